This design comes from an exercise in tuning for small area and a short achievable clock period on the open sky130 flow, not from production work. Only simulation tests tie the RTL to the original design; equivalence was not proved. Order is by start time. A run may have started before the one above it ended, and the first run may already hold edits. Some runs may be left out. An edit can pass the tests and still lose a function that they never use. Power and IR drop assume default switching activity.

==> design/flow/run.sh <==
#!/bin/bash
# synth_recipe.tcl (not shown) runs the flow's synth.tcl, then flattens the netlist and writes it again
# the make line also repeats each setting of config.mk as NAME=value (left out here)
make -C /OpenROAD-flow-scripts/flow DESIGN_CONFIG=/design/flow/config.mk WORK_HOME=/design/flow/orfs CLKGATE_MAP_FILE= SYNTH_SCRIPT=/design/flow/synth_recipe.tcl finish
==> design/flow/config.mk <==
export PLATFORM = sky130hd
export DESIGN_NAME = init_cmd_store
export DESIGN_NICKNAME = init_cmd_store
export VERILOG_FILES = /design/flow/design.v
export SDC_FILE = /design/flow/constraint.sdc
export NUM_CORES = 4
export LEC_CHECK = 0
export CAP_MARGIN = 20
export CORE_MARGIN = 2
export CORE_UTILIZATION = 40
export SLEW_MARGIN = 20
==> design/flow/constraint.sdc <==
create_clock -name core_clock -period 4.0 [get_ports {clk}]
set_input_delay 0.8000 -clock core_clock [delete_from_list [all_inputs] [get_ports {clk}]]
set_output_delay 0.8000 -clock core_clock [all_outputs]
set_load 0.01 [all_outputs]
==> design/flow/design.v <==
`default_nettype none
package init_store_pkg;
  typedef enum logic [1:0] {
    ST_NONE   = 2'd0,
    ST_END    = 2'd1,
    ST_RANOUT = 2'd2,
    ST_ABORT  = 2'd3
  } status_e;
  localparam logic [23:0] DEF_END_CODE = 24'hFF_FFFF;
  localparam int DEV_HI = 23;
  localparam int DEV_LO = 16;
  localparam int REG_HI = 15;
  localparam int REG_LO = 8;
  localparam int VAL_HI = 7;
  localparam int VAL_LO = 0;
endpackage
`default_nettype wire
`default_nettype none
module ram_sdp_init #(
  parameter int DATA_W    = 24,
  parameter int ADDR_W    = 6,
  parameter     INIT_FILE = "adv7611.mif"
) (
  input  logic              clk,
  input  logic              rst,
  input  logic              a_we_i,
  input  logic [ADDR_W-1:0] a_addr_i,
  input  logic [DATA_W-1:0] a_wdata_i,
  output logic [DATA_W-1:0] a_rdata_o,
  input  logic              b_en_i,
  input  logic [ADDR_W-1:0] b_addr_i,
  output logic [DATA_W-1:0] b_rdata_o
);
  logic [DATA_W-1:0] mem_q [2**ADDR_W];
  logic [DATA_W-1:0] a_rdata_q;
  logic [DATA_W-1:0] b_rdata_q;
  if (INIT_FILE != "") begin : g_init_image
  end
  always_ff @(posedge clk) begin
    if (a_we_i) begin
      mem_q[a_addr_i] <= a_wdata_i;
    end
  end
  always_ff @(posedge clk) begin
    if (rst) begin
      a_rdata_q <= '0;
    end else begin
      a_rdata_q <= mem_q[a_addr_i];
    end
  end
  always_ff @(posedge clk) begin
    if (b_en_i) begin
      b_rdata_q <= mem_q[b_addr_i];
    end
  end
  assign a_rdata_o = a_rdata_q;
  assign b_rdata_o = b_rdata_q;
endmodule
`default_nettype wire
`default_nettype none
module init_cmd_store #(
  parameter int                DATA_W    = 24,
  parameter int                ADDR_W    = 6,
  parameter                    INIT_FILE = "adv7611.mif",
  parameter logic [DATA_W-1:0] END_CODE  = {DATA_W{1'b1}}
) (
  input  logic              clk,
  input  logic              rst,
  input  logic              host_we,
  input  logic [ADDR_W-1:0] host_addr,
  input  logic [DATA_W-1:0] host_wdata,
  output logic [DATA_W-1:0] host_rdata,
  input  logic              start,
  input  logic [ADDR_W-1:0] start_addr,
  input  logic              abort,
  output logic              busy,
  output logic              done,
  output logic [1:0]        status,
  output logic [ADDR_W:0]   count,
  output logic              m_valid,
  output logic [DATA_W-1:0] m_data,
  input  logic              m_ready
);
  localparam logic [1:0] S_IDLE  = 2'd0;
  localparam logic [1:0] S_RUN   = 2'd1;
  localparam logic [1:0] S_DRAIN = 2'd2;
  logic [1:0]        state_q, state_d;
  logic [ADDR_W:0]   ptr_q, ptr_d;
  logic              infl_q, infl_d;
  logic              infl_last_q, infl_last_d;
  logic [1:0]        occ_q, occ_d;
  logic [DATA_W-1:0] slot0_q, slot0_d;
  logic [DATA_W-1:0] slot1_q, slot1_d;
  logic [ADDR_W:0]   count_q, count_d;
  init_store_pkg::status_e           status_q, status_d;
  logic              done_q, done_d;
  logic [DATA_W-1:0] rd_data;
  logic              pop, ret_valid, ret_end, push, issue;
  logic [1:0]        occ_after_pop;
  logic [2:0]        credit;
  ram_sdp_init #(
    .DATA_W   (DATA_W),
    .ADDR_W   (ADDR_W),
    .INIT_FILE(INIT_FILE)
  ) u_ram (
    .clk      (clk),
    .rst      (rst),
    .a_we_i   (host_we),
    .a_addr_i (host_addr),
    .a_wdata_i(host_wdata),
    .a_rdata_o(host_rdata),
    .b_en_i   (issue),
    .b_addr_i (ptr_q[ADDR_W-1:0]),
    .b_rdata_o(rd_data)
  );
  always_comb begin
    pop           = (occ_q != 2'd0) && m_ready;
    ret_valid     = infl_q && (state_q == S_RUN);
    ret_end       = ret_valid && (rd_data == END_CODE);
    push          = ret_valid && !ret_end;
    occ_after_pop = occ_q - {1'b0, pop};
    credit        = {1'b0, occ_q} + {2'b00, infl_q} - {2'b00, pop};
    issue         = (state_q == S_RUN) && !ptr_q[ADDR_W] && !ret_end && !abort
                    && (credit < 3'd2);
  end
  always_comb begin
    state_d     = state_q;
    ptr_d       = ptr_q;
    infl_d      = 1'b0;
    infl_last_d = 1'b0;
    occ_d       = occ_q + {1'b0, push} - {1'b0, pop};
    slot0_d     = slot0_q;
    slot1_d     = slot1_q;
    count_d     = count_q + {{ADDR_W{1'b0}}, pop};
    status_d    = status_q;
    done_d      = 1'b0;
    if (pop) begin
      slot0_d = slot1_q;
    end
    if (push) begin
      if (occ_after_pop == 2'd0) begin
        slot0_d = rd_data;
      end else begin
        slot1_d = rd_data;
      end
    end
    case (state_q)
      S_IDLE: begin
        if (start && !abort) begin
          state_d  = S_RUN;
          ptr_d    = {1'b0, start_addr};
          count_d  = '0;
          status_d = init_store_pkg::ST_NONE;
          occ_d    = 2'd0;
        end
      end
      S_RUN: begin
        infl_d      = issue;
        infl_last_d = issue && (ptr_q[ADDR_W-1:0] == {ADDR_W{1'b1}});
        if (issue) begin
          ptr_d = ptr_q + 1'b1;
        end
        if (ret_end) begin
          state_d  = S_DRAIN;
          status_d = init_store_pkg::ST_END;
        end else if (ret_valid && infl_last_q) begin
          state_d  = S_DRAIN;
          status_d = init_store_pkg::ST_RANOUT;
        end
      end
      S_DRAIN: begin
        if (occ_q == 2'd0) begin
          state_d = S_IDLE;
          done_d  = 1'b1;
        end
      end
      default: begin
        state_d = S_IDLE;
      end
    endcase
    if (abort && (state_q != S_IDLE)) begin
      state_d  = S_IDLE;
      occ_d    = 2'd0;
      infl_d   = 1'b0;
      status_d = init_store_pkg::ST_ABORT;
      done_d   = 1'b1;
    end
  end
  always_ff @(posedge clk) begin
    if (rst) begin
      state_q     <= S_IDLE;
      ptr_q       <= '0;
      infl_q      <= 1'b0;
      infl_last_q <= 1'b0;
      occ_q       <= 2'd0;
      slot0_q     <= '0;
      slot1_q     <= '0;
      count_q     <= '0;
      status_q    <= init_store_pkg::ST_NONE;
      done_q      <= 1'b0;
    end else begin
      state_q     <= state_d;
      ptr_q       <= ptr_d;
      infl_q      <= infl_d;
      infl_last_q <= infl_last_d;
      occ_q       <= occ_d;
      slot0_q     <= slot0_d;
      slot1_q     <= slot1_d;
      count_q     <= count_d;
      status_q    <= status_d;
      done_q      <= done_d;
    end
  end
  assign busy    = (state_q != S_IDLE);
  assign done    = done_q;
  assign status  = status_q;
  assign count   = count_q;
  assign m_valid = (occ_q != 2'd0);
  assign m_data  = slot0_q;
endmodule
`default_nettype wire
==> reports/results.ini, run 1 <==
[global_route]
grt_pass1_wl_um = 390000
overflow = 0
antenna_found_initial = 23
grt_pass1_vias = 48236
grt_start_max_net_pins = 65
track_usage = 0.291

[timing]
relSlewSlack = 0.101
timing.hold.ws_ps = 188
fin_crit_sh = 0.884
setup_tns_ps = 0
worst_pin_slew_ps = 1330
rsz0062_at_grt = no
fmax_ghz = 0.283
period_needed_ps = 3540
setup_violations = 0
hold_viol = 0
clock_skew_ps = 35.3
slew_violations = 0
setup_slack_ps = 462

[layout]
drive_above_1_share = 0.294
stdcell_count = 7391
syn_to_final_growth_pct = 17.2
final_util = 0.471
fin_area_sq_um = 88100
nNetsFinal = 4786

[power_and_ir_drop]
power_mw = 40.0
p_leak_nw = 27.7
powerDensity_nw_per_um2 = 454
ir_worst_vdd_mv = 0.525

[place]
place_inst = 7054
place_worst_setup_slack_ps = 250
globalplace.congestion = 0.959
dp_hpwl_um = 186000
place_area_sq_um = 82100
io_buffer_count = 101

[floorplanning]
die_h_um = 438
num_io_pins = 102
die_w_um = 438
start_util = 0.402
rows = 159
core_sq_um = 187000
design.die.area_sq_um = 191000

[yosys]
ys.flop_type = edfxtp_1
synth_edf_count = 1560
syn_nets = 4485
ys_top_cells_by_count = 1,560 x edfxtp_1, 504 x mux4_2, 221 x nor2_1
ys_seq_area_frac = 0.648
syn_inst = 4438
yosysTopAreaCellShare = 0.623
async_flop_share = 0
yosys.area.top_type = edfxtp_1
synth.distinct_cells = 71
synthesis.area_sq_um = 75200
yosys_warnings = 2
yosysMostFrequentCell = edfxtp_1
avgSynthCellArea_sq_um = 16.9
ys_ff_latch = 1655
synth.area.top_cells = edfxtp_1 62%, mux4_2 15%, dfxtp_1 2.5%, mux2i_1 2.5%, a221oi_1 2.3%

[drt]
drt-initial-drc-count = 9194
final_antenna_net_count = 0
vias_per_cell = 6.84
wl_um = 284000
num_vias = 50555
drt-pass1-iter-count = 6
drc = 0
wire_per_inst_um = 38.4

[clock_tree]
cts_sinks = 1655
postCtsSetupBuffers = 0
hold_buffers = 0
worstSkewPairLatency_ps = 850
clkTransAtPathRegs_ps = 60
cts_tree = done
cts.htree.levels = 4
cts_root_buf = clkbuf_16
post_cts_resized = 0
numCtsBuffers = 177
cts_buffer_depth = 3

[setup_path]
crit_type = reg -> reg
worst-r2r-setup-slack_ps = 460
cp_num_buf_inv = 2
cpPeakStageDelay_ps = 950
arrival_ps = 4130
path_cells = buf_12, mux4_2, a22oi_1, nand2_1, o21ai_0, a21oi_1, buf_4
cp_max_fo = 29
cp-start-kind = flip-flop
cp-end-kind = flip-flop
required_ps = 4590
critPathTopFamily = compound AO/OA/AOI/OAI gates
cp_slowest_cell = o21ai_0

[job]
maxCapViolCount = 0

[outcome]
outcome = finished clean

[min_path]
hold_path_class = in -> reg

## flip-flops by register name (all words and copies together), names as in the netlist, 7 cells and up
name,count
slot1_q,24
slot0_q,24
u_ram.b_rdata_q,24
u_ram.a_rdata_q,24
count_q,7
ptr_q,7
u_ram.mem_q,1536
## kinds of logic (layout without fill, tap and decap cells)
group	after synthesis	count (layout)	share of synthesized area
other	0	9	0
AOI/OAI and AO/OA	972	972	0.0946
muxes	827	827	0.196
xor gates and xnor gates	8	8	0.000932
buffers and inverters	390	839	0.0246
and+or+nand+nor	581	581	0.0342
adders and majority gates	5	5	0.000932
DFF	1655	1655	0.648
## per-layer routing
| metal | share of wire | vias up | GRT usage |
|---|---|---|---|
| li1 | - | 19384 | - |
| met1 | 0.37 | 26122 | 0.387 |
| met2 | 0.44 | 4280 | 0.433 |
| met3 | 0.14 | 753 | 0.0953 |
| met4 | 0.051 | 16 | 0.134 |
| met5 | 0.00038 | - | 0 |
## worst reg2reg max path, cell delays in order (launching register included)
cell	delay [ps]
dfxtp_4	380
buf_12	260
mux4_2	670
a22oi_1	400
nand2_1	180
o21ai_0	950
a21oi_1	210
buf_4	230
## power by group
part	switching [mW]	leakage, nW	internal [mW]
Sequential	0.147	14.8	19.1
Clock	7.21	2.87	9.57
Combinational	2.54	10.0	1.47
Total	9.89	27.7	30.2
## worst paths after layout
check | from | end | cells after the start
setup reg to reg | ptr_q[0] | u_ram.b_rdata_q[7] | 7
hold / removal | host_wdata[5] | u_ram.mem_q[34][5] | 1
setup / recovery | ptr_q[0] | u_ram.b_rdata_q[7] | 7
hold reg to reg | ptr_q[6] | ptr_q[6] | 2
## cell usage in the layout, fill, tap and decap left out, types with 12 or more instances in the layout
| cell | Yosys | routed |
|---|---|---|
| mux2i_1 | 190 | 190 |
| a31oi_1 | 15 | 15 |
| nand3_1 | 26 | 25 |
| a221o_1 | 31 | 31 |
| bufinv_16 | 0 | 17 |
| a211oi_1 | 26 | 26 |
| a21oi_1 | 173 | 173 |
| nand2_1 | 165 | 165 |
| clkdlybuf4s50_1 | 0 | 73 |
| dfxtp_1 | 95 | 90 |
| a222oi_1 | 13 | 13 |
| and3_1 | 14 | 14 |
| nor2_4 | 0 | 64 |
| a22o_1 | 93 | 93 |
| nor2b_1 | 33 | 23 |
| buf_2 | 148 | 14 |
| mux4_2 | 504 | 504 |
| clkinv_2 | 0 | 21 |
| buf_4 | 26 | 324 |
| clkbuf_16 | 0 | 177 |
| o21ai_0 | 79 | 79 |
| mux2_2 | 131 | 131 |
| clkbuf_1 | 159 | 43 |
| a22oi_1 | 173 | 173 |
| o22ai_1 | 86 | 86 |
| clkinv_1 | 1 | 32 |
| edfxtp_1 | 1560 | 1560 |
| a221oi_1 | 195 | 195 |
| nor2_1 | 221 | 155 |
| nor3_1 | 67 | 61 |
| buf_12 | 0 | 86 |
| nand4_1 | 12 | 12 |
## final cells by class
cell class,instances,area (sq um)
diodes,9,22.5
clock buffers,232,4750
clock inverters,95,1160
fillers,15678,99100
inverters,11,48.8
multi-input cells,2393,25200
flip-flops and latches,1655,48800
well taps,2495,3120
repair buffers,501,5010
==> run 2: changes to the inputs <==
--- a/design/flow/design.v
+++ b/design/flow/design.v
@@ -28,16 +28,27 @@
   input  logic [DATA_W-1:0] a_wdata_i,
   output logic [DATA_W-1:0] a_rdata_o,
-  input  logic              b_en_i,
   input  logic [ADDR_W-1:0] b_addr_i,
   output logic [DATA_W-1:0] b_rdata_o
 );
-  logic [DATA_W-1:0] mem_q [2**ADDR_W];
+  localparam int DEPTH = 2**ADDR_W;
+  logic [DATA_W-1:0] mem_q [DEPTH];
   logic [DATA_W-1:0] a_rdata_q;
-  logic [DATA_W-1:0] b_rdata_q;
-  if (INIT_FILE != "") begin : g_init_image
-  end
-  always_ff @(posedge clk) begin
-    if (a_we_i) begin
-      mem_q[a_addr_i] <= a_wdata_i;
+  logic [DEPTH-1:0]  a_sel, b_sel;
+  logic [DATA_W-1:0] a_rd, b_rd;
+  always_ff @(posedge clk) begin
+    for (int i = 0; i < DEPTH; i++) begin
+      if (a_we_i && (a_addr_i == i[ADDR_W-1:0])) begin
+        mem_q[i] <= a_wdata_i;
+      end
+    end
+  end
+  always_comb begin
+    a_rd = '0;
+    b_rd = '0;
+    for (int i = 0; i < DEPTH; i++) begin
+      a_sel[i] = (a_addr_i == i[ADDR_W-1:0]);
+      b_sel[i] = (b_addr_i == i[ADDR_W-1:0]);
+      a_rd = a_rd | (mem_q[i] & {DATA_W{a_sel[i]}});
+      b_rd = b_rd | (mem_q[i] & {DATA_W{b_sel[i]}});
     end
   end
@@ -46,14 +57,9 @@
       a_rdata_q <= '0;
     end else begin
-      a_rdata_q <= mem_q[a_addr_i];
-    end
-  end
-  always_ff @(posedge clk) begin
-    if (b_en_i) begin
-      b_rdata_q <= mem_q[b_addr_i];
+      a_rdata_q <= a_rd;
     end
   end
   assign a_rdata_o = a_rdata_q;
-  assign b_rdata_o = b_rdata_q;
+  assign b_rdata_o = b_rd;
 endmodule
 `default_nettype wire
@@ -88,5 +94,4 @@
   logic [ADDR_W:0]   ptr_q, ptr_d;
   logic              infl_q, infl_d;
-  logic              infl_last_q, infl_last_d;
   logic [1:0]        occ_q, occ_d;
   logic [DATA_W-1:0] slot0_q, slot0_d;
@@ -95,7 +100,7 @@
   init_store_pkg::status_e           status_q, status_d;
   logic              done_q, done_d;
-  logic [DATA_W-1:0] rd_data;
-  logic              pop, ret_valid, ret_end, push, issue;
-  logic [1:0]        occ_after_pop;
+  logic [DATA_W-1:0] mem_rd, ret_word;
+  logic              pop, ret_valid, ret_end, push, issue, run;
+  logic [1:0]        occ_next;
   logic [2:0]        credit;
   ram_sdp_init #(
@@ -110,37 +115,36 @@
     .a_wdata_i(host_wdata),
     .a_rdata_o(host_rdata),
-    .b_en_i   (issue),
     .b_addr_i (ptr_q[ADDR_W-1:0]),
-    .b_rdata_o(rd_data)
+    .b_rdata_o(mem_rd)
   );
   always_comb begin
-    pop           = (occ_q != 2'd0) && m_ready;
-    ret_valid     = infl_q && (state_q == S_RUN);
-    ret_end       = ret_valid && (rd_data == END_CODE);
-    push          = ret_valid && !ret_end;
-    occ_after_pop = occ_q - {1'b0, pop};
-    credit        = {1'b0, occ_q} + {2'b00, infl_q} - {2'b00, pop};
-    issue         = (state_q == S_RUN) && !ptr_q[ADDR_W] && !ret_end && !abort
-                    && (credit < 3'd2);
+    run       = (state_q == S_RUN);
+    pop       = (occ_q != 2'd0) && m_ready;
+    ret_word  = occ_q[0] ? slot1_q : slot0_q;
+    ret_valid = infl_q && run;
+    ret_end   = ret_valid && (ret_word == END_CODE);
+    push      = ret_valid && !ret_end;
+    occ_next  = occ_q + {1'b0, push} - {1'b0, pop};
+    credit    = {1'b0, occ_q} + {2'b00, infl_q} - {2'b00, pop};
+    issue     = run && !ptr_q[ADDR_W] && !ret_end && !abort && (credit < 3'd2);
   end
   always_comb begin
-    state_d     = state_q;
-    ptr_d       = ptr_q;
-    infl_d      = 1'b0;
-    infl_last_d = 1'b0;
-    occ_d       = occ_q + {1'b0, push} - {1'b0, pop};
-    slot0_d     = slot0_q;
-    slot1_d     = slot1_q;
-    count_d     = count_q + {{ADDR_W{1'b0}}, pop};
-    status_d    = status_q;
-    done_d      = 1'b0;
+    state_d  = state_q;
+    ptr_d    = ptr_q;
+    infl_d   = 1'b0;
+    occ_d    = occ_next;
+    slot0_d  = slot0_q;
+    slot1_d  = slot1_q;
+    count_d  = count_q + {{ADDR_W{1'b0}}, pop};
+    status_d = status_q;
+    done_d   = 1'b0;
     if (pop) begin
       slot0_d = slot1_q;
     end
-    if (push) begin
-      if (occ_after_pop == 2'd0) begin
-        slot0_d = rd_data;
+    if (issue) begin
+      if (occ_next[0]) begin
+        slot1_d = mem_rd;
       end else begin
-        slot1_d = rd_data;
+        slot0_d = mem_rd;
       end
     end
@@ -156,6 +160,5 @@
       end
       S_RUN: begin
-        infl_d      = issue;
-        infl_last_d = issue && (ptr_q[ADDR_W-1:0] == {ADDR_W{1'b1}});
+        infl_d = issue;
         if (issue) begin
           ptr_d = ptr_q + 1'b1;
@@ -164,5 +167,5 @@
           state_d  = S_DRAIN;
           status_d = init_store_pkg::ST_END;
-        end else if (ret_valid && infl_last_q) begin
+        end else if (ret_valid && ptr_q[ADDR_W]) begin
           state_d  = S_DRAIN;
           status_d = init_store_pkg::ST_RANOUT;
@@ -189,26 +192,24 @@
   always_ff @(posedge clk) begin
     if (rst) begin
-      state_q     <= S_IDLE;
-      ptr_q       <= '0;
-      infl_q      <= 1'b0;
-      infl_last_q <= 1'b0;
-      occ_q       <= 2'd0;
-      slot0_q     <= '0;
-      slot1_q     <= '0;
-      count_q     <= '0;
-      status_q    <= init_store_pkg::ST_NONE;
-      done_q      <= 1'b0;
+      state_q  <= S_IDLE;
+      ptr_q    <= '0;
+      infl_q   <= 1'b0;
+      occ_q    <= 2'd0;
+      count_q  <= '0;
+      status_q <= init_store_pkg::ST_NONE;
+      done_q   <= 1'b0;
     end else begin
-      state_q     <= state_d;
-      ptr_q       <= ptr_d;
-      infl_q      <= infl_d;
-      infl_last_q <= infl_last_d;
-      occ_q       <= occ_d;
-      slot0_q     <= slot0_d;
-      slot1_q     <= slot1_d;
-      count_q     <= count_d;
-      status_q    <= status_d;
-      done_q      <= done_d;
-    end
+      state_q  <= state_d;
+      ptr_q    <= ptr_d;
+      infl_q   <= infl_d;
+      occ_q    <= occ_d;
+      count_q  <= count_d;
+      status_q <= status_d;
+      done_q   <= done_d;
+    end
+  end
+  always_ff @(posedge clk) begin
+    slot0_q <= slot0_d;
+    slot1_q <= slot1_d;
   end
   assign busy    = (state_q != S_IDLE);
==> run 2 against run 1 <==
Compared with the run above: the layout now fails its checks (antenna violations, negative setup slack); sequential power is essentially flat; worst hold slack gained 280 ps; register-to-register slack lost 690 ps; critical path depth is 2 higher; critical path type unchanged; critical endpoint is now slot0_q[21]; highest routed layer unchanged.
==> reports/results.ini, run 2 <==
[clock_tree]
cts_sinks = 1630
numCtsBuffers = 178
cts_tree = done
cts_root_buf = clkbuf_16
worstSkewPairLatency_ps = 910
clkTransAtPathRegs_ps = 60
cts_buffer_depth = 3
hold_buffers = 0
cts.htree.levels = 4

[yosys]
ys_seq_area_frac = 0.668
yosys.area.top_type = edfxtp_1
ys_ff_latch = 1630
syn_nets = 5247
async_flop_share = 0
synth_compound_gate_area_share = 0.144
synthAdderAreaFrac = 0.00184
synth_comb_area_leader = simple AND/OR/NAND/NOR gates
yosys_warnings = 3
synth-simple-area-share = 0.150
ys_top_cells_by_count = 1,560 x edfxtp_1, 977 x and3_1, 587 x a22oi_1
ys.flop_type = edfxtp_1
synth_edf_count = 1560
synth_mux_area_frac = 0.00607
synth.distinct_cells = 69
syn_inst = 5195
avgSynthCellArea_sq_um = 13.9
yosysTopAreaCellShare = 0.649
synth_xor_xnor_area_share = 0.000970
synth.area.top_cells = edfxtp_1 65%, and3_1 8.5%, a22oi_1 6.1%, a2111oi_0 3.4%, dfxtp_1 1.9%
yosysMostFrequentCell = edfxtp_1
synthesis.area_sq_um = 72200

[timing]
fmax_ghz = 0.237
clock_skew_ps = 33.5
hold_viol = 0
relSlewSlack = 0.0757
fin_crit_sh = 1.06
setup_tns_ps = -2880
setup_violations = 26
slew_violations = 0
period_needed_ps = 4220
setup_slack_ps = -223
worst_pin_slew_ps = 1390

[floorplanning]
rows = 155
die_w_um = 429
start_util = 0.404
die_h_um = 429
core_sq_um = 179000
num_io_pins = 102
design.die.area_sq_um = 184000

[setup_path]
arrival_ps = 5050
timing.rr.end = slot0_q[21]
cp_max_fo = 9
path_cells = inv_1, ha_1, nand3_2, nor2_2, buf_4, a2111oi_1, nand4_1, or4_4, mux2_2
cp-start-kind = flip-flop
cpPeakStageDelay_ps = 1190
cp-end-kind = flip-flop
crit_type = reg -> reg
r2r_cells = 9
required_ps = 4830
worst-r2r-setup-slack_ps = -220
reg2reg_from = ptr_q[0]
cp_slowest_cell = nor2_2

[layout]
final_cell_mix = 1,560 x edfxtp_1, 915 x and3_1, 587 x a22oi_1, 489 x buf_4, 275 x buf_12
top_register = u_ram.mem_q
regArea_sq_um = 48300
syn_to_final_growth_pct = 25.6
fillers = 15299
drive_above_1_share = 0.229
stdcell_count = 8505
largest_reg_flops = 1536
multi_input_area_sq_um = 22800
nNetsFinal = 5838
final_common_cell = edfxtp_1

[drt]
wire_per_inst_um = 66.8
drt-initial-drc-count = 20609
final_antenna_net_count = 1
drt-pass1-iter-count = 17
num_vias = 75788
vias_per_cell = 8.91
drc = 0
wl_um = 568000

[place]
io_buffer_count = 101
place_inst = 7958
globalplace.congestion = 1.09
dp_hpwl_um = 369000

[power_and_ir_drop]
p_leak_nw = 33.3
ir_worst_vdd_mv = 0.353
powerDensity_nw_per_um2 = 445

[global_route]
grt_util_met2 = 0.741
grt_pass1_wl_um = 700000
grt_pass1_vias = 62843
overflow = 0
top_usage_layer = met2
track_usage = 0.598
grt_start_max_net_pins = 86
grt.met1_usage = 0.683
antenna_found_initial = 143
gr-usage-met3 = 0.389

[outcome]
outcome = failed layout checks
so_faults = antenna violations, negative setup slack

[min_path]
hold_path_class = in -> reg
hold_depth = 1
worstHoldStart = host_wdata[12]
worstHoldEndpoint = u_ram.mem_q[5][12]

[job]
maxCapViolCount = 0

## run 2: cell count changes in the layout (fill, tap and decap cells not counted), sizes merged, moves of 103 or more
| cell | delta |
|---|---|
| nor2 | -125 |
| mux2 | -103 |
| a22oi | +414 |
| buf | +361 |
| a21oi | -163 |
| a2111oi | +293 |
| mux2i | -180 |
| nand4 | +163 |
| nand3 | +177 |
| nand2 | -121 |
| diode | +201 |
| mux4 | -504 |
| and3 | +965 |
## run 2: critical path, delay by kind of cell (launching register included)
family	cells	cell delay [ps]
AO/OA/AOI/OAI	1	230
adder cells (fa/ha/maj)	1	470
buffers and inverters	2	760
flip-flops	1	340
multiplexers	1	210
AND/OR/NAND/NOR	4	2100
## run 2: power breakdown
part | leakage [nW] | total [mW] | internal (mW) | switching [mW]
sequential | 14.6 | 19.2 | 19.0 | 0.251
clock | 2.89 | 17.4 | 9.66 | 7.75
combinational | 15.8 | 3.69 | 1.11 | 2.58
total | 33.3 | 40.3 | 29.7 | 10.6
## run 2: area by class of cell
| cell class | instances | share of cell area |
|---|---|---|
| clock buffer | 223 | 0.0527 |
| antenna | 210 | 0.00580 |
| multi-input combinational | 3102 | 0.251 |
| clock inverter | 111 | 0.0133 |
| tap | 2355 | 0.0325 |
| sequential | 1630 | 0.532 |
| inverter | 10 | 0.000414 |
| timing repair buffer | 864 | 0.112 |
## run 2: metrics by stage
step	setup slack, ps	hold WS, ps	utilization	instance area (sq um)	power (mW)
after floorplan	20.7	460	-	72200	20.5
after global placement	-246	478	0.470	84000	22.9
after detailed placement	-279	484	0.470	84000	22.9
after CTS	21.5	468	0.503	90000	39.7
after global routing	-6.03	507	0.505	90200	40.5
final	-223	469	0.507	90700	40.3
## run 2: cell families after synthesis
kind of cell	Yosys count
AO/OA/AOI/OAI	1277
XOR/XNOR	8
adder cells (fa/ha/maj)	10
buffers and inverters	463
flip-flops	1630
multiplexers	40
AND/OR/NAND/NOR	1767
## run 2: what timing repair did
| item | 4_1_cts | 5_1_grt |
|---|---|---|
| resized for setup | 3 | 7 |
| setup endpoints to repair | 4 | 9 |
| setup buffers | 0 | 0 |
| endpoints found under the hold margin | 0 | 0 |
| gates cloned | 0 | 0 |
| pin swaps | 0 | 0 |
## run 2: worst max path at each step
stage | start | endpoint | cells after the start
floorplan | occ_q[1] | slot0_q[10] | 14
global placement | ptr_q[0] | slot0_q[2] | 10
detailed placement | ptr_q[0] | slot0_q[2] | 10
CTS | ptr_q[0] | slot1_q[8] | 12
global route | ptr_q[0] | slot1_q[8] | 12
finish | ptr_q[0] | slot0_q[21] | 9
## run 2: metal layers
layer / up-vias / routed length, um
met5: - / 1210
met4: 55 / 68600
met3: 3911 / 107000
met2: 11377 / 207000
met1: 36945 / 184000
li1: 23500 / -
==> run 3: changes to the inputs <==
--- a/design/flow/design.v
+++ b/design/flow/design.v
@@ -17,4 +17,37 @@
 `default_nettype wire
 `default_nettype none
+module ram_ao3 (
+  input  logic [2:0] s,
+  input  logic [2:0] d,
+  output logic       y_n
+);
+  assign y_n = ~((s[0] & d[0]) | (s[1] & d[1]) | (s[2] & d[2]));
+endmodule
+module ram_col (
+  input  logic [63:0] s,
+  input  logic [63:0] d,
+  output logic        y
+);
+  logic [21:0] leaf_n;
+  for (genvar g = 0; g < 21; g++) begin : g_leaf
+    ram_ao3 u_ao3 (
+      .s  (s[3*g +: 3]),
+      .d  (d[3*g +: 3]),
+      .y_n(leaf_n[g])
+    );
+  end
+  assign leaf_n[21] = ~(s[63] & d[63]);
+  assign y = ~(&leaf_n);
+endmodule
+module ram_dec (
+  input  logic [5:0]  a,
+  output logic [63:0] sel
+);
+  always_comb begin
+    for (int i = 0; i < 64; i++) begin
+      sel[i] = (a == i[5:0]);
+    end
+  end
+endmodule
 module ram_sdp_init #(
   parameter int DATA_W    = 24,
@@ -35,4 +68,5 @@
   logic [DATA_W-1:0] a_rdata_q;
   logic [DEPTH-1:0]  a_sel, b_sel;
+  logic [DEPTH-1:0]  col [DATA_W];
   logic [DATA_W-1:0] a_rd, b_rd;
   always_ff @(posedge clk) begin
@@ -43,13 +77,12 @@
     end
   end
-  always_comb begin
-    a_rd = '0;
-    b_rd = '0;
-    for (int i = 0; i < DEPTH; i++) begin
-      a_sel[i] = (a_addr_i == i[ADDR_W-1:0]);
-      b_sel[i] = (b_addr_i == i[ADDR_W-1:0]);
-      a_rd = a_rd | (mem_q[i] & {DATA_W{a_sel[i]}});
-      b_rd = b_rd | (mem_q[i] & {DATA_W{b_sel[i]}});
-    end
+  ram_dec u_dec_a (.a(a_addr_i), .sel(a_sel));
+  ram_dec u_dec_b (.a(b_addr_i), .sel(b_sel));
+  for (genvar b = 0; b < DATA_W; b++) begin : g_bit
+    for (genvar i = 0; i < DEPTH; i++) begin : g_row
+      assign col[b][i] = mem_q[i][b];
+    end
+    ram_col u_col_a (.s(a_sel), .d(col[b]), .y(a_rd[b]));
+    ram_col u_col_b (.s(b_sel), .d(col[b]), .y(b_rd[b]));
   end
   always_ff @(posedge clk) begin
--- a/design/flow/config.mk
+++ b/design/flow/config.mk
@@ -10,2 +10,4 @@
 export CORE_UTILIZATION = 40
 export SLEW_MARGIN = 20
+export SYNTH_HIERARCHICAL = 1
+export SYNTH_MINIMUM_KEEP_SIZE = 0
==> run 3 against run 2 <==
Compared with the run above: the layout fails its checks (negative setup slack); sequential power about the same; sequential share of layout area up 8.1 points; clock power down 8%; area after synthesis down 12%; critical path depth up 2; register-to-register slack better by 230 ps; worst hold slack worse by 210 ps; wire length down 55%; via count down 36%; largest power group unchanged.
==> reports/results.ini, run 3 <==
[outcome]
outcome = failed layout checks
so_faults = negative setup slack

[yosys]
yosys_warnings = 13
yosysMostFrequentCell = edfxtp_1
ys_top_cells_by_count = 1,560 x edfxtp_1, 1,008 x a222oi_1, 243 x nor2_1
synthesis.area_sq_um = 63700
syn_nets = 3678
synth_edf_count = 1560
ys.flop_type = edfxtp_1
ys_ff_latch = 1630
synth.distinct_cells = 52
avgSynthCellArea_sq_um = 17.5
syn_inst = 3632
synth.area.top_cells = edfxtp_1 74%, a222oi_1 16%, dfxtp_1 2.2%, nand4_1 2.0%, nor2_1 1.4%
yosys.area.top_type = edfxtp_1
async_flop_share = 0
ys_seq_area_frac = 0.757
yosysTopAreaCellShare = 0.735

[floorplanning]
core_sq_um = 158000
die_w_um = 403
num_io_pins = 102
start_util = 0.402
design.die.area_sq_um = 163000
die_h_um = 403
rows = 146

[layout]
drive_above_1_share = 0.219
final_cell_mix = 1,560 x edfxtp_1, 1,008 x a222oi_1, 376 x buf_4, 208 x nand4_1, 171 x clkbuf_16
largest_reg_flops = 1536
final_common_cell = edfxtp_1
fillers = 12939
top_register = u_ram.mem_q
fin_area_sq_um = 78700
nNetsFinal = 4399
syn_to_final_growth_pct = 23.5

[clock_tree]
clkTransAtPathRegs_ps = 60
hold_buffers = 0
cts_root_buf = clkbuf_16
worstSkewPairLatency_ps = 840
post_cts_resized = 0
cts_tree = done
cts.htree.levels = 4
postCtsSetupBuffers = 0
numCtsBuffers = 169
cts_sinks = 1630
cts_buffer_depth = 3

[drt]
drt-pass1-iter-count = 14
wl_um = 254000
wire_per_inst_um = 38.7
drt-initial-drc-count = 14049
num_vias = 48400
final_antenna_net_count = 0
vias_per_cell = 7.37
drc = 0

[timing]
period_needed_ps = 4100
rsz0062_at_grt = no
relSlewSlack = 0.151
setup_tns_ps = -103
worst_pin_slew_ps = 1270
setup_violations = 1
fin_crit_sh = 1.03
setup_slack_ps = -103
clock_skew_ps = 52.3
slew_violations = 0
hold_viol = 0
fmax_ghz = 0.244
timing.hold.ws_ps = 261

[place]
place_area_sq_um = 73000
place_worst_setup_slack_ps = -666
dp_hpwl_um = 164000
io_buffer_count = 101
globalplace.congestion = 0.992

[min_path]
hold_path_class = in -> reg

[setup_path]
arrival_ps = 4790
cp-end-kind = flip-flop
cp_max_fo = 17
cp-start-kind = input pin
crit_type = in -> reg
required_ps = 4690

[global_route]
grt_pass1_vias = 44981
grt_pass1_wl_um = 347000
grt_start_max_net_pins = 65
track_usage = 0.303
overflow = 0
antenna_found_initial = 22

[power_and_ir_drop]
p_leak_nw = 24.9
power_mw = 37.5
ir_worst_vdd_mv = 0.459
powerDensity_nw_per_um2 = 476

[job]
maxCapViolCount = 0

run 3: critical path, cell delays in order:
cell             delay [ps]
clkdlybuf4s50_1         620
buf_4                   300
nand2b_1                200
buf_4                   180
nor2_2                  190
buf_4                   240
a222oi_1                480
nand4_1                 470
nor4_1                  890
nand2_1                 200
nor2b_1                 200
run 3: path summary, 6_finish.rpt:
kind,startpoint,end,slack (ps),depth (start not counted)
worst max register to register,ptr_q[1],slot0_q[22],10,9
worst max-delay path,host_addr[0],u_ram.a_rdata_q[5],-100,11
worst min register to register,status_q[1],status_q[1],440,2
worst min-delay path,rst,ptr_q[6],260,2
run 3: cells by family (layout without fill, tap and decap cells):
kind of cell,count (synthesis),count (layout),share of synthesized area
AND/OR/NAND/NOR,821,821,0.0669
other,0,8,0
XOR/XNOR,8,8,0.00110
buffers and inverters,58,916,0.00403
flip-flops,1630,1630,0.757
AO/OA/AOI/OAI,1111,1111,0.170
adder cells (fa/ha/maj),4,4,0.000903
run 3: cell type report:
type,count,area [sq um],area share
flip-flops and latches,1630,48200,0.613
multi-input cells,1944,15900,0.203
clock inverters,90,1080,0.0138
diodes,8,20.0,0.000254
inverters,8,30.0,0.000382
clock buffers,218,4550,0.0578
well taps,2072,2590,0.0329
repair buffers,600,6240,0.0792
run 3: modules after synthesis, one instance, submodules excluded, a selection:
module          area [sq um]  cells inside  times used  flops+latches
ram_dec                  465            95           2              0
ram_ao3                 10.0             1        1008              0
init_cmd_store          3010           323           1             70
ram_col                 51.3             9          48              0
run 3: where the power goes:
part / switching, mW / leakage, nW / internal (mW)
Clock: 6.83 / 2.70 / 9.13
Sequential: 0.204 / 14.6 / 18.9
Combinational: 1.58 / 7.57 / 0.796
Total: 8.61 / 24.9 / 28.9
run 3: through the flow:
stage	instances	util
final	6570	0.497
after global routing	6565	0.497
after CTS	6561	0.497
after detailed placement	6253	0.461
after global placement	6251	0.461
after floorplan	3632	-
run 3: routing by layer:
metal	vias up	GRT usage	routed length [um]
li1	19024	-	-
met5	-	0.0146	483
met2	4527	0.445	109000
met3	686	0.114	42200
met1	24137	0.396	88300
met4	26	0.143	14200
==> run 4: changes to the inputs <==
--- a/design/flow/design.v
+++ b/design/flow/design.v
@@ -61,5 +61,6 @@
   input  logic [DATA_W-1:0] a_wdata_i,
   output logic [DATA_W-1:0] a_rdata_o,
-  input  logic [ADDR_W-1:0] b_addr_i,
+  input  logic [7:0]        b_hi_i,
+  input  logic [7:0]        b_lo_i,
   output logic [DATA_W-1:0] b_rdata_o
 );
@@ -78,5 +79,9 @@
   end
   ram_dec u_dec_a (.a(a_addr_i), .sel(a_sel));
-  ram_dec u_dec_b (.a(b_addr_i), .sel(b_sel));
+  always_comb begin
+    for (int i = 0; i < DEPTH; i++) begin
+      b_sel[i] = b_hi_i[i / 8] & b_lo_i[i % 8];
+    end
+  end
   for (genvar b = 0; b < DATA_W; b++) begin : g_bit
     for (genvar i = 0; i < DEPTH; i++) begin : g_row
@@ -125,5 +130,7 @@
   localparam logic [1:0] S_DRAIN = 2'd2;
   logic [1:0]        state_q, state_d;
-  logic [ADDR_W:0]   ptr_q, ptr_d;
+  logic [7:0]        phi_q, phi_d;
+  logic [7:0]        plo_q, plo_d;
+  logic              pend_q, pend_d;
   logic              infl_q, infl_d;
   logic [1:0]        occ_q, occ_d;
@@ -148,5 +155,6 @@
     .a_wdata_i(host_wdata),
     .a_rdata_o(host_rdata),
-    .b_addr_i (ptr_q[ADDR_W-1:0]),
+    .b_hi_i   (phi_q),
+    .b_lo_i   (plo_q),
     .b_rdata_o(mem_rd)
   );
@@ -160,9 +168,11 @@
     occ_next  = occ_q + {1'b0, push} - {1'b0, pop};
     credit    = {1'b0, occ_q} + {2'b00, infl_q} - {2'b00, pop};
-    issue     = run && !ptr_q[ADDR_W] && !ret_end && !abort && (credit < 3'd2);
+    issue     = run && !pend_q && !ret_end && !abort && (credit < 3'd2);
   end
   always_comb begin
     state_d  = state_q;
-    ptr_d    = ptr_q;
+    phi_d    = phi_q;
+    plo_d    = plo_q;
+    pend_d   = pend_q;
     infl_d   = 1'b0;
     occ_d    = occ_next;
@@ -186,5 +196,7 @@
         if (start && !abort) begin
           state_d  = S_RUN;
-          ptr_d    = {1'b0, start_addr};
+          phi_d    = 8'd1 << start_addr[5:3];
+          plo_d    = 8'd1 << start_addr[2:0];
+          pend_d   = 1'b0;
           count_d  = '0;
           status_d = init_store_pkg::ST_NONE;
@@ -195,10 +207,14 @@
         infl_d = issue;
         if (issue) begin
-          ptr_d = ptr_q + 1'b1;
+          plo_d = {plo_q[6:0], plo_q[7]};
+          if (plo_q[7]) begin
+            phi_d  = {phi_q[6:0], 1'b0};
+            pend_d = phi_q[7];
+          end
         end
         if (ret_end) begin
           state_d  = S_DRAIN;
           status_d = init_store_pkg::ST_END;
-        end else if (ret_valid && ptr_q[ADDR_W]) begin
+        end else if (ret_valid && pend_q) begin
           state_d  = S_DRAIN;
           status_d = init_store_pkg::ST_RANOUT;
@@ -226,5 +242,4 @@
     if (rst) begin
       state_q  <= S_IDLE;
-      ptr_q    <= '0;
       infl_q   <= 1'b0;
       occ_q    <= 2'd0;
@@ -234,5 +249,4 @@
     end else begin
       state_q  <= state_d;
-      ptr_q    <= ptr_d;
       infl_q   <= infl_d;
       occ_q    <= occ_d;
@@ -243,4 +257,7 @@
   end
   always_ff @(posedge clk) begin
+    phi_q   <= phi_d;
+    plo_q   <= plo_d;
+    pend_q  <= pend_d;
     slot0_q <= slot0_d;
     slot1_q <= slot1_d;
--- a/design/flow/config.mk
+++ b/design/flow/config.mk
@@ -8,5 +8,7 @@
 export CAP_MARGIN = 20
 export CORE_MARGIN = 2
-export CORE_UTILIZATION = 40
+export CORE_UTILIZATION = 65
+export PLACE_DENSITY = 0.75
+export SETUP_SLACK_MARGIN = 0.3
 export SLEW_MARGIN = 20
 export SYNTH_HIERARCHICAL = 1
==> run 4 against run 3 <==
Compared with the run above: the run now finishes clean; clock skew shrank 28 ps; sequential power is essentially flat; global-route usage grew 20 points; register-to-register slack gained 100 ps; first-iteration DRC count grew 34%; final cell count shrank 13%; utilization grew 28 points; area after synthesis grew 0.71%; flip-flop and latch count grew 10; cell area shrank 3.0%; largest power group unchanged.
==> reports/results.ini, run 4 <==
[setup_path]
r2r_cells = 8
reg2reg_from = plo_q[2]
arrival_ps = 4560
cp_max_fo = 13
cp-end-kind = flip-flop
worst-r2r-setup-slack_ps = 110
cp-start-kind = flip-flop
crit_end = slot0_q[8]
required_ps = 4670
timing.rr.end = slot0_q[8]
crit_type = reg -> reg
crit_path_start = plo_q[2]

[yosys]
ys_top_cells_by_count = 1,577 x edfxtp_1, 1,008 x a222oi_1, 203 x nand4_1
yosys_warnings = 13
synth.distinct_cells = 52
ys_seq_area_frac = 0.758
synthesis.area_sq_um = 64200
ys_ff_latch = 1640
syn_inst = 3598
synth.area.top_cells = edfxtp_1 74%, a222oi_1 16%, nand4_1 2.0%, dfxtp_1 2.0%, nand2_1 1.1%
avgSynthCellArea_sq_um = 17.8
ys.flop_type = edfxtp_1
yosysTopAreaCellShare = 0.738
syn_nets = 3643
yosysMostFrequentCell = edfxtp_1
async_flop_share = 0
synth_edf_count = 1577
yosys.area.top_type = edfxtp_1

[global_route]
overflow = 0
antenna_found_initial = 26
grt_start_max_net_pins = 65
track_usage = 0.504
grt_pass1_vias = 47861
grt_pass1_wl_um = 358000

[clock_tree]
cts_root_buf = clkbuf_16
hold_buffers = 0
cts_tree = done
numCtsBuffers = 160
cts.htree.levels = 4
clkTransAtPathRegs_ps = 70
worstSkewPairLatency_ps = 790
cts_sinks = 1640
cts_buffer_depth = 3

[floorplanning]
rows = 115
core_sq_um = 98100
start_util = 0.654
die_h_um = 318
design.die.area_sq_um = 101000
num_io_pins = 102
die_w_um = 318

[layout]
top_register = u_ram.mem_q
nNetsFinal = 4340
final_util = 0.778
final_common_cell = edfxtp_1
largest_reg_flops = 1536
drive_above_1_share = 0.206
final_cell_mix = 1,577 x edfxtp_1, 1,008 x a222oi_1, 420 x buf_4, 203 x nand4_1, 184 x nand2_1
syn_to_final_growth_pct = 19.0

[drt]
final_antenna_net_count = 0
vias_per_cell = 8.94
drt-initial-drc-count = 18866
wl_um = 260000
num_vias = 51198
wire_per_inst_um = 45.5
drt-pass1-iter-count = 22
drc = 0

[timing]
worst_pin_slew_ps = 1350
relSlewSlack = 0.0958
fmax_ghz = 0.257
period_needed_ps = 3890
slew_violations = 0
fin_crit_sh = 0.972
clock_skew_ps = 24.1
rsz0062_at_grt = yes
setup_violations = 0
timing.hold.ws_ps = 490
hold_viol = 0

[power_and_ir_drop]
p_leak_nw = 24.3
ir_worst_vdd_mv = 0.494
power_mw = 36.9
powerDensity_nw_per_um2 = 483

[outcome]
outcome = finished clean

[place]
io_buffer_count = 101
globalplace.congestion = 1.04
dp_hpwl_um = 161000

[min_path]
hold_path_class = reg -> reg

[job]
maxCapViolCount = 0

run 4: changes by cell type after synthesis, moves of 9 or more:
cell	before	now
nor2_1	243	143
and2_1	1	67
a31oi_1	26	0
nand2_1	158	184
mux2_4	0	20
edfxtp_1	1560	1577
clkbuf_1	40	29
a22o_1	0	9
run 4: final cells by class:
cell class,instances,area [sq um]
clock buffer,212,4440
multi-input combinational,1915,16000
inverter,9,33.8
clock inverter,81,644
fill,5461,21800
tap,1287,1610
sequential,1640,48600
antenna,14,35.0
timing repair buffer,569,5000
run 4: worst min path at each step:
| stage | startpoint | to | depth (start not counted) |
|---|---|---|---|
| floorplan | count_q[0] | count_q[0] | 2 |
| global placement | count_q[0] | count_q[0] | 2 |
| detailed placement | count_q[0] | count_q[0] | 2 |
| CTS | count_q[0] | count_q[0] | 2 |
| global route | count_q[0] | count_q[0] | 2 |
| finish | count_q[0] | count_q[0] | 2 |
run 4: what timing repair did:
| action | 4_1_cts | 5_1_grt |
|---|---|---|
| pin swaps | 0 | 7 |
| gates cloned | 0 | 0 |
| setup buffers | 0 | 3 |
| endpoints found under the setup margin | 12 | 18 |
| gates resized for setup | 10 | 24 |
run 4: per-layer routing:
| metal | global-route usage | up-vias | routed length (um) |
|---|---|---|---|
| li1 | - | 18857 | - |
| met1 | 0.627 | 24191 | 76700 |
| met2 | 0.708 | 6652 | 107000 |
| met3 | 0.224 | 1476 | 51200 |
| met4 | 0.355 | 22 | 24800 |
| met5 | 0.0165 | - | 340 |
run 4: metrics by stage:
| stage | TNS (ps) | setup slack (ps) | cell area (sq um) | cells |
|---|---|---|---|---|
| 2_1_floorplan | 0 | 592 | 64200 | 3598 |
| 3_3_place_gp | -13330 | -1470 | 70800 | 5408 |
| 3_5_place_dp | -8240 | -681 | 71000 | 5415 |
| 4_1_cts | 0 | 304 | 76100 | 5708 |
| 5_1_grt | 0 | 225 | 76300 | 5714 |
| 6_report | 0 | 113 | 76300 | 5727 |
run 4: worst max-delay path, stage by stage (launching register included):
cell and delay [ps]:
edfxtp_1 610, and2_1 650, buf_4 400, a222oi_1 440, nand4_1 430, nor4_1 540
buf_4 230, nand2_1 140, mux2_4 300
run 4: power breakdown:
| part | internal, mW | switching, mW |
|---|---|---|
| logic | 0.923 | 1.91 |
| registers | 19.0 | 0.198 |
| clock network | 8.38 | 6.46 |
| total | 28.3 | 8.57 |
run 4: logic make-up (layout without fill, tap and decap cells):
logic type,Yosys count,in the layout,synth area share
compound gates,1095,1095,0.167
fa+ha+maj,3,3,0.000702
flops,1640,1640,0.758
buf+inv,43,871,0.00306
simple gates,785,785,0.0650
mux,24,24,0.00538
other cells,0,14,0
xor+xnor,8,8,0.00109
run 4: modules after synthesis, one instance, submodules excluded, a selection:
module          cells inside  flops+latches
init_cmd_store           320             80
ram_ao3                    1              0
ram_col                    9              0
ram_dec                   95              0
==> run 5: changes to the inputs <==
--- a/design/flow/config.mk
+++ b/design/flow/config.mk
@@ -8,7 +8,6 @@
 export CAP_MARGIN = 20
 export CORE_MARGIN = 2
-export CORE_UTILIZATION = 65
-export PLACE_DENSITY = 0.75
-export SETUP_SLACK_MARGIN = 0.3
+export CORE_UTILIZATION = 50
+export SETUP_SLACK_MARGIN = 1.0
 export SLEW_MARGIN = 20
 export SYNTH_HIERARCHICAL = 1
==> run 5 against run 4 <==
Compared with the run above: clock skew rose by 3.5 ps; critical endpoint is now u_ram.a_rdata_q[12]; synthesized cell count stayed put; clock power grew 7%; sequential share of layout area down 1.9 points; via count is 3.4% lower; total power grew 2.9%; largest cell class unchanged; still clean; cell area is 3.1% higher.
==> reports/results.ini, run 5 <==
[layout]
nNetsFinal = 4397
fin_area_sq_um = 78700
final_common_cell = edfxtp_1
drive_above_1_share = 0.240
fillers = 9311
top_register = u_ram.mem_q
final_cell_mix = 1,577 x edfxtp_1, 1,008 x a222oi_1, 411 x buf_4, 203 x nand4_1, 184 x clkbuf_16
stdcell_count = 6161
largest_reg_flops = 1536
syn_to_final_growth_pct = 22.6
final_util = 0.617

[yosys]
synth.distinct_cells = 52
yosysMostFrequentCell = edfxtp_1
synth.area.top_cells = edfxtp_1 74%, a222oi_1 16%, nand4_1 2.0%, dfxtp_1 2.0%, nand2_1 1.1%
yosysTopAreaCellShare = 0.738
syn_nets = 3643
yosys.area.top_type = edfxtp_1
ys_ff_latch = 1640
synthesis.area_sq_um = 64200
avgSynthCellArea_sq_um = 17.8
ys_seq_area_frac = 0.758
synth_edf_count = 1577
ys.flop_type = edfxtp_1
syn_inst = 3598
ys_top_cells_by_count = 1,577 x edfxtp_1, 1,008 x a222oi_1, 203 x nand4_1
yosys_warnings = 13
async_flop_share = 0

[setup_path]
cp-start-kind = input pin
crit_type = in -> reg
arrival_ps = 3900
cp-end-kind = flip-flop
cp_max_fo = 5
cpPeakStageDelay_ps = 860
critPathTopFamily = simple AND/OR/NAND/NOR gates
required_ps = 4650
cp_slowest_cell = nand4_1
path_cells = buf_6, buf_6, buf_6, nand4b_1, buf_6, buf_6, nor2_4, buf_12, a222oi_1, nand4_1, nor4_1, buf_4, nand2_1, nor2b_1
crit_top_cell = buf_6
cp_num_buf_inv = 7
worst-r2r-setup-slack_ps = 860

[clock_tree]
cts_buffer_depth = 3
hold_buffers = 0
cts_tree = done
cts.htree.levels = 4
cts_sinks = 1640
clkTransAtPathRegs_ps = 60
worstSkewPairLatency_ps = 810
cts_root_buf = clkbuf_16
numCtsBuffers = 166

[floorplanning]
die_w_um = 362
start_util = 0.503
rows = 131
die_h_um = 362
num_io_pins = 102
design.die.area_sq_um = 131000
core_sq_um = 128000

[drt]
vias_per_cell = 8.02
wire_per_inst_um = 42.8
wl_um = 263000
drt-initial-drc-count = 15404
final_antenna_net_count = 0
num_vias = 49435
drc = 0
drt-pass1-iter-count = 13

[timing]
fmax_ghz = 0.307
hold_viol = 0
relSlewSlack = 0.132
setup_violations = 0
timing.hold.ws_ps = 469
setup_slack_ps = 746
worst_pin_slew_ps = 1300
rsz0062_at_grt = yes
period_needed_ps = 3250
clock_skew_ps = 27.7
setup_tns_ps = 0
fin_crit_sh = 0.813
slew_violations = 0

[power_and_ir_drop]
power_mw = 38.0
p_leak_nw = 25.1
powerDensity_nw_per_um2 = 482
ir_worst_vdd_mv = 0.389

[place]
io_buffer_count = 101
place_worst_setup_slack_ps = -691
dp_hpwl_um = 163000
globalplace.congestion = 0.963
place_area_sq_um = 71000
place_inst = 5737

[global_route]
grt_pass1_vias = 45295
overflow = 0
antenna_found_initial = 20
grt_start_max_net_pins = 54
track_usage = 0.386
grt_pass1_wl_um = 353000

[job]
maxCapViolCount = 0

[min_path]
hold_path_class = reg -> reg

[outcome]
outcome = finished clean

-- run 5: cell counts after synthesis --
Identical to the previous run, type by type.
-- run 5: cell type report --
cell class | instances | area, sq um | share of cell area
Timing Repair Buffer | 619 | 5940 | 0.0755
Sequential cell | 1640 | 48600 | 0.618
Clock buffer | 203 | 4450 | 0.0566
Inverter | 9 | 33.8 | 0.000429
Multi-Input combinational cell | 1916 | 16500 | 0.210
Antenna cell | 10 | 25.0 | 0.000318
Tap cell | 1662 | 2080 | 0.0264
Clock inverter | 102 | 1020 | 0.0130
-- run 5: kinds of logic after synthesis --
family	after synthesis	synth area share
flops	1640	0.758
compound gates	1095	0.167
simple gates	785	0.0650
buf+inv	43	0.00306
mux	24	0.00538
xor+xnor	8	0.00109
fa+ha+maj	3	0.000702
-- run 5: metal layers --
layer	global-route usage	part of all wire	up-vias	wire (um)
li1	-	-	18994	-
met1	0.512	0.34	24600	89800
met2	0.559	0.42	5008	111000
met3	0.149	0.18	813	46300
met4	0.184	0.060	20	15800
met5	0	0.00050	-	133
-- run 5: timing repair --
item,in CTS,in global routing
pin swaps,46,100
endpoints found under the setup margin,75,51
setup buffers,64,28
gates cloned,4,11
gates resized for setup,152,142
-- run 5: worst paths after layout --
kind,startpoint,end,depth (start not counted)
max,host_addr[4],u_ram.a_rdata_q[12],14
min,count_q[0],count_q[0],2
max reg2reg,plo_q[3],slot0_q[8],10
min reg2reg,count_q[0],count_q[0],2
-- run 5: where the power goes --
| part | leakage [nW] | switching, mW | internal, mW | total [mW] |
|---|---|---|---|---|
| sequential | 14.6 | 0.231 | 19.0 | 19.3 |
| combinational | 7.82 | 1.91 | 1.03 | 2.94 |
| clock | 2.69 | 6.68 | 9.09 | 15.8 |
-- run 5: Yosys stat by module (local to each module, per instance), a selection --
module | flip-flops and latches | times used
init_cmd_store | 80 | 1
ram_dec | 0 | 1
ram_col | 0 | 48
ram_ao3 | 0 | 1008
-- run 5: worst min-delay path: cells and delay by family (launching register included) --
kind / cells / cell delay (ps)
compound gates: 1 / 50
flops: 1 / 320
simple gates: 1 / 50
==> run 6: changes to the inputs <==
==> design/flow/flow/run.sh (new file) <==
#!/bin/bash
# Standard ORFS layout, with the port buffers made as plain buf_4 cells
# instead of the delay-buffer cell buffer_ports picks by default.
set -euo pipefail
bash standard.sh BUFFER_PORTS_ARGS="-buffer_cell sky130_fd_sc_hd__buf_4" finish > standard.log 2>&1
==> design/flow/standard.sh (new file) <==
#!/bin/bash
# synth_recipe.tcl (not shown) runs the flow's synth.tcl, then flattens the netlist and writes it again
# the make line also repeats each setting of config.mk as NAME=value (left out here)
make -C /OpenROAD-flow-scripts/flow DESIGN_CONFIG=/design/flow/config.mk WORK_HOME=/design/flow/orfs CLKGATE_MAP_FILE= SYNTH_SCRIPT=/design/flow/synth_recipe.tcl "${@:-finish}"
removed: design/flow/run.sh
==> run 6 against run 5 <==
Compared with the run above: sequential power barely moved; total power fell by 0.39%; cell area down 2.4%; largest power group unchanged; critical path depth fell by 5; non-clock buffer count fell by 145; first-iteration DRC count up 3.4%; clock power hardly changed; still clean on timing, DRC and antenna; sequential share of layout area rose by 1.5 points; setup slack got worse by 16 ps.
==> reports/results.ini, run 6 <==
[floorplanning]
num_io_pins = 102
start_util = 0.503
die_w_um = 362
rows = 131
design.die.area_sq_um = 131000
core_sq_um = 128000
die_h_um = 362

[drt]
drt-initial-drc-count = 15928
vias_per_cell = 8.06
num_vias = 48493
drt-pass1-iter-count = 14
wire_per_inst_um = 42.6
drc = 0
final_antenna_net_count = 0
wl_um = 257000

[min_path]
worstHoldStart = abort
hold_depth = 2
hold_path_class = in -> reg
worstHoldEndpoint = state_q[1]

[timing]
rsz0062_at_grt = yes
slew_violations = 0
clock_skew_ps = 31.2
setup_slack_ps = 730
relSlewSlack = 0.186
hold_viol = 0
fmax_ghz = 0.306
worst_pin_slew_ps = 1220
setup_violations = 0
period_needed_ps = 3270
setup_tns_ps = 0
fin_crit_sh = 0.817

[global_route]
grt_pass1_vias = 44523
antenna_found_initial = 18
grt_start_max_net_pins = 65
track_usage = 0.378
overflow = 0
grt_pass1_wl_um = 347000

[yosys]
ys_top_cells_by_count = 1,577 x edfxtp_1, 1,008 x a222oi_1, 203 x nand4_1
synthesis.area_sq_um = 64200
ys_seq_area_frac = 0.758
yosys.area.top_type = edfxtp_1
synth.area.top_cells = edfxtp_1 74%, a222oi_1 16%, nand4_1 2.0%, dfxtp_1 2.0%, nand2_1 1.1%
syn_inst = 3598
syn_nets = 3643
synth_edf_count = 1577
yosysMostFrequentCell = edfxtp_1
ys.flop_type = edfxtp_1
async_flop_share = 0
yosysTopAreaCellShare = 0.738
synth.distinct_cells = 52
yosys_warnings = 13
avgSynthCellArea_sq_um = 17.8
ys_ff_latch = 1640

[setup_path]
cp-end-kind = flip-flop
cp_num_buf_inv = 2
crit_type = in -> reg
arrival_ps = 3930
r2r_cells = 8
path_cells = buf_4, nand4b_1, nor2_2, buf_4, a222oi_1, nand4_1, nor4_2, nand2_1, nor2b_1
worstSetupPathDepth = 9
crit_top_cell = buf_4
cp_max_fo = 20
critPathTopFamily = simple AND/OR/NAND/NOR gates
timing.rr.end = slot0_q[10]
required_ps = 4660
cp-start-kind = input pin
cp_slowest_cell = nand4_1
worst-r2r-setup-slack_ps = 930
reg2reg_from = phi_q[3]
cpPeakStageDelay_ps = 790

[layout]
syn_to_final_growth_pct = 19.7
final_cell_mix = 1,577 x edfxtp_1, 1,008 x a222oi_1, 413 x buf_4, 203 x nand4_1, 176 x clkbuf_16
largest_reg_flops = 1536
top_register = u_ram.mem_q
final_common_cell = edfxtp_1
stdcell_count = 6017
fin_area_sq_um = 76800
final_util = 0.603
drive_above_1_share = 0.228
nNetsFinal = 4254

[place]
place_inst = 5646
globalplace.congestion = 0.955
dp_hpwl_um = 156000
io_buffer_count = 101
place_worst_setup_slack_ps = -372
place_area_sq_um = 70000

[power_and_ir_drop]
ir_worst_vdd_mv = 0.415
power_frac_clock = 0.419
sw_frac_of_total = 0.232
powerDensity_nw_per_um2 = 492
comb_power_share = 0.072
p_seq_frac = 0.509
p_sw_mw = 8.76
p_leak_nw = 24.3
intPower_mw = 29.1

[clock_tree]
cts_root_buf = clkbuf_16
cts_buffer_depth = 3
clkTransAtPathRegs_ps = 60
cts_sinks = 1640
cts_tree = done
numCtsBuffers = 168
hold_buffers = 0
worstSkewPairLatency_ps = 820
cts.htree.levels = 4

[outcome]
outcome = finished clean

[job]
maxCapViolCount = 0

run 6: cell types whose count changed in the layout (fill, tap and decap cells not counted), sizes merged, moves of 2 or more:
cell,change
inv,+3
clkbuf,+2
buf,-66
clkinv,-13
clkdlybuf4s50,-71
clkinvlp,+5
run 6: what timing repair did:
action                                  in CTS  in global routing
setup buffers                               31                 16
resized for setup                           63                107
cloned                                       0                  7
pin swaps                                   35                 54
endpoints found under the setup margin      57                 73
run 6: worst max-delay path by stage:
| stage | slack (ps) | start | end |
|---|---|---|---|
| after floorplan | 1030 | m_ready | slot1_q[0] |
| after global placement | -670 | host_addr[3] | u_ram.a_rdata_q[20] |
| after detailed placement | -370 | host_addr[2] | u_ram.a_rdata_q[6] |
| after CTS | 930 | phi_q[3] | slot0_q[10] |
| after global routing | 890 | host_addr[0] | u_ram.a_rdata_q[19] |
| final | 730 | host_addr[5] | u_ram.a_rdata_q[19] |
run 6: Yosys stat by module, one instance, submodules excluded, a selection:
module / copies in the design / flip-flops and latches / area [sq um] / cells inside
init_cmd_store: 1 / 80 / 3530 / 320
ram_dec: 1 / 0 / 465 / 95
ram_col: 48 / 0 / 51.3 / 9
ram_ao3: 1008 / 0 / 10.0 / 1
run 6: layout make-up:
type,instances,area (sq um)
antenna,9,22.5
clock inverter,96,985
tap,1662,2080
sequential,1640,48600
clock buffer,211,4530
fill,9504,50700
timing repair buffer,474,4180
inverter,9,33.8
multi-input combinational,1916,16400
run 6: per-layer routing:
| layer | vias up | GRT usage | wire [um] |
|---|---|---|---|
| met3 | 826 | 0.138 | 44000 |
| li1 | 18680 | - | - |
| met4 | 26 | 0.179 | 14200 |
| met5 | - | 0.000740 | 175 |
| met1 | 23983 | 0.507 | 88100 |
| met2 | 4978 | 0.547 | 110000 |
run 6: through the flow:
stage               hold WS [ps]  total power, mW
finish                       240             37.8
detailed placement           469             22.0
floorplan                    488             20.5
CTS                          183             37.6
global route                 235             38.6
global placement             459             22.0
run 6: power by group through the flow:
stage / registers [mW] / logic [mW] / clock network (mW)
after floorplan: 19.5 / 0.925 / 0
after global placement: 19.6 / 2.40 / 0
after detailed placement: 19.6 / 2.42 / 0
after CTS: 19.2 / 2.52 / 15.9
after global routing: 19.2 / 2.77 / 16.5
final: 19.2 / 2.74 / 15.9
run 6: kinds of logic (layout without fill, tap and decap cells):
family          after synthesis  after routing  synth area share
flops                      1640           1640             0.758
compound gates             1095           1095             0.167
simple gates                785            786            0.0650
buf+inv                      43            790           0.00306
mux                          24             24           0.00538
xor+xnor                      8              8           0.00109
fa+ha+maj                     3              3          0.000702
other cells                   0              9                 0
==> run 7: changes to the inputs <==
--- a/design/flow/design.v
+++ b/design/flow/design.v
@@ -41,4 +41,5 @@
 endmodule
 module ram_dec (
+  input  logic        en,
   input  logic [5:0]  a,
   output logic [63:0] sel
@@ -46,5 +47,5 @@
   always_comb begin
     for (int i = 0; i < 64; i++) begin
-      sel[i] = (a == i[5:0]);
+      sel[i] = en && (a == i[5:0]);
     end
   end
@@ -61,6 +62,5 @@
   input  logic [DATA_W-1:0] a_wdata_i,
   output logic [DATA_W-1:0] a_rdata_o,
-  input  logic [7:0]        b_hi_i,
-  input  logic [7:0]        b_lo_i,
+  input  logic [2**ADDR_W-1:0] b_sel_i,
   output logic [DATA_W-1:0] b_rdata_o
 );
@@ -78,10 +78,6 @@
     end
   end
-  ram_dec u_dec_a (.a(a_addr_i), .sel(a_sel));
-  always_comb begin
-    for (int i = 0; i < DEPTH; i++) begin
-      b_sel[i] = b_hi_i[i / 8] & b_lo_i[i % 8];
-    end
-  end
+  ram_dec u_dec_a (.en(!rst), .a(a_addr_i), .sel(a_sel));
+  assign b_sel = b_sel_i;
   for (genvar b = 0; b < DATA_W; b++) begin : g_bit
     for (genvar i = 0; i < DEPTH; i++) begin : g_row
@@ -92,9 +88,5 @@
   end
   always_ff @(posedge clk) begin
-    if (rst) begin
-      a_rdata_q <= '0;
-    end else begin
-      a_rdata_q <= a_rd;
-    end
+    a_rdata_q <= a_rd;
   end
   assign a_rdata_o = a_rdata_q;
@@ -130,6 +122,5 @@
   localparam logic [1:0] S_DRAIN = 2'd2;
   logic [1:0]        state_q, state_d;
-  logic [7:0]        phi_q, phi_d;
-  logic [7:0]        plo_q, plo_d;
+  logic [63:0]       psel_q, psel_d;
   logic              pend_q, pend_d;
   logic              infl_q, infl_d;
@@ -155,6 +146,5 @@
     .a_wdata_i(host_wdata),
     .a_rdata_o(host_rdata),
-    .b_hi_i   (phi_q),
-    .b_lo_i   (plo_q),
+    .b_sel_i  (psel_q),
     .b_rdata_o(mem_rd)
   );
@@ -172,6 +162,5 @@
   always_comb begin
     state_d  = state_q;
-    phi_d    = phi_q;
-    plo_d    = plo_q;
+    psel_d   = psel_q;
     pend_d   = pend_q;
     infl_d   = 1'b0;
@@ -196,6 +185,5 @@
         if (start && !abort) begin
           state_d  = S_RUN;
-          phi_d    = 8'd1 << start_addr[5:3];
-          plo_d    = 8'd1 << start_addr[2:0];
+          psel_d   = 64'd1 << start_addr;
           pend_d   = 1'b0;
           count_d  = '0;
@@ -207,9 +195,6 @@
         infl_d = issue;
         if (issue) begin
-          plo_d = {plo_q[6:0], plo_q[7]};
-          if (plo_q[7]) begin
-            phi_d  = {phi_q[6:0], 1'b0};
-            pend_d = phi_q[7];
-          end
+          psel_d = {psel_q[62:0], 1'b0};
+          pend_d = psel_q[63];
         end
         if (ret_end) begin
@@ -257,6 +242,5 @@
   end
   always_ff @(posedge clk) begin
-    phi_q   <= phi_d;
-    plo_q   <= plo_d;
+    psel_q  <= psel_d;
     pend_q  <= pend_d;
     slot0_q <= slot0_d;
--- a/design/flow/config.mk
+++ b/design/flow/config.mk
@@ -9,5 +9,7 @@
 export CORE_MARGIN = 2
 export CORE_UTILIZATION = 50
-export SETUP_SLACK_MARGIN = 1.0
+export CTS_CLUSTER_DIAMETER = 60
+export CTS_CLUSTER_SIZE = 20
+export SETUP_SLACK_MARGIN = 1.6
 export SLEW_MARGIN = 20
 export SYNTH_HIERARCHICAL = 1
==> run 7 against run 6 <==
Compared with the run above: register-to-register slack improved by 200 ps; synthesized cell count rose by 1.3%; total power fell by 3.2%; critical path depth rose by 4; die area rose by 2.4%; non-clock buffer count rose by 319; sequential power rose by 3%; final cell count rose by 6.9%; maximum frequency rose by 9.1%; clock power fell by 12%; largest cell class unchanged; largest power group unchanged.
==> reports/results.ini, run 7 <==
[floorplanning]
design.die.area_sq_um = 134000
core_sq_um = 131000
die_h_um = 367
die_w_um = 367
num_io_pins = 102
start_util = 0.502
rows = 133

[drt]
drc = 0
final_antenna_net_count = 0
wl_um = 294000
drt-pass1-iter-count = 14
vias_per_cell = 8.23
num_vias = 52958
wire_per_inst_um = 45.7
drt-initial-drc-count = 17621

[setup_path]
arrival_ps = 3680
cp_slowest_cell = nor4_4
cp-end-kind = flip-flop
required_ps = 4680
crit_type = in -> reg
cp_max_fo = 5
path_cells = buf_12, inv_8, nand3b_1, buf_4, buf_12, nor2_4, buf_4, buf_8, buf_4, a222oi_1, nand4_1, nor4_4, nand2_1
cp-start-kind = input pin
cp_num_buf_inv = 7
cpPeakStageDelay_ps = 690
crit_top_cell = buf_4
critPathTopFamily = simple AND/OR/NAND/NOR gates

[power_and_ir_drop]
power_mw = 36.6
p_leak_nw = 26.7
ir_worst_vdd_mv = 0.491
powerDensity_nw_per_um2 = 444

[yosys]
avgSynthCellArea_sq_um = 18.0
ys_seq_area_frac = 0.761
syn_nets = 3690
syn_inst = 3645
async_flop_share = 0
yosysTopAreaCellShare = 0.742
ys.flop_type = edfxtp_1
synth.area.top_cells = edfxtp_1 74%, a222oi_1 15%, nand4_1 1.9%, dfxtp_1 1.9%, nand2_1 1.1%
yosys_warnings = 13
ys_ff_latch = 1688
yosys.area.top_type = edfxtp_1
synthesis.area_sq_um = 65700
ys_top_cells_by_count = 1,625 x edfxtp_1, 1,008 x a222oi_1, 203 x nand4_1
yosysMostFrequentCell = edfxtp_1
synth_edf_count = 1625
synth.distinct_cells = 59

[timing]
period_needed_ps = 3000
clock_skew_ps = 33.9
worst_pin_slew_ps = 1380
slew_violations = 0
relSlewSlack = 0.0746
hold_viol = 0
fmax_ghz = 0.334
rsz0062_at_grt = yes
setup_violations = 0
fin_crit_sh = 0.750

[layout]
nNetsFinal = 4607
top_register = u_ram.mem_q
reg.largest.list = u_ram.mem_q x1536, psel_q x64
drive_above_1_share = 0.293
largest_reg_flops = 1536
final_util = 0.629
syn_to_final_growth_pct = 25.4
final_common_cell = edfxtp_1
final_cell_mix = 1,625 x edfxtp_1, 1,008 x a222oi_1, 561 x buf_4, 203 x nand4_1, 166 x nand2_1
stdcell_count = 6432

[clock_tree]
cts_sinks = 1688
cts_root_buf = clkbuf_16
cts_tree = done
clkTransAtPathRegs_ps = 90
cts_buffer_depth = 3
numCtsBuffers = 132
cts.htree.levels = 4
hold_buffers = 0
worstSkewPairLatency_ps = 810

[job]
maxCapViolCount = 0

[global_route]
grt_start_max_net_pins = 72
grt_pass1_wl_um = 388000
antenna_found_initial = 24
overflow = 0
grt_pass1_vias = 47574
track_usage = 0.419

[place]
place_inst = 5782
dp_hpwl_um = 169000
globalplace.congestion = 1.02
io_buffer_count = 101

[min_path]
hold_path_class = in -> reg

[outcome]
outcome = finished clean

==> run 7: modules after synthesis (local to each module, per instance), excerpt <==
module          area (sq um)  cells inside  flops+latches
ram_col                 51.3             9              0
ram_dec                  468            93              0
ram_ao3                 10.0             1              0
init_cmd_store          5640           458            128
==> run 7: cells by family (layout without fill, tap and decap cells) <==
family,Yosys count,after routing,share of synthesized area
DFF,1688,1688,0.761
and+or+nand+nor,736,761,0.0591
xor gates and xnor gates,8,8,0.00107
muxes,24,24,0.00525
buffers and inverters,47,1038,0.00354
adders and majority gates,3,3,0.000685
AOI/OAI and AO/OA,1139,1143,0.169
other,0,12,0
==> run 7: area by class of cell <==
class                           instances  area, sq um
Sequential cell                      1688        50100
Fill cell                            9280        48500
Multi-Input combinational cell       1939        17800
Timing Repair Buffer                  793         7760
Clock buffer                          158         3600
Tap cell                             1755         2200
Clock inverter                         79          881
Inverter                                8         40.0
Antenna cell                           12         30.0
==> run 7: worst paths after layout <==
path                                  from                  to  slack, ps  depth (start not counted)
worst max-delay path                   rst  u_ram.a_rdata_q[6]       1000                         13
worst min-delay path                 abort              infl_q        290                          2
worst min register to register  count_q[0]          count_q[0]        470                          2
worst max register to register   psel_q[3]         slot0_q[22]       1130                          8
==> run 7: through the flow <==
step	worst slack [ps]	hold slack, ps	area (sq um)	TNS [ps]
floorplan	1140	457	66400	0
global placement	-1720	455	71700	-12020
detailed placement	-375	461	72000	-2890
CTS	1320	253	80800	0
global route	1120	295	82400	0
finish	1000	291	82400	0
==> run 7: routing by layer <==
metal,routed length (um),GRT usage,up-vias
li1,-,-,19621
met1,93900,0.531,26279
met2,121000,0.589,5927
met3,56600,0.194,1103
met4,22000,0.247,28
met5,368,0,-
==> run 7: report_power, final <==
| group | internal [mW] | leakage, nW | switching, mW |
|---|---|---|---|
| logic | 0.983 | 9.45 | 1.84 |
| clock network | 7.32 | 2.17 | 6.65 |
| registers | 19.6 | 15.1 | 0.244 |
==> run 7: worst reg2reg max path, delay by kind of cell (launching register included) <==
kind | cells | cell delay (ps)
AOI/OAI and AO/OA | 1 | 400
muxes | 1 | 270
buffers and inverters | 3 | 530
DFF | 1 | 510
and+or+nand+nor | 3 | 1030
==> run 7: timing repair <==
item | in CTS | in global routing
gates resized for setup | 326 | 136
endpoints found under the setup margin | 164 | 130
cloned | 29 | 15
setup buffers | 284 | 73
pin swaps | 227 | 197
==> run 8: changes to the inputs <==
==> design/flow/run.sh (new file) <==
#!/bin/bash
# synth_recipe.tcl (not shown) runs the flow's synth.tcl, then flattens the netlist and writes it again
# the make line also repeats each setting of config.mk as NAME=value (left out here)
make -C /OpenROAD-flow-scripts/flow DESIGN_CONFIG=/design/flow/config.mk WORK_HOME=/design/flow/orfs CLKGATE_MAP_FILE= SYNTH_SCRIPT=/design/flow/synth_recipe.tcl finish
--- a/design/flow/config.mk
+++ b/design/flow/config.mk
@@ -9,6 +9,4 @@
 export CORE_MARGIN = 2
 export CORE_UTILIZATION = 50
-export CTS_CLUSTER_DIAMETER = 60
-export CTS_CLUSTER_SIZE = 20
 export SETUP_SLACK_MARGIN = 1.6
 export SLEW_MARGIN = 20
removed: design/flow/flow/run.sh
removed: design/flow/standard.sh
==> run 8 against run 7 <==
Compared with the run above: still clean on timing, DRC and antenna; global-route usage up 0.66 points; flip-flop and latch count unchanged; clock skew up 4.1 ps; via count down 0.23%; sequential share of layout area down 1.6 points; first-iteration DRC count down 1.5%; critical path depth down 6; non-clock buffer count up 37; clock power up 16%; count of clock-buffer cells in the layout up 71; largest cell class unchanged; largest power group unchanged.
==> reports/results.ini, run 8 <==
[floorplanning]
design.die.area_sq_um = 134000
die_h_um = 367
rows = 133
start_util = 0.502
core_sq_um = 131000
die_w_um = 367
num_io_pins = 102

[layout]
stdcell_count = 6552
final_common_cell = edfxtp_1
reg.largest.list = u_ram.mem_q x1536, psel_q x64
top_register = u_ram.mem_q
largest_reg_flops = 1536
final_util = 0.647
final_cell_mix = 1,625 x edfxtp_1, 1,008 x a222oi_1, 452 x buf_4, 203 x nand4_1, 183 x clkbuf_16
syn_to_final_growth_pct = 28.9
drive_above_1_share = 0.285
fin_area_sq_um = 84700
nNetsFinal = 4688

[global_route]
grt_pass1_wl_um = 393000
grt_pass1_vias = 48266
overflow = 0
grt_start_max_net_pins = 72
track_usage = 0.425
antenna_found_initial = 16

[setup_path]
required_ps = 4710
cp-start-kind = flip-flop
crit_type = reg -> reg
cp-end-kind = flip-flop
cp_max_fo = 5
arrival_ps = 3700

[timing]
worst_pin_slew_ps = 1340
setup_slack_ps = 1010
relSlewSlack = 0.0992
rsz0062_at_grt = yes
fin_crit_sh = 0.747
setup_violations = 0
fmax_ghz = 0.335
slew_violations = 0
setup_tns_ps = 0
clock_skew_ps = 38.0
hold_viol = 0
period_needed_ps = 2990

[yosys]
synth_edf_count = 1625
yosysTopAreaCellShare = 0.742
yosysMostFrequentCell = edfxtp_1
yosys.area.top_type = edfxtp_1
ys_top_cells_by_count = 1,625 x edfxtp_1, 1,008 x a222oi_1, 203 x nand4_1
yosys_warnings = 13
async_flop_share = 0
syn_inst = 3645
syn_nets = 3690
ys.flop_type = edfxtp_1
synth.distinct_cells = 59
ys_ff_latch = 1688
avgSynthCellArea_sq_um = 18.0
synthesis.area_sq_um = 65700
synth.area.top_cells = edfxtp_1 74%, a222oi_1 15%, nand4_1 1.9%, dfxtp_1 1.9%, nand2_1 1.1%
ys_seq_area_frac = 0.761

[clock_tree]
cts_sinks = 1688
numCtsBuffers = 171
clkTransAtPathRegs_ps = 60
hold_buffers = 0
cts_buffer_depth = 3
cts_root_buf = clkbuf_16
cts_tree = done
cts.htree.levels = 4
worstSkewPairLatency_ps = 840

[power_and_ir_drop]
powerDensity_nw_per_um2 = 460
ir_worst_vdd_mv = 0.535
p_leak_nw = 27.6

[place]
io_buffer_count = 101
place_worst_setup_slack_ps = -621
globalplace.congestion = 0.993
dp_hpwl_um = 168000
place_area_sq_um = 72800
place_inst = 5821

[drt]
vias_per_cell = 8.06
drc = 0
drt-initial-drc-count = 17362
num_vias = 52834
wire_per_inst_um = 45.3
drt-pass1-iter-count = 15
final_antenna_net_count = 0
wl_um = 297000

[min_path]
hold_path_class = in -> reg

[outcome]
outcome = finished clean

[job]
maxCapViolCount = 0

-- run 8: cell counts after synthesis --
Identical to the previous run, type by type.
-- run 8: final cells by class --
class                           count  area [sq um]
Antenna cell                       11          27.5
Clock inverter                     87           855
Clock buffer                      229          4720
Sequential cell                  1688         50100
Timing Repair Buffer              830          9020
Multi-Input combinational cell   1944         17800
Inverter                            8          37.5
Tap cell                         1755          2200
Fill cell                        9075         46200
-- run 8: through the flow --
stage	hold slack [ps]	total power [mW]
floorplan	457	21.0
finish	227	39.0
CTS	189	38.6
detailed placement	459	22.4
global route	211	39.6
global placement	452	22.4
-- run 8: worst paths after layout --
check / to / slack [ps] / depth (start not counted) / startpoint
worst max-delay path: slot0_q[7] / 1010 / 7 / psel_q[30]
worst min-delay path: u_ram.mem_q[3][21] / 230 / 1 / host_wdata[21]
worst max register to register: slot0_q[7] / 1010 / 7 / psel_q[30]
worst min register to register: count_q[0] / 460 / 2 / count_q[0]
-- run 8: cell families (layout without fill, tap and decap cells) --
family	Yosys count	after routing	synth area share
xor gates and xnor gates	8	8	0.00107
AOI/OAI and AO/OA	1139	1142	0.169
other	0	11	0
buffers and inverters	47	1154	0.00354
adders and majority gates	3	3	0.000685
and+or+nand+nor	736	767	0.0591
DFF	1688	1688	0.761
muxes	24	24	0.00525
-- run 8: worst max-delay path, stage by stage, from the launching register on --
cell      delay (ps)
edfxtp_1         420
buf_6            150
buf_12           140
a222oi_1         560
nand4_1          520
nor4_4           520
nand2_2          230
mux2_4           310
-- run 8: layer usage --
| layer | share of wire | global-route usage |
|---|---|---|
| met3 | 0.19 | 0.192 |
| met5 | 0.0012 | 0.00142 |
| met4 | 0.075 | 0.252 |
| met1 | 0.32 | 0.545 |
| met2 | 0.41 | 0.594 |
-- run 8: modules after synthesis (local to each module, per instance), excerpt --
module	cells	times used	flip-flops and latches
ram_dec	93	1	0
init_cmd_store	458	1	128
ram_col	9	48	0
ram_ao3	1	1008	0
-- run 8: repair_timing --
item,CTS,global route
setup buffers,295,45
cloned,53,11
gates resized for setup,460,133
setup endpoints to repair,398,163
pin swaps,235,176
-- run 8: power by group --
| part | leakage [nW] | internal [mW] | switching [mW] |
|---|---|---|---|
| registers | 15.1 | 19.6 | 0.222 |
| clock network | 2.73 | 9.30 | 6.90 |
| logic | 9.77 | 1.04 | 1.87 |
| total | 27.6 | 30.0 | 9.00 |
==> run 9: changes to the inputs <==
==> design/flow/flow/run.sh (new file) <==
#!/bin/bash
# Standard ORFS layout, with the port buffers made as plain buf_4 cells
# instead of the delay-buffer cell buffer_ports picks by default.
set -euo pipefail
bash standard.sh BUFFER_PORTS_ARGS="-buffer_cell sky130_fd_sc_hd__buf_4" finish > standard.log 2>&1
==> design/flow/standard.sh (new file) <==
#!/bin/bash
# synth_recipe.tcl (not shown) runs the flow's synth.tcl, then flattens the netlist and writes it again
# the make line also repeats each setting of config.mk as NAME=value (left out here)
make -C /OpenROAD-flow-scripts/flow DESIGN_CONFIG=/design/flow/config.mk WORK_HOME=/design/flow/orfs CLKGATE_MAP_FILE= SYNTH_SCRIPT=/design/flow/synth_recipe.tcl "${@:-finish}"
--- a/design/flow/config.mk
+++ b/design/flow/config.mk
@@ -9,6 +9,9 @@
 export CORE_MARGIN = 2
 export CORE_UTILIZATION = 50
-export SETUP_SLACK_MARGIN = 1.6
+export CTS_CLUSTER_DIAMETER = 60
+export CTS_CLUSTER_SIZE = 20
+export SETUP_SLACK_MARGIN = 1.4
 export SLEW_MARGIN = 20
 export SYNTH_HIERARCHICAL = 1
 export SYNTH_MINIMUM_KEEP_SIZE = 0
+export TNS_END_PERCENT = 10
removed: design/flow/run.sh
==> run 9 against run 8 <==
Compared with the run above: still clean on timing, DRC and antenna; utilization fell by 4.4 points; setup slack improved by 44 ps; combinational power decreased by 15%; cell area decreased by 6.8%; synthesized cell count is the same; final cell count fell by 4.7%; largest cell class unchanged; highest routed layer unchanged.
==> reports/results.ini, run 9 <==
[global_route]
grt_start_max_net_pins = 72
overflow = 0
track_usage = 0.393
grt_pass1_vias = 45950
grt_pass1_wl_um = 367000
antenna_found_initial = 14

[setup_path]
crit_top_cell = buf_12
r2r_cells = 8
cp_max_fo = 14
worst-r2r-setup-slack_ps = 1090
cp_slowest_cell = nor4_4
arrival_ps = 3610
reg2reg_from = psel_q[54]
worstSetupPathDepth = 10
crit_end = u_ram.a_rdata_q[7]
crit_type = in -> reg
path_cells = buf_12, clkinvlp_4, nand3b_1, buf_6, nor2_4, buf_12, a222oi_1, nand4_1, nor4_4, nand2_1
critPathTopFamily = simple AND/OR/NAND/NOR gates
cp-end-kind = flip-flop
cp_num_buf_inv = 4
crit_path_start = rst
cp-start-kind = input pin
cpPeakStageDelay_ps = 590
required_ps = 4670
timing.rr.end = slot0_q[21]

[layout]
drive_above_1_share = 0.245
syn_to_final_growth_pct = 20.1
fillers = 9726
fin_area_sq_um = 79000
final_cell_mix = 1,625 x edfxtp_1, 1,008 x a222oi_1, 528 x buf_4, 203 x nand4_1, 179 x nand2_1
nNetsFinal = 4421
top_register = u_ram.mem_q
largest_reg_flops = 1536
final_common_cell = edfxtp_1
reg.largest.list = u_ram.mem_q x1536, psel_q x64

[floorplanning]
start_util = 0.502
design.die.area_sq_um = 134000
die_w_um = 367
core_sq_um = 131000
rows = 133
die_h_um = 367
num_io_pins = 102

[timing]
hold_viol = 0
relSlewSlack = 0.104
setup_violations = 0
fin_crit_sh = 0.736
fmax_ghz = 0.340
rsz0062_at_grt = yes
slew_violations = 0
setup_tns_ps = 0
clock_skew_ps = 33.3
period_needed_ps = 2940
worst_pin_slew_ps = 1330

[yosys]
synth_edf_count = 1625
ys_seq_area_frac = 0.761
ys_ff_latch = 1688
yosys_warnings = 13
syn_inst = 3645
ys_top_cells_by_count = 1,625 x edfxtp_1, 1,008 x a222oi_1, 203 x nand4_1
synth.area.top_cells = edfxtp_1 74%, a222oi_1 15%, nand4_1 1.9%, dfxtp_1 1.9%, nand2_1 1.1%
synthesis.area_sq_um = 65700
yosysTopAreaCellShare = 0.742
yosys.area.top_type = edfxtp_1
synth.distinct_cells = 59
yosysMostFrequentCell = edfxtp_1
ys.flop_type = edfxtp_1
syn_nets = 3690
async_flop_share = 0
avgSynthCellArea_sq_um = 18.0

[power_and_ir_drop]
p_leak_nw = 25.1
powerDensity_nw_per_um2 = 457
ir_worst_vdd_mv = 0.439

[drt]
num_vias = 50534
wire_per_inst_um = 43.9
vias_per_cell = 8.10
drc = 0
wl_um = 274000
drt-pass1-iter-count = 15
final_antenna_net_count = 0
drt-initial-drc-count = 15821

[place]
globalplace.congestion = 1.04
place_area_sq_um = 71500
io_buffer_count = 101
dp_hpwl_um = 165000

[clock_tree]
worstSkewPairLatency_ps = 800
cts.htree.levels = 4
cts_root_buf = clkbuf_16
cts_tree = done
clkTransAtPathRegs_ps = 70
hold_buffers = 0
cts_buffer_depth = 3
numCtsBuffers = 134
cts_sinks = 1688

[outcome]
outcome = finished clean

[job]
maxCapViolCount = 0

[min_path]
hold_path_class = in -> reg

run 9: Yosys stat by module (local to each module, per instance), excerpt:
module	flops+latches	cells inside	cell area, sq um	copies in the design
init_cmd_store	128	458	5640	1
ram_dec	0	93	468	1
ram_col	0	9	51.3	48
ram_ao3	0	1	10.0	1008
run 9: cells by family (layout without fill, tap and decap cells):
family	after synthesis	count (layout)	share of synthesized area
compound gates	1139	1142	0.169
simple gates	736	738	0.0591
flops	1688	1688	0.761
other cells	0	7	0
mux	24	24	0.00525
buf+inv	47	876	0.00354
xor+xnor	8	8	0.00107
fa+ha+maj	3	3	0.000685
run 9: how the worst min path moves through the flow:
stage | endpoint | depth (start not counted) | from | slack [ps]
floorplan | u_ram.a_rdata_q[0] | 2 | u_ram.mem_q[63][0] | 460
global placement | count_q[0] | 2 | count_q[0] | 460
detailed placement | count_q[0] | 2 | count_q[0] | 470
CTS | infl_q | 2 | rst | 170
global route | infl_q | 2 | rst | 170
finish | done_q | 2 | rst | 190
run 9: repair_timing:
item,in CTS,in global routing
pin swaps,83,57
gates resized for setup,145,47
cloned,6,5
setup buffers,197,18
endpoints found under the setup margin,162,155
run 9: layout make-up:
type	count	area, sq um	share of cell area
Timing Repair Buffer	629	5560	0.0704
Tap cell	1755	2200	0.0278
Clock inverter	85	883	0.0112
Multi-Input combinational cell	1915	16700	0.211
Inverter	8	33.8	0.000428
Clock buffer	154	3540	0.0449
Antenna cell	7	17.5	0.000222
Sequential cell	1688	50100	0.634
run 9: stage by stage:
step | hold WS, ps | power [mW] | std cells | setup slack, ps | utilization
floorplan | 457 | 21.0 | 3645 | 1050 | -
global placement | 464 | 22.3 | 5765 | -810 | 0.545
detailed placement | 471 | 22.3 | 5769 | -238 | 0.546
CTS | 173 | 36.0 | 6211 | 1310 | 0.599
global route | 168 | 36.8 | 6236 | 1110 | 0.603
finish | 190 | 36.1 | 6241 | 1060 | 0.603
run 9: power breakdown:
| part | switching, mW | internal, mW |
|---|---|---|
| clock | 6.65 | 7.13 |
| sequential | 0.279 | 19.6 |
| combinational | 1.63 | 0.830 |
run 9: metal layers:
layer / global-route usage / vias to the layer above / share of wire
li1: - / 19204 / -
met1: 0.533 / 25223 / 0.34
met2: 0.559 / 5340 / 0.42
met3: 0.149 / 749 / 0.18
met4: 0.187 / 18 / 0.059
met5: 0.0103 / - / 0.0011
==> run 10: changes to the inputs <==
--- a/design/flow/config.mk
+++ b/design/flow/config.mk
@@ -8,7 +8,8 @@
 export CAP_MARGIN = 20
 export CORE_MARGIN = 2
-export CORE_UTILIZATION = 50
+export CORE_UTILIZATION = 58
 export CTS_CLUSTER_DIAMETER = 60
 export CTS_CLUSTER_SIZE = 20
+export PLACE_DENSITY = 0.68
 export SETUP_SLACK_MARGIN = 1.4
 export SLEW_MARGIN = 20
==> run 10 against run 9 <==
Compared with the run above: setup slack worse by 160 ps; via count decreased by 0.58%; cell area decreased by 1.9%; first-iteration DRC count rose by 7.0%; still clean on timing, DRC and antenna; synthesized cell count is the same; sequential power barely moved; clock skew decreased by 5.9 ps; non-clock buffer count is 94 lower; final cell count fell by 6.0%; sequential share of layout area is 1.3 points higher; area after synthesis did not move; die area down 14%.
==> reports/results.ini, run 10 <==
[min_path]
hold_path_class = in -> reg
worstHoldEndpoint = infl_q
hold_depth = 2
worstHoldStart = abort

[job]
maxCapViolCount = 0

[yosys]
synth_edf_count = 1625
synthesis.area_sq_um = 65700
ys_top_cells_by_count = 1,625 x edfxtp_1, 1,008 x a222oi_1, 203 x nand4_1
syn_inst = 3645
ys_ff_latch = 1688
avgSynthCellArea_sq_um = 18.0
synth.distinct_cells = 59
synth.area.top_cells = edfxtp_1 74%, a222oi_1 15%, nand4_1 1.9%, dfxtp_1 1.9%, nand2_1 1.1%
ys.flop_type = edfxtp_1
yosys.area.top_type = edfxtp_1
yosysTopAreaCellShare = 0.742
yosysMostFrequentCell = edfxtp_1
yosys_warnings = 13
ys_seq_area_frac = 0.761
syn_nets = 3690
async_flop_share = 0

[global_route]
grt_pass1_wl_um = 351000
grt_pass1_vias = 45604
grt_start_max_net_pins = 66
antenna_found_initial = 18
track_usage = 0.435
overflow = 0

[layout]
fillers = 7326
largest_reg_flops = 1536
top_register = u_ram.mem_q
final_cell_mix = 1,625 x edfxtp_1, 1,008 x a222oi_1, 458 x buf_4, 203 x nand4_1, 184 x nand2_1
reg.largest.list = u_ram.mem_q x1536, psel_q x64
nNetsFinal = 4310
stdcell_count = 5868
final_common_cell = edfxtp_1
drive_above_1_share = 0.227
syn_to_final_growth_pct = 17.8

[power_and_ir_drop]
intPower_mw = 27.1
sw_frac_of_total = 0.232
ir_worst_vdd_mv = 0.393
p_sw_mw = 8.19
powerDensity_nw_per_um2 = 456
comb_power_share = 0.066
power_frac_clock = 0.372
p_leak_nw = 24.4
power_mw = 35.3
p_seq_frac = 0.562

[place]
globalplace.congestion = 1.05
place_worst_setup_slack_ps = -91.9
io_buffer_count = 101
place_inst = 5483
dp_hpwl_um = 152000

[timing]
setup_slack_ps = 898
clock_skew_ps = 27.5
relSlewSlack = 0.124
period_needed_ps = 3100
hold_viol = 0
rsz0062_at_grt = yes
worst_pin_slew_ps = 1300
fmax_ghz = 0.322
fin_crit_sh = 0.776
slew_violations = 0
timing.hold.ws_ps = 328
setup_violations = 0
setup_tns_ps = 0

[floorplanning]
die_h_um = 341
num_io_pins = 102
core_sq_um = 112000
rows = 123
design.die.area_sq_um = 116000
start_util = 0.584
die_w_um = 341

[setup_path]
required_ps = 4610
timing.rr.end = slot0_q[23]
arrival_ps = 3710
cp_max_fo = 8
r2r_cells = 8
reg2reg_from = psel_q[45]
cp-end-kind = flip-flop
cp-start-kind = input pin
worst-r2r-setup-slack_ps = 930
crit_type = in -> reg

[drt]
vias_per_cell = 8.56
final_antenna_net_count = 0
num_vias = 50242
drt-pass1-iter-count = 17
wire_per_inst_um = 44.3
drt-initial-drc-count = 16936
wl_um = 260000
drc = 0

[clock_tree]
cts_buffer_depth = 3
clkTransAtPathRegs_ps = 70
cts.htree.levels = 3
cts_root_buf = clkbuf_16
numCtsBuffers = 117
worstSkewPairLatency_ps = 770
cts_sinks = 1688
cts_tree = done

[outcome]
outcome = finished clean

run 10: what timing repair did:
| action | in CTS | in global routing |
|---|---|---|
| setup buffers | 140 | 12 |
| gates resized for setup | 123 | 50 |
| cloned | 9 | 2 |
| pin swaps | 73 | 61 |
| endpoints found under the setup margin | 161 | 159 |
| hold buffers | 0 | 0 |
run 10: cell type report:
cell class | instances | area, sq um | share of cell area
multi-input cells | 1915 | 16600 | 0.214
clock inverters | 80 | 1040 | 0.0134
flip-flops and latches | 1688 | 50100 | 0.646
repair buffers | 535 | 4750 | 0.0613
clock buffers | 131 | 3080 | 0.0398
inverters | 8 | 33.8 | 0.000436
well taps | 1500 | 1880 | 0.0242
diodes | 11 | 27.5 | 0.000355
run 10: critical path, cell delays in order:
cell	delay, ps
buf_8	80
clkinvlp_4	80
buf_12	150
nand3_4	130
buf_12	160
nor2_4	50
buf_12	150
a222oi_1	420
nand4_1	750
nor4_4	810
nand2_1	110
run 10: layer usage:
layer,up-vias,GRT usage,part of all wire
met5,-,0.00449,0.0019
met4,26,0.232,0.075
met3,1026,0.184,0.19
met2,5741,0.617,0.42
met1,24497,0.572,0.31
li1,18952,-,-
run 10: power groups by stage:
stage                     Sequential [mW]  Clock [mW]  Combinational [mW]
after floorplan                      20.3           0               0.675
after global placement               20.4           0                1.82
after detailed placement             20.4           0                1.85
after CTS                            19.8        13.1                2.16
after global routing                 19.9        13.7                2.35
final                                19.9        13.1                2.33
run 10: per-module statistics from Yosys, one instance, submodules excluded, excerpt:
module	flip-flops and latches	cell area [sq um]
ram_col	0	51.3
init_cmd_store	128	5640
ram_dec	0	468
ram_ao3	0	10.0
run 10: worst max path at each step:
stage	start	to	slack, ps	depth (start not counted)
final	rst	u_ram.a_rdata_q[0]	900	11
after global placement	rst	u_ram.a_rdata_q[5]	-580	11
after floorplan	host_addr[4]	u_ram.mem_q[7][0]	1050	4
after global routing	rst	u_ram.a_rdata_q[14]	1080	12
after CTS	rst	u_ram.a_rdata_q[0]	1130	10
after detailed placement	rst	u_ram.a_rdata_q[19]	-90	11
run 10: through the flow:
| stage | cell area (sq um) | util |
|---|---|---|
| 2_1_floorplan | 65800 | - |
| 3_3_place_gp | 70800 | 0.630 |
| 3_5_place_dp | 70900 | 0.630 |
| 4_1_cts | 77000 | 0.685 |
| 5_1_grt | 77400 | 0.688 |
| 6_report | 77500 | 0.688 |
run 10: cells by family (layout without fill, tap and decap cells):
kind of cell | Yosys count | count (layout) | synth area share
multiplexers | 24 | 24 | 0.00525
flip-flops | 1688 | 1688 | 0.761
adder cells (fa/ha/maj) | 3 | 3 | 0.000685
buffers and inverters | 47 | 754 | 0.00354
other | 0 | 11 | 0
XOR/XNOR | 8 | 8 | 0.00107
AND/OR/NAND/NOR | 736 | 737 | 0.0591
AO/OA/AOI/OAI | 1139 | 1143 | 0.169
==> run 11: changes to the inputs <==
--- a/design/flow/design.v
+++ b/design/flow/design.v
@@ -40,4 +40,13 @@
   assign y = ~(&leaf_n);
 endmodule
+module ram_wbit (
+  input  logic row_we,
+  input  logic row_we_n,
+  input  logic wdata,
+  input  logic q,
+  output logic d
+);
+  assign d = (row_we & wdata) | (row_we_n & q);
+endmodule
 module ram_dec (
   input  logic        en,
@@ -67,13 +76,30 @@
   localparam int DEPTH = 2**ADDR_W;
   logic [DATA_W-1:0] mem_q [DEPTH];
+  logic [DATA_W-1:0] mem_d [DEPTH];
+  logic [DEPTH-1:0]  row_we, row_we_n;
   logic [DATA_W-1:0] a_rdata_q;
   logic [DEPTH-1:0]  a_sel, b_sel;
   logic [DEPTH-1:0]  col [DATA_W];
   logic [DATA_W-1:0] a_rd, b_rd;
-  always_ff @(posedge clk) begin
+  always_comb begin
     for (int i = 0; i < DEPTH; i++) begin
-      if (a_we_i && (a_addr_i == i[ADDR_W-1:0])) begin
-        mem_q[i] <= a_wdata_i;
-      end
+      row_we[i]   = a_we_i && (a_addr_i == i[ADDR_W-1:0]);
+      row_we_n[i] = !row_we[i];
+    end
+  end
+  for (genvar i = 0; i < DEPTH; i++) begin : g_wrow
+    for (genvar b = 0; b < DATA_W; b++) begin : g_wbit
+      ram_wbit u_wbit (
+        .row_we  (row_we[i]),
+        .row_we_n(row_we_n[i]),
+        .wdata   (a_wdata_i[b]),
+        .q       (mem_q[i][b]),
+        .d       (mem_d[i][b])
+      );
+    end
+  end
+  always_ff @(posedge clk) begin
+    for (int i = 0; i < DEPTH; i++) begin
+      mem_q[i] <= mem_d[i];
     end
   end
--- a/design/flow/config.mk
+++ b/design/flow/config.mk
@@ -8,11 +8,9 @@
 export CAP_MARGIN = 20
 export CORE_MARGIN = 2
-export CORE_UTILIZATION = 58
+export CORE_UTILIZATION = 50
 export CTS_CLUSTER_DIAMETER = 60
 export CTS_CLUSTER_SIZE = 20
-export PLACE_DENSITY = 0.68
-export SETUP_SLACK_MARGIN = 1.4
+export SETUP_SLACK_MARGIN = 1.6
 export SLEW_MARGIN = 20
 export SYNTH_HIERARCHICAL = 1
 export SYNTH_MINIMUM_KEEP_SIZE = 0
-export TNS_END_PERCENT = 10
==> run 11 against run 10 <==
Compared with the run above: register-to-register slack worse by 40 ps; global-route usage is 7.1 points higher; highest routed layer unchanged; non-clock buffer count is 483 higher; area after synthesis is 2.0% lower; critical endpoint is now slot0_q[7]; largest cell class unchanged; sequential power is 7% higher; die area is 14% higher; largest power group unchanged; worst hold slack worse by 54 ps; cell area is 6.5% higher; setup slack worse by 8.3 ps.
==> reports/results.ini, run 11 <==
[timing]
clock_skew_ps = 23.0
setup_violations = 0
setup_tns_ps = 0
worst_pin_slew_ps = 1300
slew_violations = 0
period_needed_ps = 3110
rsz0062_at_grt = yes
hold_viol = 0
fin_crit_sh = 0.778
relSlewSlack = 0.126
fmax_ghz = 0.321

[layout]
top_register = u_ram.mem_q
fin_area_sq_um = 82500
nNetsFinal = 6457
regArea_sq_um = 34700
largest_reg_flops = 1536
final_cell_mix = 1,593 x dfxtp_1, 1,585 x a22o_1, 1,008 x a222oi_1, 793 x buf_4, 226 x nand2_1
fillers = 9995
reg.largest.list = u_ram.mem_q x1536, psel_q x64
stdcell_count = 8192
final_common_cell = dfxtp_1
final_util = 0.646
multi_input_area_sq_um = 31300
drive_above_1_share = 0.248
syn_to_final_growth_pct = 28.0

[yosys]
synth_comb_area_leader = compound AO/OA/AOI/OAI gates
yosys.area.top_type = dfxtp_1
async_flop_share = 0
syn_nets = 5328
synthesis.area_sq_um = 64400
synthAdderAreaFrac = 0.000699
yosys_warnings = 14
ys_ff_latch = 1688
synth_compound_gate_area_share = 0.381
avgSynthCellArea_sq_um = 12.2
ys_top_cells_by_count = 1,599 x dfxtp_1, 1,585 x a22o_1, 1,008 x a222oi_1
synth_edf_count = 89
syn_inst = 5283
ys.flop_type = dfxtp_1
synth-simple-area-share = 0.0681
synth_xor_xnor_area_share = 0.00109
yosysMostFrequentCell = dfxtp_1
synth.area.top_cells = dfxtp_1 50%, a22o_1 22%, a222oi_1 16%, edfxtp_1 4.1%, nand4_1 2.0%
yosysTopAreaCellShare = 0.497
synth.distinct_cells = 66
ys_seq_area_frac = 0.538
synth_mux_area_frac = 0.00536

[drt]
drt-pass1-iter-count = 19
num_vias = 68402
final_antenna_net_count = 0
vias_per_cell = 8.35
drc = 0
drt-initial-drc-count = 21339
wl_um = 353000
wire_per_inst_um = 43.1

[clock_tree]
hold_buffers = 0
numCtsBuffers = 138
cts_root_buf = clkbuf_16
worstSkewPairLatency_ps = 820
cts_tree = done
cts_sinks = 1688
cts.htree.levels = 4
cts_buffer_depth = 3
clkTransAtPathRegs_ps = 80

[floorplanning]
start_util = 0.505
die_h_um = 363
design.die.area_sq_um = 132000
die_w_um = 363
rows = 131
num_io_pins = 102
core_sq_um = 128000

[power_and_ir_drop]
p_leak_nw = 32.8
powerDensity_nw_per_um2 = 528
power_mw = 43.6
ir_worst_vdd_mv = 0.424

[global_route]
overflow = 0
antenna_found_initial = 14
grt_start_max_net_pins = 72
grt_pass1_wl_um = 478000
track_usage = 0.506
grt_pass1_vias = 60023

[place]
globalplace.congestion = 1.08
io_buffer_count = 101
place_area_sq_um = 71700
place_inst = 7511
dp_hpwl_um = 213000

[outcome]
outcome = finished clean

[setup_path]
path_cells = buf_12, buf_8, buf_6, buf_6, a222oi_1, nand4_1, nor4_1, buf_4, nand2_4, mux2_4
required_ps = 4690
crit_type = reg -> reg
cp_max_fo = 5
cp-start-kind = flip-flop
crit_top_cell = buf_6
arrival_ps = 3810
cpPeakStageDelay_ps = 630
cp-end-kind = flip-flop
cp_slowest_cell = nand4_1
cp_num_buf_inv = 5
critPathTopFamily = simple AND/OR/NAND/NOR gates

[job]
maxCapViolCount = 0

[min_path]
hold_path_class = in -> reg

[run 11: layout make-up]
| class | instances | share of cell area |
|---|---|---|
| repair buffers | 1018 | 0.116 |
| well taps | 1662 | 0.0252 |
| diodes | 13 | 0.000394 |
| clock inverters | 75 | 0.0107 |
| multi-input cells | 3558 | 0.379 |
| flip-flops and latches | 1688 | 0.421 |
| inverters | 8 | 0.000546 |
| clock buffers | 170 | 0.0470 |
[run 11: cell families (layout without fill, tap and decap cells)]
logic type                 Yosys count  count (layout)
adders and majority gates            3               3
DFF                               1688            1688
AOI/OAI and AO/OA                 2675            2679
buffers and inverters               65            1271
muxes                               24              24
other                                0              13
xor gates and xnor gates             8               8
and+or+nand+nor                    820             844
[run 11: per-layer routing]
metal  part of all wire  GRT usage
met1               0.35      0.638
met4              0.078      0.289
met3               0.19      0.268
met2               0.38      0.678
met5             0.0015     0.0356
[run 11: modules after synthesis (local to each module, per instance), a selection]
module	area (sq um)	cells	times used	flip-flops and latches
ram_ao3	10.0	1	1008	0
ram_wbit	8.76	1	1536	0
ram_col	51.3	9	48	0
init_cmd_store	5640	458	1	128
ram_dec	468	93	1	0
[run 11: final timing paths]
check                endpoint  cells after the start        start  slack, ps
hold reg to reg   status_q[1]                      2  status_q[1]        480
hold / removal         infl_q                      2        abort        270
setup / recovery   slot0_q[7]                     10   psel_q[38]        890
setup reg to reg   slot0_q[7]                     10   psel_q[38]        890
[run 11: power by group]
group | internal, mW | switching, mW | leakage [nW]
logic | 3.15 | 4.22 | 16.5
clock network | 7.83 | 7.01 | 2.32
registers | 19.3 | 2.09 | 14.0
total | 30.2 | 13.3 | 32.8
[run 11: stage by stage]
stage / hold WS [ps] / worst slack [ps]
after floorplan: 460 / 1140
after global placement: 456 / -734
after detailed placement: 468 / -148
after CTS: 251 / 1180
after global routing: 276 / 1070
final: 273 / 889
[run 11: timing repair]
action,CTS,global route
pin swaps,229,222
cloned,34,6
endpoints found under the setup margin,165,131
gates resized for setup,299,142
setup buffers,257,124
==> run 12: changes to the inputs <==
--- a/design/flow/design.v
+++ b/design/flow/design.v
@@ -40,13 +40,4 @@
   assign y = ~(&leaf_n);
 endmodule
-module ram_wbit (
-  input  logic row_we,
-  input  logic row_we_n,
-  input  logic wdata,
-  input  logic q,
-  output logic d
-);
-  assign d = (row_we & wdata) | (row_we_n & q);
-endmodule
 module ram_dec (
   input  logic        en,
@@ -76,30 +67,13 @@
   localparam int DEPTH = 2**ADDR_W;
   logic [DATA_W-1:0] mem_q [DEPTH];
-  logic [DATA_W-1:0] mem_d [DEPTH];
-  logic [DEPTH-1:0]  row_we, row_we_n;
   logic [DATA_W-1:0] a_rdata_q;
   logic [DEPTH-1:0]  a_sel, b_sel;
   logic [DEPTH-1:0]  col [DATA_W];
   logic [DATA_W-1:0] a_rd, b_rd;
-  always_comb begin
+  always_ff @(posedge clk) begin
     for (int i = 0; i < DEPTH; i++) begin
-      row_we[i]   = a_we_i && (a_addr_i == i[ADDR_W-1:0]);
-      row_we_n[i] = !row_we[i];
-    end
-  end
-  for (genvar i = 0; i < DEPTH; i++) begin : g_wrow
-    for (genvar b = 0; b < DATA_W; b++) begin : g_wbit
-      ram_wbit u_wbit (
-        .row_we  (row_we[i]),
-        .row_we_n(row_we_n[i]),
-        .wdata   (a_wdata_i[b]),
-        .q       (mem_q[i][b]),
-        .d       (mem_d[i][b])
-      );
-    end
-  end
-  always_ff @(posedge clk) begin
-    for (int i = 0; i < DEPTH; i++) begin
-      mem_q[i] <= mem_d[i];
+      if (a_we_i && (a_addr_i == i[ADDR_W-1:0])) begin
+        mem_q[i] <= a_wdata_i;
+      end
     end
   end
--- a/design/flow/config.mk
+++ b/design/flow/config.mk
@@ -10,7 +10,8 @@
 export CORE_UTILIZATION = 50
 export CTS_CLUSTER_DIAMETER = 60
-export CTS_CLUSTER_SIZE = 20
-export SETUP_SLACK_MARGIN = 1.6
+export CTS_CLUSTER_SIZE = 24
+export SETUP_SLACK_MARGIN = 1.4
 export SLEW_MARGIN = 20
 export SYNTH_HIERARCHICAL = 1
 export SYNTH_MINIMUM_KEEP_SIZE = 0
+export TNS_END_PERCENT = 10
==> run 12 against run 11 <==
Compared with the run above: worst hold slack worse by 89 ps; register-to-register slack better by 160 ps; global-route usage down 11 points; final cell count down 23%; cell area down 3.9%; die area up 2.0%; setup slack better by 130 ps; maximum frequency up 4.3%; clock power down 7%.
==> reports/results.ini, run 12 <==
[outcome]
outcome = finished clean

[layout]
syn_to_final_growth_pct = 20.6
top_register = u_ram.mem_q
multi_input_area_sq_um = 16700
final_cell_mix = 1,625 x edfxtp_1, 1,008 x a222oi_1, 539 x buf_4, 203 x nand4_1, 178 x nand2_1
fillers = 9695
final_common_cell = edfxtp_1
largest_reg_flops = 1536
drive_above_1_share = 0.252
regArea_sq_um = 50100
nNetsFinal = 4450
reg.largest.list = u_ram.mem_q x1536, psel_q x64

[timing]
slew_violations = 0
clock_skew_ps = 47.9
period_needed_ps = 2980
hold_viol = 0
setup_violations = 0
setup_slack_ps = 1020
fin_crit_sh = 0.746
fmax_ghz = 0.335
relSlewSlack = 0.120
rsz0062_at_grt = yes
worst_pin_slew_ps = 1310

[setup_path]
cp-start-kind = input pin
required_ps = 4700
cp-end-kind = flip-flop
crit_type = in -> reg
arrival_ps = 3680
cp_max_fo = 6

[yosys]
ys.flop_type = edfxtp_1
yosysMostFrequentCell = edfxtp_1
synth.distinct_cells = 59
ys_seq_area_frac = 0.761
synth.area.top_cells = edfxtp_1 74%, a222oi_1 15%, nand4_1 1.9%, dfxtp_1 1.9%, nand2_1 1.1%
async_flop_share = 0
yosys_warnings = 13
syn_inst = 3645
ys_top_cells_by_count = 1,625 x edfxtp_1, 1,008 x a222oi_1, 203 x nand4_1
avgSynthCellArea_sq_um = 18.0
synth_edf_count = 1625
ys_ff_latch = 1688
synthesis.area_sq_um = 65700
syn_nets = 3690
yosysTopAreaCellShare = 0.742
yosys.area.top_type = edfxtp_1

[power_and_ir_drop]
powerDensity_nw_per_um2 = 455
p_leak_nw = 25.2
power_mw = 36.1
ir_worst_vdd_mv = 0.447

[floorplanning]
num_io_pins = 102
die_w_um = 367
start_util = 0.502
rows = 133
design.die.area_sq_um = 134000
core_sq_um = 131000
die_h_um = 367

[drt]
num_vias = 50716
wire_per_inst_um = 43.7
vias_per_cell = 8.09
drc = 0
final_antenna_net_count = 0
drt-initial-drc-count = 15999
drt-pass1-iter-count = 14
wl_um = 274000

[clock_tree]
worstSkewPairLatency_ps = 820
cts.htree.levels = 4
cts_sinks = 1688
cts_buffer_depth = 3
clkTransAtPathRegs_ps = 70
hold_buffers = 0
cts_tree = done
numCtsBuffers = 132
cts_root_buf = clkbuf_16

[place]
globalplace.congestion = 1.04
place_worst_setup_slack_ps = -238
io_buffer_count = 101
dp_hpwl_um = 165000

[min_path]
hold_path_class = in -> reg

[global_route]
antenna_found_initial = 15
grt_pass1_vias = 45893
track_usage = 0.394
grt_pass1_wl_um = 368000
overflow = 0
grt_start_max_net_pins = 72

[job]
maxCapViolCount = 0

[run 12: changes by cell type in the layout (fill, tap and decap cells not counted), sizes merged, moves of 21 or more]
| cell | change |
|---|---|
| a22o | -1536 |
| buf | -356 |
| dfxtp | -1536 |
| edfxtp | +1536 |
| nand2 | -65 |
| nor2 | -21 |
[run 12: power by group]
| group | switching [mW] | internal, mW | total [mW] |
|---|---|---|---|
| clock | 6.79 | 6.91 | 13.7 |
| combinational | 1.64 | 0.845 | 2.48 |
| sequential | 0.275 | 19.6 | 19.9 |
[run 12: what timing repair did]
item / in CTS / in global routing
setup buffers: 198 / 47
pin swaps: 80 / 84
setup endpoints to repair: 162 / 156
resized for setup: 135 / 79
hold endpoints to repair: 0 / 0
gates cloned: 6 / 6
[run 12: worst paths after layout]
| check | cells after the start | from | slack [ps] | end |
|---|---|---|---|---|
| worst max-delay path | 12 | rst | 1020 | u_ram.a_rdata_q[22] |
| worst min-delay path | 2 | rst | 180 | done_q |
| worst max register to register | 7 | psel_q[38] | 1050 | slot0_q[16] |
| worst min register to register | 2 | count_q[0] | 480 | count_q[0] |
[run 12: through the flow]
stage | utilization | setup TNS [ps] | hold slack (ps) | instance area [sq um] | instances
3_5_place_dp | 0.546 | -326 | 471 | 71500 | 5769
6_report | 0.605 | 0 | 184 | 79300 | 6270
3_3_place_gp | 0.545 | -1490 | 464 | 71400 | 5765
2_1_floorplan | - | 0 | 457 | 65800 | 3645
4_1_cts | 0.599 | 0 | 156 | 78400 | 6209
5_1_grt | 0.605 | 0 | 162 | 79300 | 6264
[run 12: modules after synthesis, one instance, submodules excluded, a selection]
module | cells inside | cell area [sq um] | flops+latches
init_cmd_store | 458 | 5640 | 128
ram_dec | 93 | 468 | 0
ram_col | 9 | 51.3 | 0
ram_ao3 | 1 | 10.0 | 0
[run 12: area by class of cell]
type / instances / share of cell area
diodes: 8 / 0.000252
well taps: 1755 / 0.0277
repair buffers: 660 / 0.0745
clock buffers: 149 / 0.0443
inverters: 8 / 0.000426
multi-input cells: 1915 / 0.210
clock inverters: 87 / 0.0111
flip-flops and latches: 1688 / 0.631
[run 12: cell families after synthesis]
family	Yosys count	synth area share
mux	24	0.00525
compound gates	1139	0.169
simple gates	736	0.0591
flops	1688	0.761
xor+xnor	8	0.00107
fa+ha+maj	3	0.000685
buf+inv	47	0.00354
[run 12: critical path: stages]
cell	delay [ps]
buf_12	90
clkinvlp_4	210
nand3b_1	250
buf_6	190
nor2_4	60
buf_4	170
buf_4	170
a222oi_1	290
nand4_1	700
nor4_2	430
buf_4	230
nand2_1	70
[run 12: metal layers]
metal  global-route usage  vias up  wire, um
li1                     -    19276         -
met1                0.529    25288     93900
met2                0.561     5302    114000
met5               0.0103        -       294
met3                0.156      832     49600
met4                0.186       18     16700
==> run 13: changes to the inputs <==
--- a/design/flow/config.mk
+++ b/design/flow/config.mk
@@ -10,8 +10,8 @@
 export CORE_UTILIZATION = 50
 export CTS_CLUSTER_DIAMETER = 60
-export CTS_CLUSTER_SIZE = 24
-export SETUP_SLACK_MARGIN = 1.4
+export CTS_CLUSTER_SIZE = 20
+export SETUP_SLACK_MARGIN = 1.6
 export SLEW_MARGIN = 20
 export SYNTH_HIERARCHICAL = 1
 export SYNTH_MINIMUM_KEEP_SIZE = 0
-export TNS_END_PERCENT = 10
+export TNS_END_PERCENT = 3
==> run 13 against run 12 <==
Compared with the run above: final cell count decreased by 1.5%; clock skew down 16 ps; sequential share of layout area is 0.94 points higher; cell area is 1.5% lower; flip-flop and latch count is the same; non-clock buffer count is 99 lower; wire length is 1.9% lower; still clean on timing, DRC and antenna; register-to-register slack got worse by 100 ps; worst hold slack gained 140 ps; area after synthesis is the same; clock power barely moved.
==> reports/results.ini, run 13 <==
[clock_tree]
numCtsBuffers = 133
worstSkewPairLatency_ps = 790
clkTransAtPathRegs_ps = 70
hold_buffers = 0
cts.htree.levels = 4
cts_root_buf = clkbuf_16
cts_sinks = 1688
cts_buffer_depth = 3
cts_tree = done

[min_path]
worstHoldStart = abort
hold_path_class = in -> reg

[layout]
syn_to_final_growth_pct = 18.9
nNetsFinal = 4350
final_cell_mix = 1,625 x edfxtp_1, 1,008 x a222oi_1, 491 x buf_4, 203 x nand4_1, 190 x nand2_1
reg.largest.list = u_ram.mem_q x1536, psel_q x64
top_register = u_ram.mem_q
largest_reg_flops = 1536
final_util = 0.597
drive_above_1_share = 0.227
fillers = 9867
final_common_cell = edfxtp_1
stdcell_count = 6175

[timing]
clock_skew_ps = 32.4
setup_violations = 0
hold_viol = 0
setup_slack_ps = 926
worst_pin_slew_ps = 1280
relSlewSlack = 0.143
timing.hold.ws_ps = 321
rsz0062_at_grt = yes
period_needed_ps = 3070
fmax_ghz = 0.325
fin_crit_sh = 0.769
slew_violations = 0

[yosys]
async_flop_share = 0
yosysTopAreaCellShare = 0.742
synth_edf_count = 1625
yosys_warnings = 13
ys_top_cells_by_count = 1,625 x edfxtp_1, 1,008 x a222oi_1, 203 x nand4_1
syn_inst = 3645
yosysMostFrequentCell = edfxtp_1
ys_seq_area_frac = 0.761
avgSynthCellArea_sq_um = 18.0
yosys.area.top_type = edfxtp_1
ys.flop_type = edfxtp_1
syn_nets = 3690
ys_ff_latch = 1688
synth.distinct_cells = 59
synthesis.area_sq_um = 65700
synth.area.top_cells = edfxtp_1 74%, a222oi_1 15%, nand4_1 1.9%, dfxtp_1 1.9%, nand2_1 1.1%

[drt]
drt-initial-drc-count = 14567
drt-pass1-iter-count = 13
num_vias = 49465
drc = 0
vias_per_cell = 8.01
wl_um = 269000
wire_per_inst_um = 43.5
final_antenna_net_count = 0

[power_and_ir_drop]
p_leak_nw = 24.5
ir_worst_vdd_mv = 0.481
powerDensity_nw_per_um2 = 462
power_mw = 36.1

[setup_path]
cp-start-kind = input pin
cp-end-kind = flip-flop
cp_max_fo = 7
arrival_ps = 3740
crit_path_start = rst
required_ps = 4660
crit_type = in -> reg
reg2reg_from = psel_q[54]

[outcome]
outcome = finished clean

[floorplanning]
start_util = 0.502
die_w_um = 367
die_h_um = 367
rows = 133
core_sq_um = 131000
num_io_pins = 102
design.die.area_sq_um = 134000

[place]
io_buffer_count = 101
globalplace.congestion = 1.08
place_inst = 5771
dp_hpwl_um = 160000
place_worst_setup_slack_ps = -173

[global_route]
track_usage = 0.387
grt_start_max_net_pins = 72
grt_pass1_vias = 45262
antenna_found_initial = 39
overflow = 0
grt_pass1_wl_um = 361000

[job]
maxCapViolCount = 0

run 13: path summary, 6_finish.rpt:
path,to,slack [ps],cells after the start
setup reg to reg,slot0_q[9],950,7
hold / removal,infl_q,320,2
hold reg to reg,count_q[0],470,2
setup / recovery,u_ram.a_rdata_q[14],930,13
run 13: metrics by stage:
stage,setup TNS (ps),instance area [sq um]
floorplan,0,65900
global placement,-2470,71500
detailed placement,-661,71600
CTS,0,77500
global route,0,78100
finish,0,78100
run 13: logic make-up after synthesis:
logic type | share of synthesized area
DFF | 0.761
AOI/OAI and AO/OA | 0.169
and+or+nand+nor | 0.0591
buffers and inverters | 0.00354
muxes | 0.00525
xor gates and xnor gates | 0.00107
adders and majority gates | 0.000685
run 13: area by class of cell:
type / instances / area (sq um) / share of cell area
tap: 1755 / 2200 / 0.0281
timing repair buffer: 561 / 4900 / 0.0627
clock inverter: 82 / 868 / 0.0111
clock buffer: 156 / 3580 / 0.0458
antenna: 12 / 30.0 / 0.000384
multi-input combinational: 1913 / 16500 / 0.211
inverter: 8 / 33.8 / 0.000432
sequential: 1688 / 50100 / 0.641
run 13: critical path: stages:
cell and delay, ps:
buf_12 80, clkinvlp_4 200, nand3b_1 220, buf_12 170, buf_12 150, buf_12 110, buf_12 120, nor2_4 100
buf_4 220, a222oi_1 410, nand4_1 430, a211oi_4 590, nand2_1 110
run 13: repair_timing:
action	4_1_cts	5_1_grt
setup buffers	110	35
cloned	5	3
resized for setup	81	31
setup endpoints to repair	176	175
pin swaps	41	31
run 13: where the power goes:
part | switching, mW | internal [mW]
logic | 1.55 | 0.789
registers | 0.330 | 19.6
clock network | 6.67 | 7.18
run 13: layer usage:
layer / wire [um] / vias up / GRT usage
met1: 90600 / 24702 / 0.505
met2: 114000 / 4808 / 0.562
met3: 43300 / 900 / 0.131
met5: 236 / - / 0.00107
met4: 20400 / 36 / 0.231
li1: - / 19019 / -
run 13: per-module statistics from Yosys (local to each module, per instance), excerpt:
module	cell area, sq um	flops+latches	cells
ram_ao3	10.0	0	1
ram_col	51.3	0	9
init_cmd_store	5640	128	458
ram_dec	468	0	93
==> run 14: changes to the inputs <==
--- a/design/flow/config.mk
+++ b/design/flow/config.mk
@@ -11,7 +11,7 @@
 export CTS_CLUSTER_DIAMETER = 60
 export CTS_CLUSTER_SIZE = 20
-export SETUP_SLACK_MARGIN = 1.6
+export SETUP_SLACK_MARGIN = 1.2
 export SLEW_MARGIN = 20
 export SYNTH_HIERARCHICAL = 1
 export SYNTH_MINIMUM_KEEP_SIZE = 0
-export TNS_END_PERCENT = 3
+export TNS_END_PERCENT = 10
==> run 14 against run 13 <==
Compared with the run above: still clean on timing, DRC and antenna; cell area is 0.80% higher; critical path depth down 2; setup slack got worse by 37 ps; synthesized cell count unchanged; die area is the same; combinational power about the same; final cell count rose by 0.36%; clock skew shrank 2.4 ps; critical endpoint is now u_ram.a_rdata_q[1].
==> reports/results.ini, run 14 <==
[outcome]
outcome = finished clean

[timing]
period_needed_ps = 3110
setup_violations = 0
hold_viol = 0
fmax_ghz = 0.321
worst_pin_slew_ps = 1240
slew_violations = 0
setup_tns_ps = 0
relSlewSlack = 0.173
rsz0062_at_grt = yes
fin_crit_sh = 0.778
clock_skew_ps = 30.0

[layout]
largest_reg_flops = 1536
fin_area_sq_um = 78800
syn_to_final_growth_pct = 19.8
top_register = u_ram.mem_q
nNetsFinal = 4373
final_cell_mix = 1,625 x edfxtp_1, 1,008 x a222oi_1, 491 x buf_4, 203 x nand4_1, 191 x nand2_1
final_common_cell = edfxtp_1
drive_above_1_share = 0.234
final_util = 0.601
reg.largest.list = u_ram.mem_q x1536, psel_q x64
stdcell_count = 6197

[drt]
final_antenna_net_count = 0
met3WireLength_um = 47900
drc = 0
m1WireLength_um = 92000
drt-pass1-iter-count = 15
top_layer = met5
vias_per_cell = 8.07
drt-initial-drc-count = 16086
num_vias = 50021
wl_um = 270000
wire_per_inst_um = 43.5
wl_met2_um = 113000

[job]
maxCapViolCount = 0

[power_and_ir_drop]
intPower_mw = 27.9
comb_power_share = 0.065
p_seq_frac = 0.546
powerDensity_nw_per_um2 = 463
sw_frac_of_total = 0.234
p_sw_mw = 8.55
ir_worst_vdd_mv = 0.458
p_leak_nw = 24.8
power_frac_clock = 0.389

[setup_path]
cp_max_fo = 24
reg2reg_from = psel_q[51]
required_ps = 4640
cp-start-kind = input pin
crit_type = in -> reg
arrival_ps = 3760
cp-end-kind = flip-flop
worst-r2r-setup-slack_ps = 980
timing.rr.end = slot0_q[4]
r2r_cells = 7

[place]
place_area_sq_um = 71700
globalplace.congestion = 0.974
io_buffer_count = 101
place_inst = 5774
dp_hpwl_um = 161000

[yosys]
synth_edf_count = 1625
yosys_warnings = 13
syn_nets = 3690
avgSynthCellArea_sq_um = 18.0
synthesis.area_sq_um = 65700
syn_inst = 3645
yosys.area.top_type = edfxtp_1
ys_ff_latch = 1688
synth.distinct_cells = 59
yosysTopAreaCellShare = 0.742
async_flop_share = 0
ys_seq_area_frac = 0.761
ys_top_cells_by_count = 1,625 x edfxtp_1, 1,008 x a222oi_1, 203 x nand4_1
yosysMostFrequentCell = edfxtp_1
ys.flop_type = edfxtp_1
synth.area.top_cells = edfxtp_1 74%, a222oi_1 15%, nand4_1 1.9%, dfxtp_1 1.9%, nand2_1 1.1%

[global_route]
grt_start_max_net_pins = 66
antenna_found_initial = 20
grt_pass1_vias = 45421
overflow = 0
track_usage = 0.386
grt_pass1_wl_um = 362000

[clock_tree]
numCtsBuffers = 134
cts_root_buf = clkbuf_16
cts.htree.levels = 4
worstSkewPairLatency_ps = 790
cts_sinks = 1688
clkTransAtPathRegs_ps = 80
cts_buffer_depth = 3
cts_tree = done

[floorplanning]
die_h_um = 367
start_util = 0.502
die_w_um = 367
num_io_pins = 102
design.die.area_sq_um = 134000
rows = 133
core_sq_um = 131000

[min_path]
worstHoldStart = abort
hold_depth = 2
worstHoldEndpoint = infl_q
hold_path_class = in -> reg

[run 14: layer usage]
| metal | vias to the layer above | global-route usage |
|---|---|---|
| met5 | - | 0.0110 |
| met4 | 14 | 0.188 |
| met3 | 734 | 0.150 |
| met2 | 5154 | 0.552 |
| met1 | 25018 | 0.517 |
| li1 | 19101 | - |
[run 14: final cells by class]
type / instances / area [sq um]
clock inverters: 82 / 966
multi-input cells: 1913 / 16600
fillers: 9690 / 52200
repair buffers: 583 / 5280
diodes: 10 / 25.0
well taps: 1755 / 2200
inverters: 8 / 33.8
clock buffers: 158 / 3600
flip-flops and latches: 1688 / 50100
[run 14: cells by family (layout without fill, tap and decap cells)]
logic type,count (synthesis),count (layout),share of synthesized area
DFF,1688,1688,0.761
AOI/OAI and AO/OA,1139,1140,0.169
and+or+nand+nor,736,738,0.0591
buffers and inverters,47,831,0.00354
muxes,24,24,0.00525
xor gates and xnor gates,8,8,0.00107
adders and majority gates,3,3,0.000685
other,0,10,0
[run 14: modules after synthesis, one instance, submodules excluded, excerpt]
module | cells | copies in the design | cell area (sq um)
ram_dec | 93 | 1 | 468
ram_col | 9 | 48 | 51.3
init_cmd_store | 458 | 1 | 5640
ram_ao3 | 1 | 1008 | 10.0
[run 14: worst max path at each step]
stage	startpoint	endpoint	slack, ps	depth (start not counted)
3_3_place_gp	host_addr[0]	u_ram.a_rdata_q[16]	-860	8
3_5_place_dp	rst	u_ram.a_rdata_q[11]	-600	10
4_1_cts	psel_q[42]	slot0_q[7]	1030	7
2_1_floorplan	host_addr[4]	u_ram.mem_q[7][0]	1050	4
5_1_grt	rst	u_ram.a_rdata_q[21]	990	12
6_report	rst	u_ram.a_rdata_q[1]	890	11
[run 14: per-stage QoR]
step	power [mW]	hold slack, ps	worst slack (ps)
4_1_cts	36.3	270	1030
6_report	36.5	312	889
3_3_place_gp	22.3	482	-861
2_1_floorplan	21.0	457	1050
5_1_grt	37.2	297	992
3_5_place_dp	22.3	485	-597
[run 14: repair_timing]
| action | CTS | global route |
|---|---|---|
| setup endpoints to repair | 159 | 152 |
| cloned | 7 | 6 |
| resized for setup | 103 | 53 |
| setup buffers | 120 | 38 |
| hold buffers | 0 | 0 |
| pin swaps | 41 | 42 |
[run 14: power by group through the flow]
| stage | registers (mW) | clock network (mW) | logic (mW) |
|---|---|---|---|
| 2_1_floorplan | 20.3 | 0 | 0.675 |
| 3_3_place_gp | 20.4 | 0 | 1.92 |
| 3_5_place_dp | 20.4 | 0 | 1.97 |
| 4_1_cts | 19.9 | 14.2 | 2.22 |
| 5_1_grt | 19.9 | 14.8 | 2.42 |
| 6_report | 19.9 | 14.2 | 2.37 |
[run 14: critical path, stage by stage]
cell	delay, ps
buf_12	80
clkinvlp_4	200
nand3b_1	260
buf_6	160
buf_16	160
nor2_2	40
buf_4	250
a222oi_1	390
nand4_1	400
a211oi_1	870
nand2_1	120
==> run 15: changes to the inputs <==
--- a/design/flow/config.mk
+++ b/design/flow/config.mk
@@ -8,8 +8,8 @@
 export CAP_MARGIN = 20
 export CORE_MARGIN = 2
-export CORE_UTILIZATION = 50
+export CORE_UTILIZATION = 54
 export CTS_CLUSTER_DIAMETER = 60
 export CTS_CLUSTER_SIZE = 20
-export SETUP_SLACK_MARGIN = 1.2
+export SETUP_SLACK_MARGIN = 1.4
 export SLEW_MARGIN = 20
 export SYNTH_HIERARCHICAL = 1
==> run 15 against run 14 <==
Compared with the run above: die area is 7.3% lower; largest power group unchanged; still clean on timing, DRC and antenna; critical path depth is 2 higher; clock skew is 1.8 ps higher; total power is 0.38% lower; worst hold slack better by 17 ps; combinational power is 5% higher.
==> reports/results.ini, run 15 <==
[global_route]
track_usage = 0.434
grt_pass1_wl_um = 375000
grt_pass1_vias = 47111
overflow = 0
antenna_found_initial = 21
grt_start_max_net_pins = 65

[place]
dp_hpwl_um = 168000
globalplace.congestion = 1.01
place_worst_setup_slack_ps = -200
io_buffer_count = 101

[layout]
largest_reg_flops = 1536
syn_to_final_growth_pct = 20.1
nNetsFinal = 4409
final_common_cell = edfxtp_1
final_cell_mix = 1,625 x edfxtp_1, 1,008 x a222oi_1, 510 x buf_4, 203 x nand4_1, 184 x nand2_1
top_register = u_ram.mem_q
final_util = 0.651
drive_above_1_share = 0.251
reg.largest.list = u_ram.mem_q x1536, psel_q x64

[floorplanning]
rows = 128
num_io_pins = 102
die_w_um = 353
start_util = 0.542
design.die.area_sq_um = 125000
die_h_um = 353
core_sq_um = 121000

[drt]
final_antenna_net_count = 0
drt-initial-drc-count = 15864
wl_um = 279000
wire_per_inst_um = 45.7
drc = 0
num_vias = 50905
drt-pass1-iter-count = 15
vias_per_cell = 8.34

[clock_tree]
cts_root_buf = clkbuf_16
numCtsBuffers = 134
cts_sinks = 1688
worstSkewPairLatency_ps = 780
cts.htree.levels = 4
cts_buffer_depth = 3
cts_tree = done
clkTransAtPathRegs_ps = 70

[timing]
hold_viol = 0
clock_skew_ps = 31.7
setup_tns_ps = 0
rsz0062_at_grt = yes
fin_crit_sh = 0.766
slew_violations = 0
timing.hold.ws_ps = 328
period_needed_ps = 3060
relSlewSlack = 0.214
setup_violations = 0
fmax_ghz = 0.326
worst_pin_slew_ps = 1170
setup_slack_ps = 935

[yosys]
async_flop_share = 0
synthesis.area_sq_um = 65700
yosysTopAreaCellShare = 0.742
syn_nets = 3690
syn_inst = 3645
avgSynthCellArea_sq_um = 18.0
synth.area.top_cells = edfxtp_1 74%, a222oi_1 15%, nand4_1 1.9%, dfxtp_1 1.9%, nand2_1 1.1%
ys_seq_area_frac = 0.761
ys_top_cells_by_count = 1,625 x edfxtp_1, 1,008 x a222oi_1, 203 x nand4_1
synth_edf_count = 1625
synth.distinct_cells = 59
ys_ff_latch = 1688
yosysMostFrequentCell = edfxtp_1
yosys_warnings = 13
ys.flop_type = edfxtp_1
yosys.area.top_type = edfxtp_1

[job]
maxCapViolCount = 0

[power_and_ir_drop]
power_mw = 36.3
ir_worst_vdd_mv = 0.444
powerDensity_nw_per_um2 = 460
p_leak_nw = 25.1

[outcome]
outcome = finished clean

[setup_path]
cp-start-kind = input pin
cp-end-kind = flip-flop
required_ps = 4620
arrival_ps = 3680
crit_type = in -> reg
cp_max_fo = 24

[min_path]
hold_path_class = in -> reg

==> run 15: layer usage <==
layer,global-route usage,wire length [um],vias up,share of wire
met4,0.268,21500,28,0.077
met5,0.00830,502,-,0.0018
li1,-,-,19177,-
met1,0.562,91300,25360,0.33
met2,0.632,119000,5387,0.43
met3,0.150,46500,953,0.17
==> run 15: worst paths after layout <==
check,slack (ps),end,start,cells past startpoint
worst min-delay path,330,infl_q,abort,2
worst max register to register,970,slot0_q[3],psel_q[33],8
worst max-delay path,940,u_ram.a_rdata_q[17],rst,13
worst min register to register,480,status_q[1],status_q[1],2
==> run 15: cells by family (layout without fill, tap and decap cells) <==
family,count (synthesis),after routing,share of synthesized area
AO/OA/AOI/OAI,1139,1143,0.169
XOR/XNOR,8,8,0.00107
adder cells (fa/ha/maj),3,3,0.000685
buffers and inverters,47,864,0.00354
flip-flops,1688,1688,0.761
multiplexers,24,24,0.00525
other,0,12,0
AND/OR/NAND/NOR,736,738,0.0591
==> run 15: per-module statistics from Yosys, one instance, submodules excluded, excerpt <==
module / times used / area [sq um] / flops+latches / cells inside
ram_col: 48 / 51.3 / 0 / 9
ram_dec: 1 / 468 / 0 / 93
init_cmd_store: 1 / 5640 / 128 / 458
ram_ao3: 1008 / 10.0 / 0 / 1
==> run 15: final cells by class <==
| class | count | area (sq um) |
|---|---|---|
| Multi-Input combinational cell | 1916 | 16600 |
| Clock inverter | 83 | 906 |
| Tap cell | 1625 | 2030 |
| Clock buffer | 157 | 3640 |
| Fill cell | 8439 | 42300 |
| Inverter | 8 | 33.8 |
| Antenna cell | 12 | 30.0 |
| Timing Repair Buffer | 616 | 5670 |
| Sequential cell | 1688 | 50100 |
==> run 15: what timing repair did <==
item	4_1_cts	5_1_grt
pin swaps	72	36
gates cloned	16	3
endpoints found under the setup margin	161	92
setup buffers	164	18
resized for setup	156	46
hold buffers	0	0
==> run 15: where the power goes <==
group	total, mW	switching, mW	internal, mW	leakage [nW]
clock network	14.0	6.69	7.31	2.18
registers	19.8	0.226	19.6	15.1
logic	2.50	1.67	0.837	7.80
==> run 15: worst max-delay path, cell delays in order <==
cell	delay, ps
buf_8	80
clkinvlp_4	80
buf_12	150
nand3b_1	170
buf_6	150
buf_16	130
nor2_2	40
buf_6	200
a222oi_1	420
nand4_1	630
nor4_2	560
buf_4	180
nand2_1	50
==> run 15: through the flow <==
step           area (sq um)  std cells
2_1_floorplan         65800       3645
3_3_place_gp          71200       5646
3_5_place_dp          71300       5652
4_1_cts               78500       6072
5_1_grt               79000       6094
6_report              79000       6105

==> static timing again, ports no longer ideal <==
How much do the figures lean on ideal ports? The routed layouts below were timed once more, with nothing changed but the port constraints. Step 1, drivers: a clkbuf_16 drives clk and a buf_2 each remaining input, both assumed. Step 2 also shifts input and output timing later by t, the mid clock arrival at the registers, as if the neighbouring blocks saw the same clock. Three values: ideal ports, drivers, drivers and shift; two values: the first two.
| run | shift t [ns] | setup slack, ns | cell pins on the clock port's net |
|---|---|---|---|
| run 1 | 0.926 | 0.462 / 0.462 / -0.156 | 1 |
| run 2 | 0.995 | -0.223 / -0.223 / -0.286 | 1 |
| run 3 | 0.899 | -0.103 / -0.040 / -0.938 | 1 |
| run 4 | 0.857 | 0.113 / 0.113 / -0.678 | 1 |
| run 5 | 0.881 | 0.746 / 0.743 / -0.138 | 1 |
| run 6 | 0.891 | 0.730 / 0.677 / -0.214 | 1 |
| run 7 | 0.865 | 1.002 / 0.964 / 0.098 | 1 |
| run 8 | 0.903 | 1.011 / 1.011 / 0.194 | 1 |
| run 9 | 0.869 | 1.056 / 0.993 / 0.124 | 1 |
| run 10 | 0.836 | 0.898 / 0.871 / 0.035 | 1 |
| run 11 | 0.895 | 0.889 / 0.854 / -0.042 | 1 |
| run 12 | 0.887 | 1.017 / 0.972 / 0.084 | 1 |
| run 13 | 0.858 | 0.926 / 0.928 / 0.070 | 1 |
| run 14 | 0.859 | 0.889 / 0.889 / 0.030 | 1 |
| run 15 | 0.853 | 0.935 / 0.954 / 0.101 | 1 |
Met with ideal ports but missed after step 2: setup timing in 5 of these runs. The setup slack of run 6, which loses most, moves by -0.053 ns with the drivers and by -0.944 ns with both steps.
